This is an optimization exercise on Yosys and OpenROAD, whose aim is small area, a short achievable clock period and few clock cycles per item, not a production implementation. RTL that was checked went through simulation tests only; none was proved equivalent to the original. Order is by start time. A run may have started before the one above it ended, and the first run may already hold edits. Some runs may be left out. An edit can pass the tests and still lose a function that they never use. Only the layout flow was run in run 2; the RTL was not checked for function there. Power and IR drop assume default switching activity.

**flow/config.mk**
```make
export PLATFORM = sky130hd
export DESIGN_NAME = bitmap_block_allocator_core
export DESIGN_NICKNAME = bitmap_block_allocator_core
export VERILOG_FILES = /design/flow/design.v
export SDC_FILE = /design/flow/constraint.sdc
export NUM_CORES = 4
export LEC_CHECK = 0
export CAP_MARGIN = 20
export CORE_MARGIN = 2
export CORE_UTILIZATION = 40
export SLEW_MARGIN = 20
```
**flow/constraint.sdc**
```tcl
create_clock -name core_clock -period 9.0 [get_ports {clk}]
set_input_delay 1.8000 -clock core_clock [delete_from_list [all_inputs] [get_ports {clk}]]
set_output_delay 1.8000 -clock core_clock [all_outputs]
set_load 0.01 [all_outputs]
```
**flow/design.v**
```verilog
package bba_pkg;
    localparam int BLOCK_W = 10;
    localparam int COUNT_W = 11;
    localparam int STATUS_W = 2;
    localparam int WORD_W = 5;
    localparam int WORDS = 32;
    localparam int MARK_W = 32;
    localparam int POS_W = 5;
    localparam logic REQ_ALLOC = 1'b0;
    localparam logic REQ_FREE = 1'b1;
    localparam logic [STATUS_W-1:0] ST_OK = 2'd0;
    localparam logic [STATUS_W-1:0] ST_NOFREE = 2'd1;
    localparam logic [STATUS_W-1:0] ST_RANGE = 2'd2;
    localparam logic REG_BLK_COUNT = 1'b0;
    localparam logic [COUNT_W-1:0] BLK_COUNT_RESET = 11'd1024;
endpackage
import bba_pkg::*;
module bba_mark_mem (
    input  logic                 clk,
    input  logic                 rst_n,
    input  logic [WORDS-1:0]     wr_en,
    input  logic [MARK_W-1:0]    wr_data,
    input  logic                 wr_full,
    input  logic [WORDS-1:0]     rd_sel,
    output logic [MARK_W-1:0]    rd_data,
    output logic [WORDS-1:0]     full
);
    logic [MARK_W-1:0] mem_q [WORDS];
    logic [WORDS-1:0]  word_vld_reg;
    logic [WORDS-1:0]  full_reg;
    always_ff @(posedge clk or negedge rst_n)
    begin
        if (!rst_n)
        begin
            word_vld_reg <= '0;
            full_reg <= '0;
        end
        else
        begin
            for (int w = 0; w < WORDS; w++)
            begin
                if (wr_en[w])
                begin
                    word_vld_reg[w] <= 1'b1;
                    full_reg[w] <= wr_full;
                end
            end
        end
    end
    always_ff @(posedge clk)
    begin
        for (int w = 0; w < WORDS; w++)
        begin
            if (wr_en[w])
            begin
                mem_q[w] <= wr_data;
            end
        end
    end
    always_comb
    begin
        rd_data = '0;
        for (int w = 0; w < WORDS; w++)
        begin
            rd_data = rd_data | (mem_q[w] & {MARK_W{rd_sel[w] & word_vld_reg[w]}});
        end
    end
    assign full = full_reg;
endmodule
import bba_pkg::*;
module bitmap_block_allocator_core #(
    parameter int NUM_BLOCKS = 1024
) (
    input  logic                           clk,
    input  logic                           rst_n,
    input  logic                           req_valid,
    output logic                           req_ready,
    input  logic                           req_type,
    input  logic [9:0]                     req_block_number,
    output logic                           res_valid,
    input  logic                           res_ready,
    output logic [1:0]                     res_status,
    output logic [9:0]                     res_allocated_block,
    input  logic                           psel,
    input  logic                           penable,
    input  logic                           pwrite,
    input  logic [2:0]                     paddr,
    input  logic [31:0]                    pwdata,
    output logic [31:0]                    prdata,
    output logic                           pready
);
    logic [COUNT_W-1:0] blk_count_reg;
    logic [COUNT_W-1:0] limit;
    logic               cfg_wr;
    assign pready = 1'b1;
    assign cfg_wr = psel && penable && pwrite && (paddr[2] == REG_BLK_COUNT);
    always_ff @(posedge clk or negedge rst_n)
    begin
        if (!rst_n)
            blk_count_reg <= BLK_COUNT_RESET;
        else if (cfg_wr)
            blk_count_reg <= pwdata[COUNT_W-1:0];
    end
    assign prdata = (paddr[2] == REG_BLK_COUNT) ? 32'(blk_count_reg) : '0;
    assign limit = blk_count_reg[10] ? COUNT_W'(1024) : blk_count_reg;
    logic [WORDS-1:0] word_in_range;
    always_comb
    begin
        for (int w = 0; w < WORDS; w++)
            word_in_range[w] = (COUNT_W'(w * MARK_W) < limit);
    end
    logic [MARK_W-1:0] tail_mask;
    always_comb
    begin
        for (int b = 0; b < MARK_W; b++)
            tail_mask[b] = (POS_W'(b) < limit[POS_W-1:0]);
    end
    logic                r_vld;
    logic                r_type;
    logic [BLOCK_W-1:0]  r_blk;
    logic                q0_vld, q1_vld;
    logic [11:0]         q0_data, q1_data;
    logic                accept, proc, pop;
    logic [11:0]         res_new;
    assign req_ready = !r_vld || !q1_vld;
    assign accept = req_valid && req_ready;
    assign pop = q0_vld && res_ready;
    assign proc = r_vld && (!q1_vld || pop);
    always_ff @(posedge clk or negedge rst_n)
    begin
        if (!rst_n)
        begin
            r_vld <= 1'b0;
            q0_vld <= 1'b0;
            q1_vld <= 1'b0;
        end
        else
        begin
            r_vld <= accept || (r_vld && !proc);
            if (pop)
            begin
                q0_vld <= q1_vld || proc;
                q1_vld <= q1_vld && proc;
            end
            else if (proc)
            begin
                q0_vld <= 1'b1;
                q1_vld <= q0_vld;
            end
        end
    end
    always_ff @(posedge clk)
    begin
        if (accept)
        begin
            r_type <= req_type;
            r_blk <= req_block_number;
        end
        if (pop)
        begin
            q0_data <= q1_vld ? q1_data : res_new;
            q1_data <= res_new;
        end
        else if (proc)
        begin
            if (!q0_vld)
                q0_data <= res_new;
            else
                q1_data <= res_new;
        end
    end
    assign res_valid = q0_vld;
    assign res_status = q0_data[11:10];
    assign res_allocated_block = q0_data[9:0];
    logic [WORD_W-1:0]  cw;
    logic               cv;
    logic [MARK_W-1:0]  cd;
    logic               cpart;
    logic [WORDS-1:0]   mem_full;
    logic [WORDS-1:0]   mem_wr_en;
    logic [MARK_W-1:0]  mem_wr_data;
    logic               mem_wr_full;
    logic [WORDS-1:0]   mem_rd_sel;
    logic [MARK_W-1:0]  mem_rd_data;
    logic [MARK_W-1:0]  free_vec;
    logic [MARK_W-1:0]  pick;
    logic [POS_W-1:0]   pick_pos;
    logic               found;
    logic [MARK_W-1:0]  alloc_data;
    logic               alloc_full;
    assign free_vec = ~cd & (cpart ? tail_mask : '1);
    assign found = cv && (|free_vec);
    always_comb
    begin
        pick = '0;
        pick_pos = '0;
        for (int i = MARK_W - 1; i >= 0; i--)
        begin
            if (free_vec[i])
            begin
                pick = MARK_W'(1) << i;
                pick_pos = POS_W'(i);
            end
        end
    end
    assign alloc_data = cd | pick;
    assign alloc_full = &alloc_data;
    logic [WORD_W-1:0]  f_word;
    logic [MARK_W-1:0]  f_bit;
    logic               f_ok;
    logic [MARK_W-1:0]  free_data;
    assign f_word = r_blk[BLOCK_W-1:POS_W];
    assign f_bit = MARK_W'(1) << r_blk[POS_W-1:0];
    assign f_ok = (COUNT_W'(r_blk) < limit);
    assign free_data = mem_rd_data & ~f_bit;
    logic               p_alloc, p_free;
    logic [WORDS-1:0]   avail;
    logic [WORDS-1:0]   next_sel;
    logic [WORD_W-1:0]  next_word;
    logic               next_any;
    assign p_alloc = proc && (r_type == REQ_ALLOC);
    assign p_free = proc && (r_type == REQ_FREE);
    always_comb
    begin
        avail = word_in_range & ~mem_full;
        if (p_alloc)
            avail[cw] = 1'b0;
        next_sel = '0;
        next_word = '0;
        for (int w = WORDS - 1; w >= 0; w--)
        begin
            if (avail[w])
            begin
                next_sel = WORDS'(1) << w;
                next_word = WORD_W'(w);
            end
        end
        next_any = |avail;
    end
    always_comb
    begin
        mem_rd_sel = p_free ? (WORDS'(1) << f_word) : next_sel;
        mem_wr_en = '0;
        if (p_alloc && found)
            mem_wr_en = WORDS'(1) << cw;
        if (p_free && f_ok)
            mem_wr_en = WORDS'(1) << f_word;
        mem_wr_data = p_free ? free_data : alloc_data;
        mem_wr_full = p_free ? 1'b0 : alloc_full;
    end
    bba_mark_mem u_mem (
        .clk     (clk),
        .rst_n   (rst_n),
        .wr_en   (mem_wr_en),
        .wr_data (mem_wr_data),
        .wr_full (mem_wr_full),
        .rd_sel  (mem_rd_sel),
        .rd_data (mem_rd_data),
        .full    (mem_full)
    );
    logic               load_next, load_free;
    assign load_next = !proc || (p_alloc && found && alloc_full);
    assign load_free = p_free && f_ok && (!cv || (f_word <= cw));
    always_ff @(posedge clk)
    begin
        if (load_next)
        begin
            cw <= next_word;
            cv <= next_any;
            cd <= mem_rd_data;
            cpart <= ({1'b0, next_word} == limit[COUNT_W-1:POS_W]);
        end
        else if (load_free)
        begin
            cw <= f_word;
            cv <= 1'b1;
            cd <= free_data;
            cpart <= ({1'b0, f_word} == limit[COUNT_W-1:POS_W]);
        end
        else if (p_alloc && found)
        begin
            cd <= alloc_data;
        end
    end
    always_comb
    begin
        if (r_type == REQ_ALLOC)
            res_new = found ? {ST_OK, cw, pick_pos} : {ST_NOFREE, 10'd0};
        else
            res_new = f_ok ? {ST_OK, 10'd0} : {ST_RANGE, 10'd0};
    end
endmodule
```
**flow/run.sh**
```bash
#!/bin/bash
# synth_recipe.tcl (not shown) runs the flow's synth.tcl, then flattens the netlist and writes it again
# the make line also repeats each setting of config.mk as NAME=value (left out here)
make -C /OpenROAD-flow-scripts/flow DESIGN_CONFIG=/design/flow/config.mk WORK_HOME=/design/flow/orfs CLKGATE_MAP_FILE= SYNTH_SCRIPT=/design/flow/synth_recipe.tcl finish
```
==> impl_metrics.json, run 1 <==
{
  "status": "timing/DRC/antenna clean",
  "fp.dieH_um": 362,
  "critPathTopFamily": "simple AND/OR/NAND/NOR gates",
  "start_kind": "primary input",
  "layout_common_cells": "edfxtp_1, nand2_1, buf_4",
  "post-route-min-period_ns": 7.74,
  "antenna_left": 0,
  "grt.overflow.total": 0,
  "yosys.cell_types.count": 108,
  "crit_slowest_cell": "and4_1",
  "routed-via-count": 38300,
  "vdd_drop_max_mv": 0.222,
  "reg2regPathDepth": 16,
  "drive_above_1_share_pct": 14.5,
  "min_period_over_period_pct": 86.0,
  "critPathLaunch": "res_ready",
  "timing.final.hold_violations": 0,
  "skew_ns": 0.0509,
  "num_rows": 131,
  "postCtsSetupRepairBufs": 0,
  "max_cap_violations": 0,
  "io_buffers": 54,
  "cpPeakStageDelay_ns": 1.07,
  "setup_tns_ns": 0,
  "worstReg2RegStart": "cw[0]$_DFFE_PP_",
  "ys.flop_type": "edfxtp_1",
  "cts.clk_slew.worst_paths_ns": 0.06,
  "die_w_um": 362,
  "drt-total-wl_um": 201000,
  "worstPathCellList": "clkdlybuf4s50_1 > a21boi_1 > or3b_1 > o21ai_1 > nand4_1 > nor2_1 > and4_1 > buf_4 > a22oi_1 > nand4_1 > and4b_1 > nand4_1 > o2bb2ai_2 > buf_12",
  "synth-async-reset-ratio_pct": 6.63,
  "fill_cells": 11200,
  "cp.required_ns": 9.52,
  "worst_pin_slew_ns": 1.23,
  "dp_hpwl_um": 130000,
  "largest_reg_flops": 1024,
  "syn_inst": 3723,
  "worst-path-buf-inv": 3,
  "design.die.area_sq_mm": 0.131,
  "synthesis.area_sq_mm": 0.0512,
  "cts_resized": 0,
  "grt_pass1_wl_um": 276000,
  "area_growth_pct": 15.4,
  "drtPass1Iterations": 9,
  "power_density_mw_per_mm2": 294,
  "largest-register": "u_mem.mem_q",
  "ctsHoldBuffers": 0,
  "start_util_pct": 40.2,
  "final_max_slew_viol_count": 0,
  "multi_input_area_sq_mm": 0.0154,
  "criticalPathCategory": "in -> reg",
  "grtUsageTotal_pct": 29.8,
  "placed_cells": 5430,
  "holdCritPathClass": "reg -> reg",
  "yosys_warnings": 3,
  "clock_sinks": 1176,
  "cts_buffer_depth": 3,
  "remaining_drc_errors": 0,
  "core_area_sq_mm": 0.127,
  "clock-root-buffer": "clkbuf_16",
  "htree_levels": 3,
  "pin_count": 100,
  "timing.fmax_ghz": 0.129,
  "gp_congestion": 0.964,
  "grt_max_degree": 46,
  "regArea_sq_mm": 0.0349,
  "ys_seq_area_share_pct": 68.2,
  "cp_num_cells": 14,
  "end_kind": "flop",
  "synth-seq-cells": 1176,
  "crit_end": "u_mem.mem_q[3][16]$_DFFE_PP_",
  "finalSetupViolCount": 0,
  "crit_fanout": 32,
  "fin_cells": 5654,
  "r2r-end": "u_mem.mem_q[3][16]$_DFFE_PP_",
  "cts_tree": "built",
  "grt_pass1_vias": 35600,
  "clkLatencyLatePin_ns": 0.75,
  "rsz0062_at_grt": "no",
  "antenna_found_initial": 5,
  "drt_iter0_drc": 6460,
  "wl_per_cell_um": 35.5,
  "fin_nets": 3964,
  "slew_headroom_pct": 17.8,
  "hold_depth": 1,
  "mostFrequentLayoutCell": "edfxtp_1",
  "vias_per_cell": 6.78,
  "worst_ep_arrival_time_ns": 8.26,
  "avgSynthCellArea_sq_um": 13.7,
  "p_leak_nw": 19.4,
  "cpMostUsedCell": "nand4_1",
  "synth_edf_count": 1098,
  "regToRegSetupSlack_ns": 1.69,
  "cts_buffers": 120
}
==> cell families (layout without fill, tap and decap cells) <==
group / after synthesis / after routing / synth area share (%)
AOI/OAI and AO/OA: 1098 / 1098 / 16.5
xor gates and xnor gates: 4 / 4 / 0.0684
adders and majority gates: 20 / 20 / 0.489
buffers and inverters: 324 / 569 / 2.77
DFF: 1176 / 1176 / 68.2
muxes: 52 / 52 / 1.14
other: 2 / 26 / 0.0147
and+or+nand+nor: 1047 / 1047 / 10.8
==> final cells by class <==
cell class              count  share of cell area [%]
inverters                  67                   0.426
well taps                1662                    3.52
clock buffers             146                    5.37
clock inverters            73                    1.29
repair buffers            283                    4.29
diodes                      4                  0.0169
multi-input cells        2243                    26.0
flip-flops and latches   1176                    59.1
==> power breakdown <==
group	switching, mW	internal [mW]	total, mW
sequential	0.341	7.23	7.57
combinational	3.50	1.29	4.79
clock	2.15	2.88	5.03
==> worst min path at each step <==
| stage | from | endpoint |
|---|---|---|
| after global routing | u_mem.word_vld_reg[3]$_DFFE_PN0P_ | u_mem.word_vld_reg[3]$_DFFE_PN0P_ |
| after floorplan | u_mem.word_vld_reg[14]$_DFFE_PN0P_ | u_mem.word_vld_reg[14]$_DFFE_PN0P_ |
| after detailed placement | u_mem.word_vld_reg[7]$_DFFE_PN0P_ | u_mem.word_vld_reg[7]$_DFFE_PN0P_ |
| final | u_mem.word_vld_reg[3]$_DFFE_PN0P_ | u_mem.word_vld_reg[3]$_DFFE_PN0P_ |
| after CTS | u_mem.word_vld_reg[7]$_DFFE_PN0P_ | u_mem.word_vld_reg[7]$_DFFE_PN0P_ |
| after global placement | u_mem.word_vld_reg[7]$_DFFE_PN0P_ | u_mem.word_vld_reg[7]$_DFFE_PN0P_ |
==> through the flow <==
stage          util (%)  hold WS [ns]  cell area (sq um)  setup slack, ns  power [mW]
2_1_floorplan         -         0.414              51300             3.04        9.91
3_3_place_gp       43.3         0.443              55100            0.920        12.2
3_5_place_dp       43.3         0.454              55100            0.872        12.3
4_1_cts            46.4         0.470              59100             1.62        17.2
5_1_grt            46.4         0.482              59100             1.20        17.8
6_report           46.5         0.468              59100             1.26        17.4
==> synthesized netlist by cell type, types with 25 or more instances <==
master | instances | area (sq um)
a211oi_1 | 33 | 248
nand4_1 | 77 | 482
mux2_2 | 51 | 574
o2bb2ai_1 | 36 | 315
o21ai_0 | 90 | 450
clkbuf_1 | 152 | 571
a32o_1 | 25 | 250
a21oi_1 | 100 | 500
edfxtp_1 | 1098 | 33000
a31oi_1 | 52 | 325
o22ai_1 | 61 | 382
nor2_1 | 129 | 484
nor3_1 | 52 | 260
nand2b_1 | 48 | 300
and3_1 | 44 | 275
a221oi_1 | 78 | 683
dfrtp_1 | 77 | 1930
nand2_1 | 317 | 1190
o211ai_1 | 30 | 225
buf_2 | 62 | 310
a32oi_1 | 53 | 464
a222oi_1 | 51 | 510
inv_1 | 67 | 251
buf_4 | 29 | 218
a21boi_0 | 25 | 188
nand3_1 | 149 | 746
a221o_1 | 29 | 290
nor4_1 | 25 | 156
and2_1 | 52 | 325
a22oi_1 | 169 | 1270
a22o_1 | 81 | 709
==> metal layers <==
layer	routed length, um	track usage, %
met3	26100	7.02
met1	75000	40.2
met5	13	0
met4	12000	15.9
met2	87400	44.9
Testbench counts, summed over its fixed seeds: cycles 16,168, items 16,152.
==> run 2, diff against run 1 <==
--- a/flow/design.v
+++ b/flow/design.v
@@ -127,3 +127,3 @@
     assign pop = q0_vld && res_ready;
-    assign proc = r_vld && (!q1_vld || pop);
+    assign proc = r_vld && !q1_vld;
     always_ff @(posedge clk or negedge rst_n)
@@ -220,2 +220,5 @@
     logic               next_any;
+    logic               r_alloc, r_free;
+    assign r_alloc = r_vld && (r_type == REQ_ALLOC);
+    assign r_free = r_vld && (r_type == REQ_FREE);
     assign p_alloc = proc && (r_type == REQ_ALLOC);
@@ -225,3 +228,3 @@
         avail = word_in_range & ~mem_full;
-        if (p_alloc)
+        if (r_alloc)
             avail[cw] = 1'b0;
@@ -241,3 +244,3 @@
     begin
-        mem_rd_sel = p_free ? (WORDS'(1) << f_word) : next_sel;
+        mem_rd_sel = r_free ? (WORDS'(1) << f_word) : next_sel;
         mem_wr_en = '0;
@@ -247,4 +250,4 @@
             mem_wr_en = WORDS'(1) << f_word;
-        mem_wr_data = p_free ? free_data : alloc_data;
-        mem_wr_full = p_free ? 1'b0 : alloc_full;
+        mem_wr_data = r_free ? free_data : alloc_data;
+        mem_wr_full = r_free ? 1'b0 : alloc_full;
     end
@@ -261,3 +264,3 @@
     logic               load_next, load_free;
-    assign load_next = !proc || (p_alloc && found && alloc_full);
+    assign load_next = !r_vld || (p_alloc && found && alloc_full);
     assign load_free = p_free && f_ok && (!cv || (f_word <= cw));
--- a/flow/config.mk
+++ b/flow/config.mk
@@ -7,2 +7,3 @@
 export LEC_CHECK = 0
+export ABC_CLOCK_PERIOD_IN_PS = 2500
 export CAP_MARGIN = 20
==> run 2 against run 1 <==
Sequential share of layout area is 0.53 points higher. Count of clock-buffer cells in the layout is 19 higher. Area after synthesis is 0.75% higher. Critical path type is now reg -> reg. Still clean on timing, DRC and antenna. Highest routed layer unchanged. Fmax is 2.8% higher. Worst hold slack better by 0.016 ns. Sequential power is 1% higher. Design area is 0.89% lower.
==> impl_metrics.json, run 2 <==
{
  "remaining_drc_errors": 0,
  "crit_slowest_cell": "nor2b_2",
  "largest-register": "u_mem.mem_q",
  "timing.final.hold_violations": 0,
  "layout_common_cells": "edfxtp_1, nand2_1, buf_4",
  "ys_seq_area_share_pct": 67.7,
  "cp_num_cells": 16,
  "clkLatencyLatePin_ns": 0.79,
  "regToRegSetupSlack_ns": 1.47,
  "synthesis.area_sq_mm": 0.0516,
  "fill_cells": 11400,
  "start_kind": "flop",
  "cts_buffers": 118,
  "drt_iter0_drc": 6782,
  "grt_pass1_vias": 35300,
  "pin_count": 100,
  "ys.flop_type": "edfxtp_1",
  "clock-root-buffer": "clkbuf_16",
  "p_leak_nw": 19.5,
  "yosys_warnings": 3,
  "end_kind": "flop",
  "fin_cells": 5668,
  "crit_fanout": 18,
  "largest_reg_flops": 1024,
  "skew_ns": 0.0648,
  "drive_above_1_share_pct": 14.0,
  "cts_resized": 0,
  "grt.overflow.total": 0,
  "avgSynthCellArea_sq_um": 13.7,
  "antenna_found_initial": 7,
  "area_growth_pct": 13.6,
  "criticalPathCategory": "reg -> reg",
  "whs_ns": 0.484,
  "num_rows": 131,
  "htree_levels": 3,
  "cts.clk_slew.worst_paths_ns": 0.06,
  "cts_tree": "built",
  "mostFrequentLayoutCell": "edfxtp_1",
  "synthTopCellsByArea": "edfxtp_1, dfrtp_1, nand2_1",
  "dp_hpwl_um": 136000,
  "grt_pass1_wl_um": 282000,
  "design.die.area_sq_mm": 0.132,
  "final_max_slew_viol_count": 0,
  "synth.top_cell.area_share_pct": 63.9,
  "drtPass1Iterations": 8,
  "io_buffers": 54,
  "synth-seq-cells": 1176,
  "worstPathCellList": "inv_1 > ha_1 > ha_1 > nor3b_4 > nand3_1 > a2bb2oi_2 > nand4_1 > nor3_4 > a31oi_1 > nor2b_2 > buf_4 > a22oi_1 > nand2_1 > nor3_1 > o21ai_2 > buf_4",
  "routed-via-count": 38400,
  "worst_ep_arrival_time_ns": 8.15,
  "multi_input_area_sq_mm": 0.0156,
  "regArea_sq_mm": 0.0349,
  "vias_per_cell": 6.77,
  "clock_sinks": 1176,
  "worst_pin_slew_ns": 1.23,
  "critPathTopFamily": "simple AND/OR/NAND/NOR gates",
  "gp_congestion": 1.02,
  "power_density_mw_per_mm2": 287,
  "ctsHoldBuffers": 0,
  "hold_depth": 1,
  "total_power_mw": 16.8,
  "synth_commonest_cells": "edfxtp_1, nand2_1, nand3_1",
  "core_area_sq_mm": 0.128,
  "synth-async-reset-ratio_pct": 6.63,
  "die_w_um": 363,
  "synth_edf_count": 1098,
  "cpPeakStageDelay_ns": 0.88,
  "reg2regPathDepth": 16,
  "post-route-min-period_ns": 7.53,
  "fp.dieH_um": 363,
  "antenna_left": 0,
  "min_period_over_period_pct": 83.7,
  "grtUsageTotal_pct": 30.5,
  "holdCritPathClass": "reg -> reg",
  "yosys.cell_types.count": 115,
  "wl_per_cell_um": 36.2,
  "slew_headroom_pct": 17.2,
  "worst-path-buf-inv": 3,
  "placed_cells": 5443,
  "finalSetupViolCount": 0,
  "timing.fmax_ghz": 0.133,
  "start_util_pct": 40.4,
  "status": "timing/DRC/antenna clean",
  "rsz0062_at_grt": "no",
  "postCtsSetupRepairBufs": 0,
  "syn_inst": 3766,
  "yosysMostFrequentCell": "edfxtp_1",
  "cts_buffer_depth": 3,
  "setup_tns_ns": 0,
  "drt-total-wl_um": 205000,
  "cp.required_ns": 9.62,
  "max_cap_violations": 0,
  "vdd_drop_max_mv": 0.174,
  "synth_top_area_cell": "edfxtp_1",
  "grt_max_degree": 60,
  "fin_nets": 3974
}
## run 2: path summary, 6_finish.rpt
kind,from,to
setup / recovery,cw[0]$_DFFE_PP_,u_mem.mem_q[3][7]$_DFFE_PP_
hold / removal,u_mem.word_vld_reg[0]$_DFFE_PN0P_,u_mem.word_vld_reg[0]$_DFFE_PN0P_
setup reg to reg,cw[0]$_DFFE_PP_,u_mem.mem_q[3][7]$_DFFE_PP_
hold reg to reg,u_mem.word_vld_reg[0]$_DFFE_PN0P_,u_mem.word_vld_reg[0]$_DFFE_PN0P_
max in group asynchronous,rst_n,u_mem.full_reg[20]$_DFFE_PN0P_
min in group asynchronous,rst_n,u_mem.word_vld_reg[3]$_DFFE_PN0P_
## run 2: logic make-up (layout without fill, tap and decap cells)
group                      count (synthesis)  count (layout)  synth area share [%]
AOI/OAI and AO/OA                        985             985                  15.0
buffers and inverters                    316             531                  2.78
DFF                                     1176            1176                  67.7
other                                      2              27                0.0146
and+or+nand+nor                         1199            1199                  12.5
adders and majority gates                 20              20                 0.485
xor gates and xnor gates                   3               3                0.0510
muxes                                     65              65                  1.42
## run 2: area by class of cell
| class | count | area share (%) |
|---|---|---|
| Inverter | 68 | 0.436 |
| Timing Repair Buffer | 243 | 3.36 |
| Clock buffer | 165 | 5.45 |
| Antenna cell | 5 | 0.0214 |
| Multi-Input combinational cell | 2294 | 26.7 |
| Sequential cell | 1176 | 59.6 |
| Clock inverter | 55 | 0.833 |
| Tap cell | 1662 | 3.55 |
## run 2: worst reg2reg max path, cell delays in order (launching register included)
cell       delay (ns)
edfxtp_1         0.66
inv_1            0.13
ha_1             0.27
ha_1             0.43
nor3b_4          0.50
nand3_1          0.28
a2bb2oi_2        0.73
nand4_1          0.73
nor3_4           0.71
a31oi_1          0.30
nor2b_2          0.88
buf_4            0.46
a22oi_1          0.16
nand2_1          0.11
nor3_1           0.08
o21ai_2          0.64
buf_4            0.35
## run 2: per-layer routing
layer | track usage [%] | share of wire [%] | up-vias
met5 | 0 | 0.0054 | -
met4 | 15.0 | 5.8 | 2
met3 | 7.95 | 13 | 541
li1 | - | - | 15500
met1 | 42.0 | 39 | 19400
met2 | 44.7 | 43 | 2954
## run 2: power by group
part	switching, mW	internal, mW	leakage [nW]
logic	3.23	1.14	6.70
clock network	2.15	2.62	1.79
registers	0.428	7.23	11.0
## run 2: stage by stage
step | worst slack, ns | util [%] | area, sq um
CTS | 1.73 | 45.8 | 58500
detailed placement | 1.72 | 43.0 | 54900
floorplan | 3.26 | - | 51600
global placement | 1.83 | 43.0 | 54900
global route | 1.27 | 45.9 | 58500
finish | 1.47 | 45.9 | 58600
==> run 3, diff against run 2 <==
--- a/flow/design.v
+++ b/flow/design.v
@@ -59,10 +59,14 @@
     end
+    logic [MARK_W-1:0] rd_raw;
+    logic              rd_vld;
     always_comb
     begin
-        rd_data = '0;
+        rd_raw = '0;
         for (int w = 0; w < WORDS; w++)
         begin
-            rd_data = rd_data | (mem_q[w] & {MARK_W{rd_sel[w] & word_vld_reg[w]}});
+            rd_raw = rd_raw | (mem_q[w] & {MARK_W{rd_sel[w]}});
         end
     end
+    assign rd_vld = |(rd_sel & word_vld_reg);
+    assign rd_data = rd_raw & {MARK_W{rd_vld}};
     assign full = full_reg;
@@ -117,5 +121,5 @@
     end
-    logic                r_vld;
-    logic                r_type;
-    logic [BLOCK_W-1:0]  r_blk;
+    logic                r_vld, r_vld_next;
+    logic                r_type, r_type_next;
+    logic [BLOCK_W-1:0]  r_blk, r_blk_next;
     logic                q0_vld, q1_vld;
@@ -128,2 +132,5 @@
     assign proc = r_vld && !q1_vld;
+    assign r_vld_next = accept || (r_vld && !proc);
+    assign r_type_next = accept ? req_type : r_type;
+    assign r_blk_next = accept ? req_block_number : r_blk;
     always_ff @(posedge clk or negedge rst_n)
@@ -138,3 +145,3 @@
         begin
-            r_vld <= accept || (r_vld && !proc);
+            r_vld <= r_vld_next;
             if (pop)
@@ -142,3 +149,3 @@
                 q0_vld <= q1_vld || proc;
-                q1_vld <= q1_vld && proc;
+                q1_vld <= 1'b0;
             end
@@ -153,7 +160,4 @@
     begin
-        if (accept)
-        begin
-            r_type <= req_type;
-            r_blk <= req_block_number;
-        end
+        r_type <= r_type_next;
+        r_blk <= r_blk_next;
         if (pop)
@@ -174,5 +178,5 @@
     assign res_allocated_block = q0_data[9:0];
-    logic [WORD_W-1:0]  cw;
-    logic               cv;
-    logic [MARK_W-1:0]  cd;
+    logic [WORD_W-1:0]  cw, cw_next;
+    logic               cv, cv_next;
+    logic [WORDS-1:0]   word_sel, word_sel_next;
     logic               cpart;
@@ -182,5 +186,16 @@
     logic               mem_wr_full;
-    logic [WORDS-1:0]   mem_rd_sel;
     logic [MARK_W-1:0]  mem_rd_data;
-    logic [MARK_W-1:0]  free_vec;
+    logic               r_alloc, r_free, p_alloc, p_free;
+    logic [WORD_W-1:0]  f_word;
+    logic [MARK_W-1:0]  f_bit;
+    logic               f_ok;
+    assign r_alloc = r_vld && (r_type == REQ_ALLOC);
+    assign r_free = r_vld && (r_type == REQ_FREE);
+    assign p_alloc = proc && (r_type == REQ_ALLOC);
+    assign p_free = proc && (r_type == REQ_FREE);
+    assign f_word = r_blk[BLOCK_W-1:POS_W];
+    assign f_bit = MARK_W'(1) << r_blk[POS_W-1:0];
+    assign f_ok = (COUNT_W'(r_blk) < limit);
+    logic [MARK_W-1:0]  raw_free;
+    logic [MARK_W-1:0]  lower_free;
     logic [MARK_W-1:0]  pick;
@@ -188,39 +203,30 @@
     logic               found;
-    logic [MARK_W-1:0]  alloc_data;
+    logic               two_free;
     logic               alloc_full;
-    assign free_vec = ~cd & (cpart ? tail_mask : '1);
-    assign found = cv && (|free_vec);
+    assign cpart = ({1'b0, cw} == limit[COUNT_W-1:POS_W]);
+    assign raw_free = ~mem_rd_data;
+    assign found = cv && (|(raw_free & (cpart ? tail_mask : '1)));
+    always_comb
+    begin
+        lower_free[0] = 1'b0;
+        for (int i = 1; i < MARK_W; i++)
+            lower_free[i] = lower_free[i - 1] | raw_free[i - 1];
+    end
+    assign pick = raw_free & ~lower_free;
+    assign two_free = |(raw_free & lower_free);
+    assign alloc_full = !two_free;
     always_comb
     begin
-        pick = '0;
         pick_pos = '0;
-        for (int i = MARK_W - 1; i >= 0; i--)
+        for (int i = 0; i < MARK_W; i++)
         begin
-            if (free_vec[i])
-            begin
-                pick = MARK_W'(1) << i;
-                pick_pos = POS_W'(i);
-            end
+            if (pick[i])
+                pick_pos = pick_pos | POS_W'(i);
         end
     end
-    assign alloc_data = cd | pick;
-    assign alloc_full = &alloc_data;
-    logic [WORD_W-1:0]  f_word;
-    logic [MARK_W-1:0]  f_bit;
-    logic               f_ok;
-    logic [MARK_W-1:0]  free_data;
-    assign f_word = r_blk[BLOCK_W-1:POS_W];
-    assign f_bit = MARK_W'(1) << r_blk[POS_W-1:0];
-    assign f_ok = (COUNT_W'(r_blk) < limit);
-    assign free_data = mem_rd_data & ~f_bit;
-    logic               p_alloc, p_free;
     logic [WORDS-1:0]   avail;
-    logic [WORDS-1:0]   next_sel;
+    logic [WORDS-1:0]   lower_avail;
+    logic [WORDS-1:0]   next_oh;
     logic [WORD_W-1:0]  next_word;
     logic               next_any;
-    logic               r_alloc, r_free;
-    assign r_alloc = r_vld && (r_type == REQ_ALLOC);
-    assign r_free = r_vld && (r_type == REQ_FREE);
-    assign p_alloc = proc && (r_type == REQ_ALLOC);
-    assign p_free = proc && (r_type == REQ_FREE);
     always_comb
@@ -230,11 +236,11 @@
             avail[cw] = 1'b0;
-        next_sel = '0;
+        lower_avail[0] = 1'b0;
+        for (int w = 1; w < WORDS; w++)
+            lower_avail[w] = lower_avail[w - 1] | avail[w - 1];
+        next_oh = avail & ~lower_avail;
         next_word = '0;
-        for (int w = WORDS - 1; w >= 0; w--)
+        for (int w = 0; w < WORDS; w++)
         begin
-            if (avail[w])
-            begin
-                next_sel = WORDS'(1) << w;
-                next_word = WORD_W'(w);
-            end
+            if (next_oh[w])
+                next_word = next_word | WORD_W'(w);
         end
@@ -244,10 +250,5 @@
     begin
-        mem_rd_sel = r_free ? (WORDS'(1) << f_word) : next_sel;
-        mem_wr_en = '0;
-        if (p_alloc && found)
-            mem_wr_en = WORDS'(1) << cw;
-        if (p_free && f_ok)
-            mem_wr_en = WORDS'(1) << f_word;
-        mem_wr_data = r_free ? free_data : alloc_data;
-        mem_wr_full = r_free ? 1'b0 : alloc_full;
+        mem_wr_en = word_sel & {WORDS{proc && (r_free ? f_ok : found)}};
+        mem_wr_data = r_free ? (mem_rd_data & ~f_bit) : (mem_rd_data | pick);
+        mem_wr_full = !r_free && alloc_full;
     end
@@ -259,3 +260,3 @@
         .wr_full (mem_wr_full),
-        .rd_sel  (mem_rd_sel),
+        .rd_sel  (word_sel),
         .rd_data (mem_rd_data),
@@ -264,5 +265,6 @@
     logic               load_next, load_free;
+    logic [WORDS-1:0]   cw_oh_next;
     assign load_next = !r_vld || (p_alloc && found && alloc_full);
-    assign load_free = p_free && f_ok && (!cv || (f_word <= cw));
-    always_ff @(posedge clk)
+    assign load_free = p_free && f_ok && (!cv || (f_word < cw));
+    always_comb
     begin
@@ -270,6 +272,5 @@
         begin
-            cw <= next_word;
-            cv <= next_any;
-            cd <= mem_rd_data;
-            cpart <= ({1'b0, next_word} == limit[COUNT_W-1:POS_W]);
+            cw_next = next_word;
+            cv_next = next_any;
+            cw_oh_next = next_oh;
         end
@@ -277,11 +278,22 @@
         begin
-            cw <= f_word;
-            cv <= 1'b1;
-            cd <= free_data;
-            cpart <= ({1'b0, f_word} == limit[COUNT_W-1:POS_W]);
+            cw_next = f_word;
+            cv_next = 1'b1;
+            cw_oh_next = WORDS'(1) << f_word;
         end
-        else if (p_alloc && found)
+        else
         begin
-            cd <= alloc_data;
+            cw_next = cw;
+            cv_next = cv;
+            cw_oh_next = WORDS'(1) << cw;
         end
+        if (r_vld_next && (r_type_next == REQ_FREE))
+            word_sel_next = WORDS'(1) << r_blk_next[BLOCK_W-1:POS_W];
+        else
+            word_sel_next = cw_oh_next;
+    end
+    always_ff @(posedge clk)
+    begin
+        cw <= cw_next;
+        cv <= cv_next;
+        word_sel <= word_sel_next;
     end
--- a/flow/config.mk
+++ b/flow/config.mk
@@ -7,6 +7,7 @@
 export LEC_CHECK = 0
-export ABC_CLOCK_PERIOD_IN_PS = 2500
+export ABC_CLOCK_PERIOD_IN_PS = 4000
 export CAP_MARGIN = 20
 export CORE_MARGIN = 2
-export CORE_UTILIZATION = 40
+export CORE_UTILIZATION = 55
+export SETUP_SLACK_MARGIN = 4.5
 export SLEW_MARGIN = 20
==> run 3 against run 2 <==
Combinational power up 52%. Clock skew fell by 0.023 ns. Sequential power rose by 8.7%. Worst hold slack worse by 0.013 ns. Critical path depth rose by 1. Fmax up 66%. Total power rose by 17%. Routed wire length fell by 13%. Non-clock buffer count is 21 higher. Sequential share of layout area is 3.3 points higher. Cell count down 20%. Largest cell class unchanged.
==> impl_metrics.json, run 3 <==
{
  "status": "timing/DRC/antenna clean",
  "wl_per_cell_um": 39.3,
  "yosys.cell_types.count": 92,
  "worst-path-buf-inv": 7,
  "cts.clk_slew.worst_paths_ns": 0.06,
  "combPwrFrac_pct": 33.8,
  "grt_pass1_wl_um": 241000,
  "ys_seq_area_share_pct": 73.4,
  "largest_reg_flops": 1024,
  "cp.required_ns": 9.46,
  "worst_pin_slew_ns": 1.09,
  "drtPass1Iterations": 5,
  "timing.final.hold_violations": 0,
  "crit_slowest_cell": "dfxtp_4",
  "end_kind": "flop",
  "clkLatencyLatePin_ns": 0.74,
  "pin_count": 100,
  "remaining_drc_errors": 0,
  "yosys_warnings": 3,
  "fin_cells": 4535,
  "grt_pass1_vias": 30500,
  "synth-async-reset-ratio_pct": 6.64,
  "p_leak_nw": 18.2,
  "fp.dieH_um": 296,
  "htree_levels": 3,
  "num_rows": 107,
  "final_max_slew_viol_count": 0,
  "grt_max_degree": 79,
  "clkPwrFrac_pct": 24.0,
  "vias_per_cell": 7.17,
  "min_period_over_period_pct": 50.4,
  "critPathTopFamily": "buffers and inverters",
  "total_power_mw": 19.7,
  "worst_ep_arrival_time_ns": 4.99,
  "max_cap_violations": 0,
  "clock_sinks": 1175,
  "crit_fanout": 32,
  "grtUsageTotal_pct": 40.4,
  "start_kind": "flop",
  "placed_area_sq_mm": 0.0492,
  "cts_buffers": 113,
  "p_seq_share_pct": 42.3,
  "finalSetupViolCount": 0,
  "syn_inst": 3101,
  "ctsHoldBuffers": 0,
  "synth_top_area_cell": "edfxtp_1",
  "start_util_pct": 55.3,
  "synthTopCellsByArea": "edfxtp_1, a22oi_1, dfrtp_1",
  "cts_buffer_depth": 3,
  "drt-total-wl_um": 178000,
  "largest-register": "u_mem.mem_q",
  "gp_congestion": 0.988,
  "synth.top_cell.area_share_pct": 67.6,
  "design.die.area_sq_mm": 0.0879,
  "synth-seq-cells": 1175,
  "clock-root-buffer": "clkbuf_16",
  "timing.fmax_ghz": 0.221,
  "cpPeakStageDelay_ns": 0.43,
  "drt_iter0_drc": 5337,
  "die_w_um": 296,
  "core_area_sq_mm": 0.0850,
  "area_growth_pct": 16.8,
  "synthesis.area_sq_mm": 0.0471,
  "slew_headroom_pct": 27.4,
  "placed_cells": 4244,
  "avgSynthCellArea_sq_um": 15.2,
  "fin_nets": 3360,
  "yosysMostFrequentCell": "edfxtp_1",
  "synth_commonest_cells": "edfxtp_1, a22oi_1, nor2_1",
  "setup_tns_ns": 0,
  "p_int_mw": 12.5,
  "power_density_mw_per_mm2": 359,
  "io_buffers": 54,
  "antenna_left": 0,
  "holdCritPathClass": "reg -> reg",
  "rsz0062_at_grt": "yes",
  "worstPathCellList": "buf_12 > buf_6 > a22oi_1 > nand4_1 > nor4_1 > buf_4 > a211o_1 > a311o_1 > a2111oi_4 > nand4_1 > buf_4 > a21oi_2 > nor3_4 > buf_12 > nand2_2 > clkinv_8 > buf_8",
  "fin_area_sq_mm": 0.0550,
  "skew_ns": 0.0416,
  "cts_tree": "built",
  "criticalPathCategory": "reg -> reg",
  "mostFrequentLayoutCell": "edfxtp_1",
  "routed-via-count": 32500,
  "drive_above_1_share_pct": 18.8,
  "vdd_drop_max_mv": 0.315,
  "p_sw_mw": 7.24,
  "dp_hpwl_um": 102000,
  "grt.overflow.total": 0,
  "antenna_found_initial": 4,
  "switching_share_pct": 36.8,
  "post-route-min-period_ns": 4.53,
  "layout_common_cells": "edfxtp_1, a22oi_1, nor2_1",
  "ys.flop_type": "edfxtp_1",
  "synth_edf_count": 1059,
  "whs_ns": 0.472
}
run 3: cell count changes after synthesis, moves of 69 or more:
cell | previous run | this run
buf_2 | 57 | 126
a22o_1 | 80 | 3
nand3_1 | 142 | 38
a22oi_1 | 139 | 531
nand2_1 | 357 | 135
clkbuf_1 | 132 | 32
run 3: kinds of logic after synthesis:
kind of cell               Yosys count  synth area share, %
AOI/OAI and AO/OA                  817                 12.8
other                                2               0.0160
DFF                               1175                 73.4
xor gates and xnor gates             9                0.168
buffers and inverters              279                 2.98
muxes                               70                 1.64
and+or+nand+nor                    732                 8.58
adders and majority gates           17                0.447
run 3: routing by layer:
layer | GRT usage (%) | vias up | wire length, um | part of all wire [%]
li1 | - | 12900 | - | -
met1 | 57.2 | 16600 | 66800 | 37
met2 | 60.4 | 2582 | 79700 | 45
met3 | 8.94 | 446 | 23800 | 13
met4 | 18.2 | 2 | 8100 | 4.5
met5 | 0 | - | 46 | 0.026
run 3: per-stage QoR:
step | utilization [%] | setup slack [ns]
floorplan | - | 4.86
global route | 64.6 | 4.44
detailed placement | 57.9 | 2.93
global placement | 57.9 | 2.47
CTS | 63.8 | 4.50
finish | 64.6 | 4.47
run 3: final cells by class:
type | instances | area (sq um)
diodes | 1 | 2.50
clock buffers | 138 | 3000
clock inverters | 76 | 683
fillers | 6064 | 30100
inverters | 66 | 534
multi-input cells | 1670 | 11800
flip-flops and latches | 1175 | 34600
well taps | 1144 | 1430
repair buffers | 264 | 2900
repair inverters | 1 | 8.76
run 3: path summary, 6_finish.rpt:
kind / from / end / slack, ns / cells past startpoint
setup / recovery: word_sel[31]$_DFF_P_ / u_mem.mem_q[11][20]$_DFFE_PP_ / 4.47 / 17
hold reg to reg: u_mem.word_vld_reg[3]$_DFFE_PN0P_ / u_mem.word_vld_reg[3]$_DFFE_PN0P_ / 0.47 / 1
hold / removal: u_mem.word_vld_reg[3]$_DFFE_PN0P_ / u_mem.word_vld_reg[3]$_DFFE_PN0P_ / 0.47 / 1
min in group asynchronous: rst_n / blk_count_reg[9]$_DFFE_PN0P_ / 1.12 / 1
max in group asynchronous: rst_n / u_mem.word_vld_reg[0]$_DFFE_PN0P_ / 7.29 / 1
setup reg to reg: word_sel[31]$_DFF_P_ / u_mem.mem_q[11][20]$_DFFE_PP_ / 4.47 / 17
run 3: power by group through the flow:
| stage | Sequential [mW] | Combinational, mW | Clock, mW |
|---|---|---|---|
| finish | 8.33 | 6.65 | 4.72 |
| global route | 8.36 | 6.94 | 4.94 |
| CTS | 8.34 | 6.24 | 4.74 |
| detailed placement | 8.52 | 5.89 | 0 |
| global placement | 8.51 | 5.73 | 0 |
| floorplan | 8.28 | 3.25 | 0 |
run 3: what timing repair did:
item                                   4_1_cts  5_1_grt
pin swaps                                    8        6
endpoints found under the hold margin        0        0
setup buffers                               48       23
cloned                                       3        2
setup endpoints to repair                 1861      729
resized for setup                          231      115
Testbench counts for the RTL of run 3, summed over its fixed seeds: cycles 16,168, items 16,152.
==> run 4, diff against run 3 <==
--- a/flow/config.mk
+++ b/flow/config.mk
@@ -11,3 +11,3 @@
 export CORE_UTILIZATION = 55
-export SETUP_SLACK_MARGIN = 4.5
+export SETUP_SLACK_MARGIN = 4.2
 export SLEW_MARGIN = 20
==> run 4 against run 3 <==
Still clean. Combinational power fell by 3.3%. Sequential share of layout area rose by 1.1 points. Die area did not move. Count of clock-buffer cells in the layout did not move. Non-clock buffer count fell by 40. Worst setup slack got worse by 0.27 ns. Total power fell by 0.98%. Critical path type unchanged. Largest cell class unchanged.
==> impl_metrics.json, run 4 <==
{
  "status": "timing/DRC/antenna clean",
  "use_met1_pct": 56.7,
  "skew_ns": 0.0424,
  "synthTopCellsByArea": "edfxtp_1, a22oi_1, dfrtp_1",
  "grt.overflow.total": 0,
  "drt_iter0_drc": 5236,
  "clkLatencyLatePin_ns": 0.73,
  "avgSynthCellArea_sq_um": 15.2,
  "largest-register": "u_mem.mem_q",
  "n_antenna_cell": 0,
  "holdCritPathClass": "reg -> reg",
  "rsz0062_at_grt": "yes",
  "antenna_left": 0,
  "p_int_mw": 12.4,
  "clock_sinks": 1175,
  "synth_commonest_cells": "edfxtp_1, a22oi_1, nor2_1",
  "ctsHoldBuffers": 0,
  "slew_headroom_pct": 27.2,
  "grt_pass1_wl_um": 239000,
  "vdd_drop_max_mv": 0.227,
  "grtUsageTotal_pct": 40.0,
  "cp.required_ns": 9.57,
  "fin_nets": 3318,
  "end_kind": "flop",
  "setup_tns_ns": 0,
  "switching_share_pct": 36.7,
  "vias_per_cell": 7.19,
  "htree_levels": 3,
  "worstPathCellList": "buf_6 > buf_8 > a22oi_1 > nand4_1 > nor4_2 > buf_4 > nor4_4 > nand4_1 > or3_1 > o31a_1 > nor4_4 > buf_4 > nand4_4 > a21o_4 > o211ai_1",
  "combPwrFrac_pct": 32.9,
  "crit_slowest_cell": "or3_1",
  "dp_hpwl_um": 102000,
  "grt_max_degree": 79,
  "post-route-min-period_ns": 4.80,
  "worst_ep_arrival_time_ns": 5.36,
  "cts.clk_slew.worst_paths_ns": 0.06,
  "criticalPathCategory": "reg -> reg",
  "cts_buffer_depth": 3,
  "clkPwrFrac_pct": 24.2,
  "start_kind": "flop",
  "p_leak_nw": 17.9,
  "cpPeakStageDelay_ns": 0.48,
  "largest_reg_flops": 1024,
  "finalSetupViolCount": 0,
  "power_density_mw_per_mm2": 361,
  "routed-via-count": 32300,
  "p_seq_share_pct": 42.9,
  "synthesis.area_sq_mm": 0.0471,
  "mostFrequentLayoutCell": "edfxtp_1",
  "grt_pass1_vias": 30100,
  "fp.dieH_um": 296,
  "fin_area_sq_mm": 0.0540,
  "placed_area_sq_mm": 0.0492,
  "area_growth_pct": 14.8,
  "min_period_over_period_pct": 53.3,
  "gp_congestion": 0.988,
  "met3_usage_pct": 9.01,
  "use_met2_pct": 60.1,
  "synth_top_area_cell": "edfxtp_1",
  "drive_above_1_share_pct": 17.1,
  "drt-total-wl_um": 177000,
  "drtPass1Iterations": 6,
  "worst_pin_slew_ns": 1.09,
  "antenna_found_initial": 3,
  "crit_fanout": 19,
  "final_max_slew_viol_count": 0,
  "grt.busiest_layer": "met2",
  "pin_count": 100,
  "ys_seq_area_share_pct": 73.4,
  "fill_cells": 6169,
  "syn_inst": 3101,
  "design.die.area_sq_mm": 0.0879,
  "ys.flop_type": "edfxtp_1",
  "die_w_um": 296,
  "layout_common_cells": "edfxtp_1, a22oi_1, nor2_1",
  "max_cap_violations": 0,
  "start_util_pct": 55.3,
  "cts_buffers": 113,
  "synth_edf_count": 1059,
  "synth-async-reset-ratio_pct": 6.64,
  "yosys_warnings": 3,
  "yosys.cell_types.count": 92,
  "io_buffers": 54,
  "p_sw_mw": 7.16,
  "num_rows": 107,
  "yosysMostFrequentCell": "edfxtp_1",
  "cts_tree": "built",
  "timing.final.hold_violations": 0,
  "wl_per_cell_um": 39.3,
  "synth-seq-cells": 1175,
  "clock-root-buffer": "clkbuf_16",
  "remaining_drc_errors": 0,
  "core_area_sq_mm": 0.0850,
  "timing.fmax_ghz": 0.208,
  "synth.top_cell.area_share_pct": 67.6
}
[run 4: cell types whose count changed in the layout (fill, tap and decap cells not counted), moves of 5 or more]
cell	previous run	this run
buf_12	35	9
buf_4	121	102
buf_6	30	43
clkdlybuf4s50_1	41	52
dlygate4sd2_1	11	1
inv_8	8	0
inv_4	1	8
nand2_1	127	133
nand2_2	7	2
[run 4: kinds of logic after synthesis]
kind of cell	synth area share [%]
adders and majority gates	0.447
other	0.0160
buffers and inverters	2.98
DFF	73.4
xor gates and xnor gates	0.168
AOI/OAI and AO/OA	12.8
muxes	1.64
and+or+nand+nor	8.58
[run 4: layout make-up]
| type | instances | area [sq um] | area share [%] |
|---|---|---|---|
| sequential | 1175 | 34600 | 64.0 |
| multi-input combinational | 1669 | 11700 | 21.6 |
| clock buffer | 138 | 3000 | 5.56 |
| timing repair buffer | 224 | 2210 | 4.10 |
| tap | 1144 | 1430 | 2.65 |
| clock inverter | 76 | 683 | 1.26 |
| inverter | 66 | 410 | 0.760 |
[run 4: power by group through the flow]
| stage | Clock (mW) | Combinational [mW] | Sequential (mW) |
|---|---|---|---|
| 2_1_floorplan | 0 | 3.25 | 8.28 |
| 3_3_place_gp | 0 | 5.73 | 8.51 |
| 3_5_place_dp | 0 | 5.89 | 8.52 |
| 4_1_cts | 4.74 | 6.05 | 8.39 |
| 5_1_grt | 4.94 | 6.71 | 8.40 |
| 6_report | 4.71 | 6.43 | 8.37 |
[run 4: per-layer routing]
layer | vias up | share of wire [%]
met4 | 0 | 4.6
met2 | 2603 | 44
met1 | 16500 | 38
met3 | 430 | 13
met5 | - | 0
li1 | 12800 | -
[run 4: worst paths after layout]
path                                               startpoint                                  to  slack [ns]  cells past startpoint
min reg2reg                u_mem.word_vld_reg[25]$_DFFE_PN0P_  u_mem.word_vld_reg[25]$_DFFE_PN0P_        0.47                      1
max in group asynchronous                               rst_n        blk_count_reg[2]$_DFFE_PN0P_        7.30                      1
min in group asynchronous                               rst_n        blk_count_reg[9]$_DFFE_PN0P_        1.12                      1
max reg2reg                              word_sel[21]$_DFF_P_                word_sel[13]$_DFF_P_        4.20                     15
min                        u_mem.word_vld_reg[25]$_DFFE_PN0P_  u_mem.word_vld_reg[25]$_DFFE_PN0P_        0.47                      1
max                                      word_sel[21]$_DFF_P_                word_sel[13]$_DFF_P_        4.20                     15
[run 4: metrics by stage]
step	power, mW	hold WS [ns]	cells	setup slack (ns)	util [%]
after floorplan	11.5	0.435	3121	4.86	-
final	19.5	0.470	4492	4.20	63.5
after global routing	20.0	0.479	4492	4.16	63.5
after global placement	14.2	0.449	4243	2.47	57.9
after CTS	19.2	0.468	4477	4.19	63.0
after detailed placement	14.4	0.453	4244	2.93	57.9
[run 4: critical path: cells and delay by family, from the launching register on]
kind | cells | cell delay [ns]
AND/OR/NAND/NOR | 7 | 1.95
buffers and inverters | 4 | 1.03
AO/OA/AOI/OAI | 4 | 1.30
flip-flops | 1 | 0.32
[run 4: repair_timing]
action | CTS | global route
gates cloned | 1 | 1
setup endpoints to repair | 1661 | 587
resized for setup | 135 | 56
pin swaps | 6 | 3
setup buffers | 18 | 14
==> run 5, diff against run 4 <==
--- a/flow/design.v
+++ b/flow/design.v
@@ -28,3 +28,2 @@
     logic [MARK_W-1:0] mem_q [WORDS];
-    logic [WORDS-1:0]  word_vld_reg;
     logic [WORDS-1:0]  full_reg;
@@ -34,3 +33,2 @@
         begin
-            word_vld_reg <= '0;
             full_reg <= '0;
@@ -43,3 +41,2 @@
                 begin
-                    word_vld_reg[w] <= 1'b1;
                     full_reg[w] <= wr_full;
@@ -59,14 +56,10 @@
     end
-    logic [MARK_W-1:0] rd_raw;
-    logic              rd_vld;
     always_comb
     begin
-        rd_raw = '0;
+        rd_data = '0;
         for (int w = 0; w < WORDS; w++)
         begin
-            rd_raw = rd_raw | (mem_q[w] & {MARK_W{rd_sel[w]}});
+            rd_data = rd_data | (mem_q[w] & {MARK_W{rd_sel[w]}});
         end
     end
-    assign rd_vld = |(rd_sel & word_vld_reg);
-    assign rd_data = rd_raw & {MARK_W{rd_vld}};
     assign full = full_reg;
@@ -132,2 +125,10 @@
     assign proc = r_vld && !q1_vld;
+    logic                clr;
+    always_ff @(posedge clk or negedge rst_n)
+    begin
+        if (!rst_n)
+            clr <= 1'b1;
+        else
+            clr <= 1'b0;
+    end
     assign r_vld_next = accept || (r_vld && !proc);
@@ -205,5 +206,8 @@
     logic               alloc_full;
+    logic [MARK_W-1:0]  allowed;
+    logic [MARK_W-1:0]  take;
     assign cpart = ({1'b0, cw} == limit[COUNT_W-1:POS_W]);
+    assign allowed = (cpart ? tail_mask : '1) & {MARK_W{cv}};
     assign raw_free = ~mem_rd_data;
-    assign found = cv && (|(raw_free & (cpart ? tail_mask : '1)));
+    assign found = |(raw_free & allowed);
     always_comb
@@ -215,4 +219,5 @@
     assign pick = raw_free & ~lower_free;
+    assign take = pick & allowed;
     assign two_free = |(raw_free & lower_free);
-    assign alloc_full = !two_free;
+    assign alloc_full = found ? !two_free : !(|raw_free);
     always_comb
@@ -250,5 +255,10 @@
     begin
-        mem_wr_en = word_sel & {WORDS{proc && (r_free ? f_ok : found)}};
-        mem_wr_data = r_free ? (mem_rd_data & ~f_bit) : (mem_rd_data | pick);
-        mem_wr_full = !r_free && alloc_full;
+        mem_wr_en = (word_sel & {WORDS{proc && (!r_free || f_ok)}}) | {WORDS{clr}};
+        if (clr)
+            mem_wr_data = '0;
+        else if (r_free)
+            mem_wr_data = mem_rd_data & ~f_bit;
+        else
+            mem_wr_data = mem_rd_data | take;
+        mem_wr_full = !clr && !r_free && alloc_full;
     end
@@ -288,4 +298,8 @@
         end
-        if (r_vld_next && (r_type_next == REQ_FREE))
-            word_sel_next = WORDS'(1) << r_blk_next[BLOCK_W-1:POS_W];
+        if (accept)
+            word_sel_next = (req_type == REQ_FREE)
+                          ? (WORDS'(1) << req_block_number[BLOCK_W-1:POS_W])
+                          : cw_oh_next;
+        else if (r_vld && !proc && (r_type == REQ_FREE))
+            word_sel_next = WORDS'(1) << f_word;
         else
--- a/flow/config.mk
+++ b/flow/config.mk
@@ -7,7 +7,6 @@
 export LEC_CHECK = 0
-export ABC_CLOCK_PERIOD_IN_PS = 4000
 export CAP_MARGIN = 20
 export CORE_MARGIN = 2
-export CORE_UTILIZATION = 55
-export SETUP_SLACK_MARGIN = 4.2
+export CORE_UTILIZATION = 70
+export SETUP_SLACK_MARGIN = 5
 export SLEW_MARGIN = 20
==> run 5 against run 4 <==
The flow now stops in global routing. Synthesized cell count is 1.7% higher. Area after synthesis is 1.5% higher.
==> impl_metrics.json, run 5 <==
{
  "synthesis.area_sq_mm": 0.0477,
  "ys_seq_area_share_pct": 70.8,
  "synth-async-reset-ratio_pct": 4.11,
  "synth-seq-cells": 1144,
  "crit_endpoint": "u_mem.mem_q[16][8]$_DFFE_PP_/DE",
  "ys.flop_type": "edfxtp_1",
  "cts_buffers": 104,
  "pin_count": 100,
  "synth.top_cell.area_share_pct": 67.0,
  "avgSynthCellArea_sq_um": 15.1,
  "place_ws_ns": 3.57,
  "clock_sinks": 1144,
  "ctsHoldBuffers": 0,
  "placed_cells": 4024,
  "synthTopCellsByArea": "edfxtp_1, a22oi_1, dfrtp_1",
  "htree_levels": 3,
  "lastStage": "global routing",
  "antenna_found_initial": 34,
  "grt.overflow.total": 14,
  "yosys.cell_types.count": 107,
  "io_buffers": 54,
  "placed_area_sq_mm": 0.0493,
  "grt_max_degree": 59,
  "first-error": "[ERROR GRT-0232] Routing congestion too high. Check the congestion heatmap in the GUI.",
  "synth_commonest_cells": "edfxtp_1, a22oi_1, nand4_1",
  "endpoint_type": "sequential cell input",
  "yosysMostFrequentCell": "edfxtp_1",
  "cts_buffer_depth": 3,
  "yosys_warnings": 3,
  "num_rows": 95,
  "die_w_um": 265,
  "start_util_pct": 70.8,
  "fp.dieH_um": 265,
  "syn_inst": 3154,
  "synth_top_area_cell": "edfxtp_1",
  "gp_congestion": 0.993,
  "status": "did not finish",
  "dp_hpwl_um": 89100,
  "clock-root-buffer": "clkbuf_16",
  "grtUsageTotal_pct": 84.3,
  "synth_edf_count": 1065
}
run 5: cell types whose count changed after synthesis, moves of 34 or more:
cell and delta:
a21oi_1 +42, buf_2 -111, a221oi_1 +34, o21ai_0 +42, mux2_2 -40, inv_1 -37
buf_6 +59
run 5: worst min-delay path by stage:
stage,endpoint,slack (ns),depth (start not counted)
CTS,u_mem.full_reg[24]$_DFFE_PN0P_,0.52,2
detailed placement,u_mem.full_reg[24]$_DFFE_PN0P_,0.51,2
global placement,u_mem.full_reg[24]$_DFFE_PN0P_,0.49,2
floorplan,u_mem.full_reg[17]$_DFFE_PN0P_,0.47,2
run 5: power by group through the flow:
stage / combinational, mW / clock, mW / sequential, mW
after floorplan: 2.81 / 0 / 9.24
after global placement: 4.96 / 0 / 9.31
after detailed placement: 5.08 / 0 / 9.49
after CTS: 5.91 / 4.50 / 9.63
run 5: cell families after synthesis:
kind of cell    share of synthesized area [%]
flops                                    70.8
compound gates                           14.6
simple gates                             9.44
buf+inv                                  3.42
mux                                      1.03
fa+ha+maj                               0.519
xor+xnor                                0.181
other cells                            0.0157
run 5: metal layers:
| layer | global-route usage [%] | GRT overflow |
|---|---|---|
| met5 | 68.1 | 0 |
| met4 | 81.4 | 6 |
| met3 | 77.8 | 2 |
| met2 | 93.2 | 6 |
| met1 | 83.5 | 0 |
run 5: timing repair:
action                                  4_1_cts
gates resized for setup                     306
endpoints found under the setup margin     1868
hold endpoints to repair                      0
gates cloned                                 20
setup buffers                                85
pin swaps                                    35
Testbench counts for the RTL of run 5, summed over its fixed seeds: cycles 16,168, items 16,152.
==> run 6, diff against run 5 <==
--- a/flow/design.v
+++ b/flow/design.v
@@ -29,19 +29,2 @@
     logic [WORDS-1:0]  full_reg;
-    always_ff @(posedge clk or negedge rst_n)
-    begin
-        if (!rst_n)
-        begin
-            full_reg <= '0;
-        end
-        else
-        begin
-            for (int w = 0; w < WORDS; w++)
-            begin
-                if (wr_en[w])
-                begin
-                    full_reg[w] <= wr_full;
-                end
-            end
-        end
-    end
     always_ff @(posedge clk)
@@ -53,2 +36,3 @@
                 mem_q[w] <= wr_data;
+                full_reg[w] <= wr_full;
             end
@@ -220,4 +204,22 @@
     assign take = pick & allowed;
-    assign two_free = |(raw_free & lower_free);
-    assign alloc_full = found ? !two_free : !(|raw_free);
+    logic [MARK_W-1:0]  t_any [POS_W+1];
+    logic [MARK_W-1:0]  t_two [POS_W+1];
+    always_comb
+    begin
+        t_any[0] = raw_free;
+        t_two[0] = '0;
+        for (int l = 1; l <= POS_W; l++)
+        begin
+            t_any[l] = '0;
+            t_two[l] = '0;
+            for (int i = 0; i < (MARK_W >> l); i++)
+            begin
+                t_any[l][i] = t_any[l - 1][2 * i] | t_any[l - 1][2 * i + 1];
+                t_two[l][i] = t_two[l - 1][2 * i] | t_two[l - 1][2 * i + 1]
+                            | (t_any[l - 1][2 * i] & t_any[l - 1][2 * i + 1]);
+            end
+        end
+    end
+    assign two_free = t_two[POS_W][0];
+    assign alloc_full = found ? !two_free : !t_any[POS_W][0];
     always_comb
@@ -280,3 +282,9 @@
     begin
-        if (load_next)
+        if (clr)
+        begin
+            cw_next = '0;
+            cv_next = 1'b1;
+            cw_oh_next = WORDS'(1);
+        end
+        else if (load_next)
         begin
--- a/flow/config.mk
+++ b/flow/config.mk
@@ -9,3 +9,3 @@
 export CORE_MARGIN = 2
-export CORE_UTILIZATION = 70
+export CORE_UTILIZATION = 60
 export SETUP_SLACK_MARGIN = 5
==> run 6 against run 5 <==
Now clean on timing, DRC and antenna. Synthesized cell count down 0.32%. Area after synthesis decreased by 2.5%.
==> impl_metrics.json, run 6 <==
{
  "crit_fanout": 27,
  "clock-root-buffer": "clkbuf_16",
  "area_growth_pct": 21.8,
  "gp_congestion": 1.02,
  "core_area_sq_mm": 0.0771,
  "grt_pass1_wl_um": 242000,
  "max_cap_violations": 0,
  "ctsHoldBuffers": 0,
  "grt_max_degree": 65,
  "fin_area_sq_mm": 0.0567,
  "multi_input_area_sq_mm": 0.0132,
  "drive_above_1_share_pct": 22.8,
  "post-route-min-period_ns": 4.11,
  "min_period_over_period_pct": 45.7,
  "skew_ns": 0.0773,
  "routed-via-count": 35100,
  "vias_per_cell": 7.69,
  "start_util_pct": 60.4,
  "fin_nets": 3500,
  "vdd_drop_max_mv": 0.250,
  "mostFrequentLayoutCell": "edfxtp_1",
  "htree_levels": 3,
  "regArea_sq_mm": 0.0340,
  "io_buffers": 54,
  "cts_buffer_depth": 3,
  "yosys_warnings": 5,
  "status": "timing/DRC/antenna clean",
  "cts_buffers": 108,
  "grt.overflow.total": 0,
  "start_kind": "flop",
  "p_leak_nw": 19.3,
  "synth-seq-cells": 1144,
  "syn_inst": 3144,
  "timing.final.hold_violations": 0,
  "cts_tree": "built",
  "synth_commonest_cells": "edfxtp_1, a22oi_1, clkbuf_1",
  "ys.flop_type": "edfxtp_1",
  "fp.dieH_um": 283,
  "layout_common_cells": "edfxtp_1, a22oi_1, buf_4",
  "dp_hpwl_um": 95400,
  "criticalPathCategory": "reg -> reg",
  "pin_count": 100,
  "wl_per_cell_um": 40.7,
  "remaining_drc_errors": 0,
  "final_max_slew_viol_count": 0,
  "synth-async-reset-ratio_pct": 1.31,
  "synth_top_area_cell": "edfxtp_1",
  "power_density_mw_per_mm2": 355,
  "design.die.area_sq_mm": 0.0798,
  "avgSynthCellArea_sq_um": 14.8,
  "worst_pin_slew_ns": 1.26,
  "antenna_left": 0,
  "synth_edf_count": 1091,
  "grtUsageTotal_pct": 44.0,
  "num_rows": 102,
  "clkLatencyLatePin_ns": 0.74,
  "finalSetupViolCount": 0,
  "cp.required_ns": 9.54,
  "finalCoreUtilization_pct": 73.5,
  "largest_reg_flops": 1024,
  "setup_tns_ns": 0,
  "end_kind": "flop",
  "fill_cells": 4822,
  "drt_iter0_drc": 6653,
  "clock_sinks": 1144,
  "yosysMostFrequentCell": "edfxtp_1",
  "yosys.cell_types.count": 88,
  "drtPass1Iterations": 9,
  "die_w_um": 283,
  "grt_pass1_vias": 32100,
  "placed_area_sq_mm": 0.0490,
  "timing.fmax_ghz": 0.243,
  "synthTopCellsByArea": "edfxtp_1, a22oi_1, nand4_1",
  "drt-total-wl_um": 186000,
  "holdCritPathClass": "reg -> reg",
  "worst_ep_arrival_time_ns": 4.65,
  "rsz0062_at_grt": "yes",
  "ys_seq_area_share_pct": 72.8,
  "synth.top_cell.area_share_pct": 70.4,
  "slew_headroom_pct": 16.0,
  "synthesis.area_sq_mm": 0.0466,
  "cts.clk_slew.worst_paths_ns": 0.06,
  "antenna_found_initial": 3
}
-- run 6: cell type report --
cell class	count	area share, %
antenna	7	0.0309
clock inverter	67	1.34
timing repair buffer	380	7.99
inverter	25	0.166
multi-input combinational	1769	23.2
tap	1040	2.30
clock buffer	131	4.94
sequential	1144	60.0
-- run 6: critical path: stages, from the launching register on --
cell and delay, ns:
dfxtp_1 0.30, buf_4 0.22, inv_1 0.94, a31oi_4 0.04
or2_4 0.29, a221o_1 0.32, or4_4 0.45, o31a_4 0.31
a41oi_4 0.17, buf_12 0.17, buf_12 0.13, a21oi_1 0.06
a31o_1 0.20, a222oi_1 0.37
-- run 6: per-stage QoR --
stage	setup WS, ns	power (mW)	cells	hold slack, ns
2_1_floorplan	4.63	11.4	3165	0.495
4_1_cts	4.87	19.2	4467	0.538
3_5_place_dp	3.01	14.1	4167	0.525
6_report	4.89	20.1	4563	0.536
3_3_place_gp	2.99	13.9	4167	0.510
5_1_grt	4.85	20.5	4557	0.558
-- run 6: layer usage --
metal | track usage (%) | vias to the layer above | share of wire (%)
li1 | - | 13500 | -
met1 | 60.0 | 17200 | 34
met2 | 64.8 | 3648 | 43
met3 | 12.6 | 727 | 17
met4 | 23.1 | 2 | 6.5
met5 | 0 | - | 0.028
-- run 6: kinds of logic (layout without fill, tap and decap cells) --
family	count (synthesis)	in the layout	synth area share [%]
adder cells (fa/ha/maj)	19	19	0.511
AND/OR/NAND/NOR	739	741	8.57
flip-flops	1144	1144	72.8
other	2	30	0.0161
buffers and inverters	257	603	2.31
multiplexers	31	31	0.736
XOR/XNOR	5	5	0.0941
AO/OA/AOI/OAI	947	950	15.0
-- run 6: repair_timing --
action / in CTS / in global routing
cloned: 9 / 19
setup buffers: 93 / 69
pin swaps: 33 / 38
resized for setup: 344 / 153
setup endpoints to repair: 1959 / 605
hold endpoints to repair: 0 / 0
-- run 6: path summary, 6_finish.rpt --
check | start | end | slack, ns | cells past startpoint
setup reg to reg | cv$_SDFFE_PP1P_ | word_sel[11]$_DFF_P_ | 4.89 | 13
setup / recovery | cv$_SDFFE_PP1P_ | word_sel[11]$_DFF_P_ | 4.89 | 13
hold reg to reg | q1_data[10]$_DFFE_PP_ | q0_data[10]$_DFFE_PP_ | 0.54 | 2
max in group asynchronous | rst_n | blk_count_reg[8]$_DFFE_PN0P_ | 6.92 | 1
min in group asynchronous | rst_n | blk_count_reg[0]$_DFFE_PN0P_ | 1.55 | 1
hold / removal | q1_data[10]$_DFFE_PP_ | q0_data[10]$_DFFE_PP_ | 0.54 | 2
-- run 6: where the power goes --
group,switching (mW),total (mW),internal [mW]
clock network,2.03,4.58,2.55
logic,4.50,6.58,2.08
registers,0.628,8.97,8.35
total,7.16,20.1,13.0
Testbench counts for the RTL of run 6, summed over its fixed seeds: cycles 16,168, items 16,152.
==> run 7, diff against run 6 <==
--- a/flow/config.mk
+++ b/flow/config.mk
@@ -9,3 +9,3 @@
 export CORE_MARGIN = 2
-export CORE_UTILIZATION = 60
+export CORE_UTILIZATION = 65
 export SETUP_SLACK_MARGIN = 5
==> run 7 against run 6 <==
Now fails the layout checks on capacitance limit, slew limit. Area after synthesis unchanged. Critical endpoint is now word_sel[26]$_DFF_P_. First-iteration DRC count increased by 27%. Routed wire length increased by 5.9%. Die area decreased by 7.6%. Via count increased by 6.6%. Design area decreased by 1.2%. Non-clock buffer count decreased by 5. Global-route usage increased by 7.6 points. Largest cell class unchanged.
==> impl_metrics.json, run 7 <==
{
  "layout_setup_ws_ns": 4.78,
  "dp_hpwl_um": 95900,
  "design.die.area_sq_mm": 0.0738,
  "slew_headroom_pct": -3.48,
  "clock_sinks": 1144,
  "p_sw_mw": 7.44,
  "io_buffers": 54,
  "synthTopCellsByArea": "edfxtp_1, a22oi_1, nand4_1",
  "syn_inst": 3144,
  "grt_pass1_vias": 34600,
  "avgSynthCellArea_sq_um": 14.8,
  "wl_per_cell_um": 44.1,
  "synth-async-reset-ratio_pct": 1.31,
  "htree_levels": 3,
  "core_area_sq_mm": 0.0712,
  "antenna_found_initial": 6,
  "fin_cells": 4467,
  "grt_pass1_wl_um": 263000,
  "synth_edf_count": 1091,
  "drt-total-wl_um": 197000,
  "pin_count": 100,
  "vias_per_cell": 8.37,
  "synth.top_cell.area_share_pct": 70.4,
  "final_max_slew_viol_count": 3,
  "cts_tree": "built",
  "drt_iter0_drc": 8464,
  "timing.fmax_ghz": 0.237,
  "gp_congestion": 1.04,
  "remaining_drc_errors": 0,
  "cts.clk_slew.worst_paths_ns": 0.07,
  "switching_share_pct": 36.8,
  "criticalPathCategory": "reg -> reg",
  "finalCoreUtilization_pct": 78.6,
  "yosysMostFrequentCell": "edfxtp_1",
  "antenna_left": 0,
  "cts_buffer_depth": 3,
  "start_util_pct": 65.4,
  "largest_reg_flops": 1024,
  "routed-via-count": 37400,
  "skew_ns": 0.111,
  "worst_pin_slew_ns": 1.54,
  "post-route-min-period_ns": 4.22,
  "place_ws_ns": 2.69,
  "finalSetupViolCount": 0,
  "mostFrequentLayoutCell": "edfxtp_1",
  "cts_buffers": 107,
  "grtUsageTotal_pct": 51.6,
  "timing.final.hold_violations": 0,
  "clkPwrFrac_pct": 22.7,
  "rsz0062_at_grt": "yes",
  "vdd_drop_max_mv": 0.294,
  "p_leak_nw": 19.2,
  "grt_max_degree": 54,
  "fp.dieH_um": 272,
  "power_density_mw_per_mm2": 361,
  "max_cap_violations": 1,
  "holdCritPathClass": "reg -> reg",
  "drtPass1Iterations": 12,
  "so.violations": "capacitance limit, slew limit",
  "yosys.cell_types.count": 88,
  "fin_area_sq_mm": 0.0560,
  "start_kind": "flop",
  "yosys_warnings": 5,
  "area_growth_pct": 20.3,
  "synthesis.area_sq_mm": 0.0466,
  "grt.overflow.total": 0,
  "status": "finished with violations",
  "end_kind": "flop",
  "synth_top_area_cell": "edfxtp_1",
  "layout_common_cells": "edfxtp_1, a22oi_1, buf_4",
  "die_w_um": 272,
  "worst_ep_arrival_time_ns": 4.85,
  "drive_above_1_share_pct": 22.4,
  "whs_ns": 0.548,
  "synth_commonest_cells": "edfxtp_1, a22oi_1, clkbuf_1",
  "placed_cells": 4077,
  "min_period_over_period_pct": 46.9,
  "clock-root-buffer": "clkbuf_16",
  "fin_nets": 3493,
  "crit_fanout": 8,
  "synth-seq-cells": 1144,
  "total_power_mw": 20.2,
  "p_seq_share_pct": 45.5,
  "cp.required_ns": 9.63,
  "clkLatencyLatePin_ns": 0.76,
  "ys.flop_type": "edfxtp_1",
  "setup_tns_ns": 0,
  "combPwrFrac_pct": 31.8,
  "p_int_mw": 12.8,
  "num_rows": 98,
  "ys_seq_area_share_pct": 72.8,
  "ctsHoldBuffers": 0,
  "fill_cells": 3721,
  "placed_area_sq_mm": 0.0488
}
## run 7: cell counts after synthesis
No cell type changed its count.
## run 7: worst paths after layout
path,startpoint,to,slack [ns],cells past startpoint
max in group asynchronous,rst_n,blk_count_reg[2]$_DFFE_PN0P_,7.01,1
min in group asynchronous,rst_n,blk_count_reg[8]$_DFFE_PN0P_,1.51,1
hold / removal,q1_data[1]$_DFFE_PP_,q0_data[1]$_DFFE_PP_,0.55,1
setup reg to reg,word_sel[16]$_DFF_P_,word_sel[26]$_DFF_P_,4.78,17
setup / recovery,word_sel[16]$_DFF_P_,word_sel[26]$_DFF_P_,4.78,17
hold reg to reg,q1_data[1]$_DFFE_PP_,q0_data[1]$_DFFE_PP_,0.55,1
## run 7: cells by family after synthesis
kind of cell,Yosys count,synth area share (%)
xor+xnor,5,0.0941
compound gates,947,15.0
flops,1144,72.8
other cells,2,0.0161
simple gates,739,8.57
fa+ha+maj,19,0.511
buf+inv,257,2.31
mux,31,0.736
## run 7: layout make-up
class / count / area, sq um / share of cell area, %
Sequential cell: 1144 / 34000 / 60.8
Multi-Input combinational cell: 1768 / 13000 / 23.2
Timing Repair Buffer: 375 / 4210 / 7.51
Clock buffer: 133 / 2800 / 4.99
Tap cell: 950 / 1190 / 2.12
Clock inverter: 64 / 641 / 1.14
Inverter: 25 / 97.6 / 0.174
Antenna cell: 8 / 20.0 / 0.0358
## run 7: timing repair
item / 4_1_cts / 5_1_grt
gates resized for setup: 353 / 103
pin swaps: 35 / 40
cloned: 16 / 6
endpoints found under the setup margin: 2023 / 752
setup buffers: 137 / 25
## run 7: metal layers
layer / wire length [um] / global-route usage [%]
met5: 131 / 0
met4: 17400 / 34.5
met3: 39000 / 22.1
met2: 79700 / 71.3
met1: 60600 / 66.7
## run 7: power by group through the flow
stage | logic [mW] | registers (mW) | clock network, mW
finish | 6.42 | 9.20 | 4.58
global placement | 4.76 | 9.01 | 0
detailed placement | 4.83 | 9.14 | 0
CTS | 5.69 | 9.01 | 4.42
floorplan | 2.64 | 8.80 | 0
global route | 6.43 | 9.25 | 4.70
## run 7: critical path: stages (launching register included)
cell and delay [ns]:
dfxtp_4 0.60, buf_12 0.25, buf_12 0.14, a22oi_1 0.09
nand4_1 0.12, nor4_1 0.10, buf_4 0.19, nor2_4 0.17
o22ai_1 0.13, or4_1 0.59, a221oi_4 0.34, a41oi_4 0.18
buf_6 0.17, buf_6 0.12, buf_12 0.13, clkbuf_16 0.17
or3_4 0.35, a31oi_4 0.26
==> run 8, diff against run 7 <==
--- a/flow/design.v
+++ b/flow/design.v
@@ -50,2 +50,27 @@
 endmodule
+module bba_prefix_or #(
+    parameter int N = 32,
+    parameter int L = 5
+) (
+    input  logic [N-1:0] x,
+    output logic [N-1:0] y
+);
+    logic [N-1:0] p [L+1];
+    assign p[0] = x;
+    for (genvar l = 0; l < L; l++)
+    begin : g_level
+        for (genvar i = 0; i < N; i++)
+        begin : g_bit
+            if ((i >> l) & 1)
+            begin : g_or
+                assign p[l + 1][i] = p[l][i] | p[l][((i >> l) << l) - 1];
+            end
+            else
+            begin : g_pass
+                assign p[l + 1][i] = p[l][i];
+            end
+        end
+    end
+    assign y = p[L];
+endmodule
 import bba_pkg::*;
@@ -101,2 +126,3 @@
     logic [BLOCK_W-1:0]  r_blk, r_blk_next;
+    logic                r_fok, r_fok_next;
     logic                q0_vld, q1_vld;
@@ -120,2 +146,3 @@
     assign r_blk_next = accept ? req_block_number : r_blk;
+    assign r_fok_next = accept ? (COUNT_W'(req_block_number) < limit) : r_fok;
     always_ff @(posedge clk or negedge rst_n)
@@ -147,2 +174,3 @@
         r_blk <= r_blk_next;
+        r_fok <= r_fok_next;
         if (pop)
@@ -182,3 +210,3 @@
     assign f_bit = MARK_W'(1) << r_blk[POS_W-1:0];
-    assign f_ok = (COUNT_W'(r_blk) < limit);
+    assign f_ok = r_fok;
     logic [MARK_W-1:0]  raw_free;
@@ -196,8 +224,8 @@
     assign found = |(raw_free & allowed);
-    always_comb
-    begin
-        lower_free[0] = 1'b0;
-        for (int i = 1; i < MARK_W; i++)
-            lower_free[i] = lower_free[i - 1] | raw_free[i - 1];
-    end
+    logic [MARK_W-1:0]  any_free_upto;
+    bba_prefix_or #(.N(MARK_W), .L(POS_W)) u_pre_free (
+        .x (raw_free),
+        .y (any_free_upto)
+    );
+    assign lower_free = {any_free_upto[MARK_W-2:0], 1'b0};
     assign pick = raw_free & ~lower_free;
@@ -235,2 +263,8 @@
     logic [WORDS-1:0]   lower_avail;
+    logic [WORDS-1:0]   any_avail_upto;
+    assign avail = word_in_range & ~mem_full & ~(word_sel & {WORDS{r_alloc}});
+    bba_prefix_or #(.N(WORDS), .L(WORD_W)) u_pre_avail (
+        .x (avail),
+        .y (any_avail_upto)
+    );
     logic [WORDS-1:0]   next_oh;
@@ -240,8 +274,3 @@
     begin
-        avail = word_in_range & ~mem_full;
-        if (r_alloc)
-            avail[cw] = 1'b0;
-        lower_avail[0] = 1'b0;
-        for (int w = 1; w < WORDS; w++)
-            lower_avail[w] = lower_avail[w - 1] | avail[w - 1];
+        lower_avail = {any_avail_upto[WORDS-2:0], 1'b0};
         next_oh = avail & ~lower_avail;
--- a/flow/config.mk
+++ b/flow/config.mk
@@ -9,3 +9,3 @@
 export CORE_MARGIN = 2
-export CORE_UTILIZATION = 65
+export CORE_UTILIZATION = 60
 export SETUP_SLACK_MARGIN = 5
==> run 8 against run 7 <==
Now clean on timing, DRC and antenna. Clock power down 3%. Critical endpoint is now cw[3]$_SDFFE_PP0P_. Cell count up 1.4%. Total power down 18%. Fmax up 5.3%. Critical path depth down 3. Critical path type unchanged. Synthesized cell count up 1.5%. Largest power group unchanged. Clock skew down 0.047 ns. Sequential share of layout area up 1.5 points.
==> impl_metrics.json, run 8 <==
{
  "status": "timing/DRC/antenna clean",
  "io_buffers": 54,
  "regToRegSetupSlack_ns": 4.99,
  "ys.flop_type": "edfxtp_1",
  "pin_count": 100,
  "wl_met2_um": 77400,
  "power_density_mw_per_mm2": 302,
  "fp.dieH_um": 283,
  "min_period_over_period_pct": 44.5,
  "p_leak_nw": 18.6,
  "synth_commonest_cells": "edfxtp_1, a22oi_1, nand2_1",
  "design.die.area_sq_mm": 0.0800,
  "synth_edf_count": 1092,
  "synth-xor-area-share_pct": 0.113,
  "synth.top_cell.area_share_pct": 70.3,
  "layout_common_cells": "edfxtp_1, a22oi_1, buf_4",
  "yosysMostFrequentCell": "edfxtp_1",
  "post-route-min-period_ns": 4.01,
  "antenna_left": 0,
  "start_kind": "flop",
  "cts_buffer_depth": 3,
  "synth_compound_area_share_pct": 14.3,
  "antenna_found_initial": 4,
  "mostFrequentLayoutCell": "edfxtp_1",
  "combPwrFrac_pct": 23.7,
  "yosys.area_share.simple_pct": 8.67,
  "num_rows": 102,
  "finalSetupViolCount": 0,
  "routed.top_layer": "met5",
  "max_cap_violations": 0,
  "vdd_drop_max_mv": 0.232,
  "dp_hpwl_um": 99200,
  "clkPwrFrac_pct": 26.9,
  "vias_per_cell": 7.58,
  "grt_max_degree": 75,
  "holdCritPathClass": "reg -> reg",
  "drt_iter0_drc": 6214,
  "clock_sinks": 1145,
  "p_seq_share_pct": 49.4,
  "rsz0062_at_grt": "yes",
  "final_max_slew_viol_count": 0,
  "fill_cells": 4930,
  "drt-total-wl_um": 178000,
  "routed-via-count": 34300,
  "total_power_mw": 16.5,
  "cts_buffers": 107,
  "criticalPathCategory": "reg -> reg",
  "clock-root-buffer": "clkbuf_16",
  "yosys_warnings": 7,
  "die_w_um": 283,
  "muxShareOfSynthArea_pct": 1.20,
  "yosys.cell_types.count": 81,
  "ys_seq_area_share_pct": 72.7,
  "drtPass1Iterations": 6,
  "wl_met3_um": 29400,
  "cts.clk_slew.worst_paths_ns": 0.06,
  "slew_headroom_pct": 25.4,
  "synthTopCellsByArea": "edfxtp_1, a22oi_1, nand4_1",
  "drive_above_1_share_pct": 19.6,
  "skew_ns": 0.0642,
  "area_growth_pct": 17.1,
  "synth-async-reset-ratio_pct": 1.31,
  "remaining_drc_errors": 0,
  "end_kind": "flop",
  "cts_tree": "built",
  "p_sw_mw": 5.26,
  "worst_ep_arrival_time_ns": 4.56,
  "p_int_mw": 11.3,
  "timing.final.hold_violations": 0,
  "setup_tns_ns": 0,
  "grtUsageTotal_pct": 43.6,
  "start_util_pct": 60.4,
  "htree_levels": 3,
  "wl_met1_um": 58100,
  "switching_share_pct": 31.9,
  "synth_comb_area_leader": "compound AO/OA/AOI/OAI gates",
  "synth-seq-cells": 1145,
  "synth-adder-area-share_pct": 0.349,
  "timing.fmax_ghz": 0.250,
  "core_area_sq_mm": 0.0772,
  "fin_nets": 3463,
  "synth_top_area_cell": "edfxtp_1",
  "grt_pass1_wl_um": 240000,
  "syn_inst": 3191,
  "crit_fanout": 16,
  "wl_per_cell_um": 39.2,
  "cp.required_ns": 9.55,
  "largest_reg_flops": 1024,
  "grt_pass1_vias": 32200,
  "worst_pin_slew_ns": 1.12,
  "avgSynthCellArea_sq_um": 14.6,
  "whs_ns": 0.523,
  "synthesis.area_sq_mm": 0.0467,
  "grt.overflow.total": 0,
  "clkLatencyLatePin_ns": 0.72,
  "gp_congestion": 0.971
}
-- run 8: area by class of cell --
class                      instances  area (sq um)  area share [%]
antenna                            1          2.50         0.00458
clock buffer                     131          2770            5.07
clock inverter                    68           693            1.27
inverter                          17          63.8           0.117
multi-input combinational       1807         12500            22.9
sequential                      1145         34100            62.3
tap                             1040          1300            2.38
timing repair buffer             319          3230            5.92
-- run 8: final timing paths --
check                                          start                           end  depth (start not counted)
min in group asynchronous                      rst_n  blk_count_reg[4]$_DFFE_PN0P_                          1
worst max register to register   word_sel[9]$_DFF_P_            cw[3]$_SDFFE_PP0P_                         14
worst max-delay path             word_sel[9]$_DFF_P_            cw[3]$_SDFFE_PP0P_                         14
max in group asynchronous                      rst_n  blk_count_reg[5]$_DFFE_PN0P_                          1
worst min-delay path            q1_data[6]$_DFFE_PP_          q0_data[6]$_DFFE_PP_                          2
worst min register to register  q1_data[6]$_DFFE_PP_          q0_data[6]$_DFFE_PP_                          2
-- run 8: through the flow --
| stage | setup slack [ns] | util (%) | cell area, sq um | instances |
|---|---|---|---|---|
| floorplan | 4.65 | - | 46800 | 3212 |
| global placement | 3.36 | 63.4 | 48900 | 4203 |
| detailed placement | 3.40 | 63.4 | 49000 | 4204 |
| CTS | 5.01 | 69.2 | 53500 | 4445 |
| global route | 4.98 | 70.8 | 54600 | 4527 |
| finish | 4.99 | 70.8 | 54600 | 4528 |
-- run 8: timing repair --
| action | in CTS | in global routing |
|---|---|---|
| resized for setup | 215 | 82 |
| setup buffers | 38 | 79 |
| hold buffers | 0 | 0 |
| cloned | 4 | 3 |
| endpoints found under the setup margin | 871 | 356 |
| pin swaps | 16 | 21 |
-- run 8: kinds of logic (layout without fill, tap and decap cells) --
group	Yosys count	after routing
other	2	24
xor gates and xnor gates	6	6
AOI/OAI and AO/OA	938	941
muxes	51	51
adders and majority gates	13	13
and+or+nand+nor	772	773
buffers and inverters	264	535
DFF	1145	1145
-- run 8: worst max-delay path, cell delays in order, from the launching register on --
cell      delay [ns]
dfxtp_2         0.33
buf_12          0.17
buf_16          0.17
a22oi_1         0.19
nand4_1         0.24
nor4_2          0.44
buf_4           0.39
o311ai_2        0.17
o21ai_0         0.14
or4_4           0.19
o21ai_4         0.07
buf_4           0.15
o31a_4          0.43
or3_1           0.45
o221a_2         0.30
-- run 8: power by group through the flow --
| stage | clock network [mW] | registers, mW | logic [mW] |
|---|---|---|---|
| 2_1_floorplan | 0 | 8.04 | 1.65 |
| 3_3_place_gp | 0 | 8.15 | 3.16 |
| 3_5_place_dp | 0 | 8.24 | 3.20 |
| 4_1_cts | 4.44 | 8.14 | 3.45 |
| 5_1_grt | 4.64 | 8.23 | 4.01 |
| 6_report | 4.45 | 8.16 | 3.91 |
-- run 8: per-layer routing --
metal | GRT usage [%] | vias to the layer above
li1 | - | 13400
met2 | 65.5 | 3434
met3 | 13.9 | 786
met1 | 57.0 | 16700
met5 | 0 | -
met4 | 24.0 | 4
Testbench counts for the RTL of run 8, summed over its fixed seeds: cycles 16,168, items 16,152.
==> run 9, diff against run 8 <==
--- a/flow/config.mk
+++ b/flow/config.mk
@@ -10,2 +10,3 @@
 export CORE_UTILIZATION = 60
+export CTS_BUF_LIST = sky130_fd_sc_hd__clkbuf_8
 export SETUP_SLACK_MARGIN = 5
==> run 9 against run 8 <==
Critical path depth unchanged. First-iteration DRC count increased by 0.40%. Synthesized cell count unchanged. Clock power decreased by 7.2%. Non-clock buffer count decreased by 5. Combinational power about the same.
==> impl_metrics.json, run 9 <==
{
  "avgSynthCellArea_sq_um": 14.6,
  "ctsHoldBuffers": 0,
  "end_kind": "flop",
  "design.die.area_sq_mm": 0.0800,
  "post-route-min-period_ns": 3.98,
  "die_w_um": 283,
  "fill_cells": 4992,
  "vias_per_cell": 7.45,
  "start_kind": "flop",
  "ys.flop_type": "edfxtp_1",
  "wl_per_cell_um": 38.0,
  "synthTopCellsByArea": "edfxtp_1, a22oi_1, nand4_1",
  "grt_pass1_vias": 32100,
  "cts_tree": "built",
  "dp_hpwl_um": 99200,
  "timing.fmax_ghz": 0.251,
  "pin_count": 100,
  "status": "timing/DRC/antenna clean",
  "yosys_warnings": 7,
  "criticalPathCategory": "reg -> reg",
  "antenna_found_initial": 4,
  "holdCritPathClass": "reg -> reg",
  "drtPass1Iterations": 9,
  "crit_fanout": 15,
  "htree_levels": 4,
  "switching_share_pct": 32.9,
  "setup_tns_ns": 0,
  "grt_pass1_wl_um": 239000,
  "placed_area_sq_mm": 0.0490,
  "finalSetupViolCount": 0,
  "drt_iter0_drc": 6239,
  "start_util_pct": 60.4,
  "skew_ns": 0.0617,
  "drive_above_1_share_pct": 20.7,
  "fp.dieH_um": 283,
  "p_leak_nw": 18.7,
  "largest_reg_flops": 1024,
  "syn_inst": 3191,
  "layout_common_cells": "edfxtp_1, a22oi_1, buf_4",
  "regToRegSetupSlack_ns": 5.02,
  "yosys.cell_types.count": 81,
  "holdPathEnd": "q0_data[5]$_DFFE_PP_",
  "core_area_sq_mm": 0.0772,
  "cts_buffer_depth": 3,
  "reg2regPathDepth": 14,
  "area_growth_pct": 16.5,
  "r2r-end": "cw[3]$_SDFFE_PP0P_",
  "grt.overflow.total": 0,
  "use_met2_pct": 64.3,
  "hold_depth": 2,
  "fin_nets": 3522,
  "slew_headroom_pct": 27.5,
  "worst_pin_slew_ns": 1.09,
  "synthesis.area_sq_mm": 0.0467,
  "grtUsageTotal_pct": 43.6,
  "remaining_drc_errors": 0,
  "p_sw_mw": 5.32,
  "synth-seq-cells": 1145,
  "synth_commonest_cells": "edfxtp_1, a22oi_1, nand2_1",
  "synth.top_cell.area_share_pct": 70.3,
  "routed-via-count": 34500,
  "min_period_over_period_pct": 44.3,
  "rsz0062_at_grt": "yes",
  "cp.required_ns": 9.74,
  "worst_ep_arrival_time_ns": 4.72,
  "max_cap_violations": 0,
  "vdd_drop_max_mv": 0.263,
  "worstReg2RegStart": "word_sel[1]$_DFF_P_",
  "met3_usage_pct": 15.4,
  "synth_edf_count": 1092,
  "antenna_left": 0,
  "clkPwrFrac_pct": 25.6,
  "timing.final.hold_violations": 0,
  "use_met1_pct": 57.6,
  "cts_buffers": 171,
  "clock-root-buffer": "clkbuf_8",
  "p_int_mw": 10.8,
  "io_buffers": 54,
  "grt.busiest_layer": "met2",
  "power_density_mw_per_mm2": 297,
  "final_max_slew_viol_count": 0,
  "synth_top_area_cell": "edfxtp_1",
  "p_seq_share_pct": 50.4,
  "yosysMostFrequentCell": "edfxtp_1",
  "clock_sinks": 1145,
  "drt-total-wl_um": 176000,
  "gp_congestion": 0.971,
  "mostFrequentLayoutCell": "edfxtp_1",
  "grt_max_degree": 75,
  "min_from": "q1_data[5]$_DFFE_PP_",
  "fin_area_sq_mm": 0.0544,
  "combPwrFrac_pct": 24.1,
  "synth-async-reset-ratio_pct": 1.31,
  "clkLatencyLatePin_ns": 0.87,
  "num_rows": 102,
  "ys_seq_area_share_pct": 72.7,
  "cts.clk_slew.worst_paths_ns": 0.06
}
[run 9: cell count changes in the layout (fill, tap and decap cells not counted), sizes merged]
| cell | change |
|---|---|
| buf | -5 |
| bufinv | -3 |
| clkbuf | +49 |
| clkinv | +16 |
| clkinvlp | -5 |
| diode | +1 |
| inv | +46 |
[run 9: critical path, cell delays in order, from the launching register on]
cell and delay, ns:
dfxtp_4 0.36, buf_4 0.14, buf_6 0.19, a22oi_1 0.24
nand4_1 0.16, nor4_2 0.37, buf_4 0.30, a311oi_1 0.08
nor3_2 0.36, or4_4 0.23, o21ai_4 0.08, buf_4 0.15
o31a_4 0.44, or3_1 0.45, o221a_2 0.30
[run 9: per-layer routing]
metal  vias to the layer above  wire, um
li1                      13500         -
met1                     16800     58600
met2                      3463     76300
met3                       712     30000
met4                         2     11000
met5                         -        12
[run 9: power by group through the flow]
| stage | logic, mW | registers [mW] | clock network (mW) |
|---|---|---|---|
| 2_1_floorplan | 1.65 | 8.04 | 0 |
| 6_report | 3.89 | 8.14 | 4.13 |
| 4_1_cts | 3.48 | 8.13 | 4.11 |
| 3_5_place_dp | 3.20 | 8.24 | 0 |
| 5_1_grt | 3.99 | 8.22 | 4.35 |
| 3_3_place_gp | 3.16 | 8.15 | 0 |
[run 9: timing repair]
action                                  in CTS  in global routing
setup buffers                               41                 71
endpoints found under the setup margin     872                503
pin swaps                                   17                 15
gates resized for setup                    208                 73
gates cloned                                 5                  2
[run 9: area by class of cell]
class / count / area [sq um] / area share, %
antenna: 2 / 5.00 / 0.00921
clock buffer: 180 / 2480 / 4.56
clock inverter: 122 / 818 / 1.51
inverter: 17 / 67.6 / 0.124
multi-input combinational: 1807 / 12500 / 22.9
sequential: 1145 / 34100 / 62.7
tap: 1040 / 1300 / 2.39
timing repair buffer: 314 / 3170 / 5.84
[run 9: logic make-up after synthesis]
kind of cell    count (synthesis)  share of synthesized area, %
buf+inv                       264                          2.66
compound gates                938                          14.3
mux                            51                          1.20
other cells                     2                        0.0161
xor+xnor                        6                         0.113
fa+ha+maj                      13                         0.349
flops                        1145                          72.7
simple gates                  772                          8.67
[run 9: worst max path at each step]
stage	startpoint	end
final	word_sel[1]$_DFF_P_	cw[3]$_SDFFE_PP0P_
after global routing	word_sel[6]$_DFF_P_	word_sel[21]$_DFF_P_
after CTS	word_sel[7]$_DFF_P_	word_sel[23]$_DFF_P_
after detailed placement	word_sel[25]$_DFF_P_	word_sel[23]$_DFF_P_
after global placement	word_sel[16]$_DFF_P_	word_sel[2]$_DFF_P_
after floorplan	word_sel[18]$_DFF_P_	u_mem.mem_q[0][30]$_DFFE_PP_
[run 9: stage by stage]
step / utilization [%] / cells / hold slack (ns) / setup WS, ns / power (mW)
floorplan: - / 3212 / 0.495 / 4.65 / 9.69
global placement: 63.4 / 4203 / 0.502 / 3.36 / 11.3
detailed placement: 63.4 / 4204 / 0.519 / 3.40 / 11.4
CTS: 69.1 / 4552 / 0.534 / 4.89 / 15.7
global route: 70.4 / 4626 / 0.564 / 4.98 / 16.6
finish: 70.4 / 4627 / 0.533 / 5.02 / 16.2
==> run 10, diff against run 9 <==
--- a/flow/config.mk
+++ b/flow/config.mk
@@ -10,3 +10,5 @@
 export CORE_UTILIZATION = 60
-export CTS_BUF_LIST = sky130_fd_sc_hd__clkbuf_8
+export CTS_BUF_LIST = sky130_fd_sc_hd__clkbuf_16
+export CTS_CLUSTER_DIAMETER = 50
+export CTS_CLUSTER_SIZE = 20
 export SETUP_SLACK_MARGIN = 5
==> run 10 against run 9 <==
Total power decreased by 0.46%. Die area unchanged. Worst setup slack got worse by 0.032 ns. Combinational power decreased by 2%. Via count decreased by 0.82%. Still clean.
==> impl_metrics.json, run 10 <==
{
  "status": "timing/DRC/antenna clean",
  "fp.dieH_um": 283,
  "yosys_warnings": 7,
  "cts.clk_slew.worst_paths_ns": 0.07,
  "yosys.cell_types.count": 81,
  "io_buffers": 54,
  "crit_end": "prdata[9]",
  "vias_per_cell": 7.60,
  "synth-seq-cells": 1145,
  "grt.overflow.total": 0,
  "synth.top_cell.area_share_pct": 70.3,
  "htree_levels": 3,
  "max_cap_violations": 0,
  "synth_commonest_cells": "edfxtp_1, a22oi_1, nand2_1",
  "worstReg2RegStart": "word_sel[17]$_DFF_P_",
  "clkLatencyLatePin_ns": 0.71,
  "ys_seq_area_share_pct": 72.7,
  "die_w_um": 283,
  "cp.required_ns": 7.20,
  "power_density_mw_per_mm2": 296,
  "area_growth_pct": 16.4,
  "synth_edf_count": 1092,
  "crit_fanout": 12,
  "routed-via-count": 34200,
  "num_rows": 102,
  "design.die.area_sq_mm": 0.0800,
  "drtPass1Iterations": 6,
  "antenna_left": 0,
  "clock-root-buffer": "clkbuf_16",
  "setup_tns_ns": 0,
  "cts_buffers": 92,
  "dp_hpwl_um": 99200,
  "largest_reg_flops": 1024,
  "n_antenna_cell": 0,
  "grt_max_degree": 75,
  "mostFrequentLayoutCell": "edfxtp_1",
  "regToRegSetupSlack_ns": 5.01,
  "syn_inst": 3191,
  "ys.flop_type": "edfxtp_1",
  "vdd_drop_max_mv": 0.277,
  "start_kind": "primary input",
  "grt_pass1_vias": 31500,
  "synthTopCellsByArea": "edfxtp_1, a22oi_1, nand4_1",
  "p_leak_nw": 18.4,
  "slew_headroom_pct": 25.1,
  "drive_above_1_share_pct": 19.8,
  "holdCritPathClass": "reg -> reg",
  "timing.fmax_ghz": 0.249,
  "rsz0062_at_grt": "yes",
  "wl_per_cell_um": 39.0,
  "gp_congestion": 0.971,
  "start_util_pct": 60.4,
  "fin_nets": 3445,
  "worst_ep_arrival_time_ns": 2.22,
  "synthesis.area_sq_mm": 0.0467,
  "yosysMostFrequentCell": "edfxtp_1",
  "worst_pin_slew_ns": 1.12,
  "layout_common_cells": "edfxtp_1, a22oi_1, buf_4",
  "criticalPathCategory": "in -> out",
  "post-route-min-period_ns": 4.02,
  "core_area_sq_mm": 0.0772,
  "pin_count": 100,
  "cts_buffer_depth": 3,
  "r2r-end": "word_sel[7]$_DFF_P_",
  "grtUsageTotal_pct": 43.2,
  "placed_area_sq_mm": 0.0490,
  "synth_top_area_cell": "edfxtp_1",
  "remaining_drc_errors": 0,
  "drt-total-wl_um": 175000,
  "grt_pass1_wl_um": 237000,
  "synth-async-reset-ratio_pct": 1.31,
  "end_kind": "output port",
  "critPathLaunch": "paddr[2]",
  "clock_sinks": 1145,
  "fill_cells": 4949,
  "timing.final.hold_violations": 0,
  "reg2regPathDepth": 14,
  "avgSynthCellArea_sq_um": 14.6,
  "final_max_slew_viol_count": 0,
  "multi_input_area_sq_mm": 0.0125,
  "antenna_found_initial": 3,
  "regArea_sq_mm": 0.0341,
  "min_period_over_period_pct": 44.6,
  "cts_tree": "built",
  "drt_iter0_drc": 6026,
  "fin_area_sq_mm": 0.0543,
  "finalSetupViolCount": 0,
  "skew_ns": 0.0540
}
run 10: power breakdown:
group,internal (mW),switching [mW],total (mW)
Clock,2.05,2.09,4.13
Combinational,1.07,2.76,3.83
Sequential,7.66,0.473,8.13
run 10: worst max-delay path, cell delays in order:
cell	delay, ns
buf_12	0.13
nor2b_1	0.13
buf_2	0.15
run 10: cells by family after synthesis:
kind of cell / synth area share, %
other: 0.0161
xor gates and xnor gates: 0.113
muxes: 1.20
and+or+nand+nor: 8.67
adders and majority gates: 0.349
AOI/OAI and AO/OA: 14.3
DFF: 72.7
buffers and inverters: 2.66
run 10: final cells by class:
cell class,instances,area share [%]
Clock inverter,76,1.53
Inverter,17,0.117
Timing Repair Buffer,316,6.01
Sequential cell,1145,62.7
Clock buffer,92,4.24
Multi-Input combinational cell,1807,23.0
Tap cell,1040,2.40
run 10: routing by layer:
layer	GRT usage [%]	vias up	part of all wire, %
met2	64.9	3419	44
met5	0	-	0
met3	12.7	640	16
met1	58.0	16800	33
li1	-	13400	-
met4	21.8	0	5.9
run 10: worst min-delay path by stage:
stage,from,slack [ns],endpoint,depth (start not counted)
after global placement,q1_data[9]$_DFFE_PP_,0.50,q0_data[9]$_DFFE_PP_,2
after global routing,q1_data[4]$_DFFE_PP_,0.57,q0_data[4]$_DFFE_PP_,1
after CTS,q1_data[9]$_DFFE_PP_,0.54,q0_data[9]$_DFFE_PP_,2
final,q1_data[5]$_DFFE_PP_,0.54,q0_data[5]$_DFFE_PP_,2
after floorplan,q1_data[5]$_DFFE_PP_,0.49,q0_data[5]$_DFFE_PP_,2
after detailed placement,q1_data[5]$_DFFE_PP_,0.52,q0_data[5]$_DFFE_PP_,2
run 10: timing repair:
action,in CTS,in global routing
setup endpoints to repair,871,383
gates resized for setup,213,84
cloned,4,3
setup buffers,42,72
pin swaps,16,17
hold buffers,0,0
run 10: metrics by stage:
| step | utilization [%] | power [mW] | setup WS, ns | hold WS [ns] | cells |
|---|---|---|---|---|---|
| after floorplan | - | 9.69 | 4.65 | 0.495 | 3212 |
| after global placement | 63.4 | 11.3 | 3.36 | 0.502 | 4203 |
| after detailed placement | 63.4 | 11.4 | 3.40 | 0.519 | 4204 |
| after CTS | 68.9 | 15.7 | 4.96 | 0.537 | 4418 |
| after global routing | 70.3 | 16.5 | 4.97 | 0.567 | 4493 |
| final | 70.3 | 16.1 | 4.98 | 0.539 | 4493 |
==> run 11, diff against run 10 <==
--- a/flow/config.mk
+++ b/flow/config.mk
@@ -10,5 +10,5 @@
 export CORE_UTILIZATION = 60
-export CTS_BUF_LIST = sky130_fd_sc_hd__clkbuf_16
-export CTS_CLUSTER_DIAMETER = 50
-export CTS_CLUSTER_SIZE = 20
+export CTS_BUF_LIST = sky130_fd_sc_hd__clkbuf_8
+export CTS_CLUSTER_DIAMETER = 60
+export CTS_CLUSTER_SIZE = 15
 export SETUP_SLACK_MARGIN = 5
==> run 11 against run 10 <==
Critical path depth grew 10. Clock power is 38% lower. Cell count decreased by 1.4%. Utilization down 2.5 points. Register-to-register slack lost 0.04 ns. Sequential share of layout area grew 2.3 points. Area after synthesis stayed put. Worst hold slack improved by 0.0020 ns. Critical endpoint is now cw[3]$_SDFFE_PP0P_.
==> impl_metrics.json, run 11 <==
{
  "status": "timing/DRC/antenna clean",
  "vias_per_cell": 7.61,
  "mostFrequentLayoutCell": "edfxtp_1",
  "criticalPathCategory": "reg -> reg",
  "final_max_slew_viol_count": 0,
  "clock-root-buffer": "clkbuf_8",
  "synthTopCellsByArea": "edfxtp_1, a22oi_1, nand4_1",
  "clkPwrFrac_pct": 17.6,
  "p_sw_mw": 4.82,
  "fin_area_sq_mm": 0.0524,
  "core_area_sq_mm": 0.0772,
  "ys.flop_type": "edfxtp_1",
  "synthesis.area_sq_mm": 0.0467,
  "synth_top_area_cell": "edfxtp_1",
  "holdCritPathClass": "reg -> reg",
  "fp.dieH_um": 283,
  "wl_per_cell_um": 39.1,
  "grt_pass1_vias": 31300,
  "design.die.area_sq_mm": 0.0800,
  "htree_levels": 3,
  "placed_area_sq_mm": 0.0490,
  "drtPass1Iterations": 6,
  "fin_nets": 3427,
  "die_w_um": 283,
  "grt_max_degree": 75,
  "start_kind": "flop",
  "layout_common_cells": "edfxtp_1, a22oi_1, buf_4",
  "ys_seq_area_share_pct": 72.7,
  "synth_edf_count": 1092,
  "synth-seq-cells": 1145,
  "regArea_sq_mm": 0.0341,
  "setup_tns_ns": 0,
  "max_cap_violations": 0,
  "yosys.cell_types.count": 81,
  "synth-async-reset-ratio_pct": 1.31,
  "cp.required_ns": 9.62,
  "drive_above_1_share_pct": 18.0,
  "post-route-min-period_ns": 4.03,
  "end_kind": "flop",
  "rsz0062_at_grt": "yes",
  "clock_sinks": 1145,
  "finalSetupViolCount": 0,
  "synth_commonest_cells": "edfxtp_1, a22oi_1, nand2_1",
  "drt_iter0_drc": 6168,
  "cts_buffer_depth": 3,
  "start_util_pct": 60.4,
  "antenna_left": 0,
  "p_leak_nw": 17.6,
  "ctsHoldBuffers": 0,
  "routed-via-count": 33700,
  "yosys_warnings": 7,
  "grt.overflow.total": 0,
  "drt-total-wl_um": 173000,
  "grtUsageTotal_pct": 43.0,
  "power_density_mw_per_mm2": 276,
  "pin_count": 100,
  "multi_input_area_sq_mm": 0.0125,
  "slew_headroom_pct": 25.7,
  "synth.top_cell.area_share_pct": 70.3,
  "cts_tree": "built",
  "dp_hpwl_um": 99200,
  "gp_congestion": 0.971,
  "fill_cells": 5239,
  "remaining_drc_errors": 0,
  "largest_reg_flops": 1024,
  "num_rows": 102,
  "p_int_mw": 9.67,
  "area_growth_pct": 12.3,
  "cts.clk_slew.worst_paths_ns": 0.09,
  "vdd_drop_max_mv": 0.254,
  "min_period_over_period_pct": 44.7,
  "io_buffers": 54,
  "switching_share_pct": 33.3,
  "cts_buffers": 89,
  "grt_pass1_wl_um": 236000,
  "avgSynthCellArea_sq_um": 14.6,
  "p_seq_share_pct": 55.9,
  "timing.fmax_ghz": 0.248,
  "clkLatencyLatePin_ns": 0.75,
  "yosysMostFrequentCell": "edfxtp_1",
  "antenna_found_initial": 2,
  "worst_pin_slew_ns": 1.11,
  "skew_ns": 0.0459,
  "worst_ep_arrival_time_ns": 4.64,
  "syn_inst": 3191,
  "timing.final.hold_violations": 0,
  "combPwrFrac_pct": 26.4,
  "crit_fanout": 26
}
run 11: cell types whose count changed in the layout (fill, tap and decap cells not counted), sizes merged:
cell,change
inv,-11
clkinvlp,-3
buf,-16
bufinv,-2
diode,+1
clkinv,-30
run 11: stage by stage:
stage	std cells	worst slack, ns	total power, mW	hold WS [ns]	utilization [%]
after floorplan	3212	4.65	9.69	0.495	-
after global placement	4203	3.36	11.3	0.502	63.4
after detailed placement	4204	3.40	11.4	0.519	63.4
after CTS	4372	5.00	14.1	0.541	66.8
after global routing	4432	4.93	14.8	0.571	67.9
final	4432	4.97	14.5	0.541	67.9
run 11: power groups by stage:
stage | Sequential (mW) | Combinational, mW | Clock [mW]
final | 8.11 | 3.83 | 2.56
after global routing | 8.19 | 3.93 | 2.73
after CTS | 8.11 | 3.50 | 2.55
after detailed placement | 8.24 | 3.20 | 0
after global placement | 8.15 | 3.16 | 0
after floorplan | 8.04 | 1.65 | 0
run 11: critical path: stages, from the launching register on:
cell	delay (ns)
dfxtp_4	0.44
buf_12	0.21
a22oi_1	0.27
nand4_1	0.15
nor4_2	0.39
buf_4	0.29
a311oi_1	0.08
nor3_2	0.37
or4_4	0.23
o21ai_4	0.08
buf_4	0.15
o31a_4	0.43
or3_1	0.45
o221a_2	0.30
run 11: area by class of cell:
class | instances | area share [%]
flip-flops and latches | 1145 | 65.0
inverters | 17 | 0.122
clock inverters | 30 | 0.360
well taps | 1040 | 2.48
multi-input cells | 1807 | 23.8
clock buffers | 91 | 2.39
repair buffers | 301 | 5.90
diodes | 1 | 0.00477
run 11: what timing repair did:
action,in CTS,in global routing
resized for setup,213,65
cloned,5,1
pin swaps,18,18
setup buffers,42,58
endpoints found under the setup margin,871,404
run 11: cell families (layout without fill, tap and decap cells):
family | count (synthesis) | after routing | share of synthesized area, %
and+or+nand+nor | 772 | 773 | 8.67
buffers and inverters | 264 | 439 | 2.66
muxes | 51 | 51 | 1.20
xor gates and xnor gates | 6 | 6 | 0.113
other | 2 | 24 | 0.0161
AOI/OAI and AO/OA | 938 | 941 | 14.3
adders and majority gates | 13 | 13 | 0.349
DFF | 1145 | 1145 | 72.7
run 11: metal layers:
layer / routed length [um] / up-vias / global-route usage, %
li1: - / 13200 / -
met3: 29000 / 610 / 13.3
met5: 0 / - / 0
met4: 9830 / 0 / 21.1
met1: 57900 / 16500 / 58.2
met2: 76600 / 3431 / 64.0
run 11: path summary, 6_finish.rpt:
kind | from | to | depth (start not counted) | slack [ns]
hold / removal | q1_data[5]$_DFFE_PP_ | q0_data[5]$_DFFE_PP_ | 2 | 0.54
setup reg to reg | word_sel[3]$_DFF_P_ | cw[3]$_SDFFE_PP0P_ | 13 | 4.97
max in group asynchronous | rst_n | blk_count_reg[3]$_DFFE_PN0P_ | 1 | 6.97
setup / recovery | word_sel[3]$_DFF_P_ | cw[3]$_SDFFE_PP0P_ | 13 | 4.97
min in group asynchronous | rst_n | q1_vld$_DFFE_PN0P_ | 1 | 1.50
hold reg to reg | q1_data[5]$_DFFE_PP_ | q0_data[5]$_DFFE_PP_ | 2 | 0.54
==> run 12, diff against run 11 <==
--- a/flow/config.mk
+++ b/flow/config.mk
@@ -11,4 +11,4 @@
 export CTS_BUF_LIST = sky130_fd_sc_hd__clkbuf_8
-export CTS_CLUSTER_DIAMETER = 60
-export CTS_CLUSTER_SIZE = 15
+export CTS_CLUSTER_DIAMETER = 70
+export CTS_CLUSTER_SIZE = 12
 export SETUP_SLACK_MARGIN = 5
==> run 12 against run 11 <==
Worst hold slack lost 0.019 ns. Sequential cell count is the same. Via count is essentially flat. Synthesized cell count is the same. Still clean. Utilization grew 0.69 points. Total power grew 2.1%. Routed wire length grew 0.50%. Die area is the same. Design area grew 1.0%. Critical path type is now in -> out.
==> impl_metrics.json, run 12 <==
{
  "holdCritPathClass": "reg -> reg",
  "vdd_drop_max_mv": 0.205,
  "grt.overflow.total": 0,
  "mostFrequentLayoutCell": "edfxtp_1",
  "post-route-min-period_ns": 4.00,
  "pin_count": 100,
  "grtUsageTotal_pct": 43.0,
  "slew_headroom_pct": 23.8,
  "synthesis.area_sq_mm": 0.0467,
  "antenna_left": 0,
  "skew_ns": 0.0653,
  "start_kind": "primary input",
  "synth_top_area_cell": "edfxtp_1",
  "grt_pass1_wl_um": 236000,
  "wl_per_cell_um": 38.9,
  "cts_buffers": 109,
  "crit_fanout": 12,
  "drive_above_1_share_pct": 19.1,
  "fin_nets": 3470,
  "remaining_drc_errors": 0,
  "gp_congestion": 0.971,
  "die_w_um": 283,
  "grt_max_degree": 75,
  "regToRegSetupSlack_ns": 5.03,
  "synth_commonest_cells": "edfxtp_1, a22oi_1, nand2_1",
  "drt-total-wl_um": 174000,
  "synth_edf_count": 1092,
  "largest_reg_flops": 1024,
  "whs_ns": 0.522,
  "r2r-end": "u_mem.mem_q[26][15]$_DFFE_PP_",
  "crit_end": "prdata[9]",
  "timing.fmax_ghz": 0.250,
  "dp_hpwl_um": 99200,
  "synthTopCellsByArea": "edfxtp_1, a22oi_1, nand4_1",
  "place_ws_ns": 3.40,
  "drtPass1Iterations": 6,
  "ctsHoldBuffers": 0,
  "cts_tree": "built",
  "yosys.cell_types.count": 81,
  "area_growth_pct": 13.5,
  "setup_tns_ns": 0,
  "vias_per_cell": 7.53,
  "antenna_found_initial": 7,
  "yosys_warnings": 7,
  "status": "timing/DRC/antenna clean",
  "fp.dieH_um": 283,
  "synth-seq-cells": 1145,
  "worst_pin_slew_ns": 1.13,
  "clock-root-buffer": "clkbuf_8",
  "finalSetupViolCount": 0,
  "rsz0062_at_grt": "yes",
  "criticalPathCategory": "in -> out",
  "design.die.area_sq_mm": 0.0800,
  "max_cap_violations": 0,
  "ys.flop_type": "edfxtp_1",
  "layout_setup_ws_ns": 5.00,
  "routed-via-count": 33800,
  "htree_levels": 3,
  "p_leak_nw": 17.9,
  "layout_common_cells": "edfxtp_1, a22oi_1, buf_4",
  "io_buffers": 54,
  "cts_buffer_depth": 3,
  "timing.final.hold_violations": 0,
  "num_rows": 102,
  "avgSynthCellArea_sq_um": 14.6,
  "cts.clk_slew.worst_paths_ns": 0.07,
  "reg2regPathDepth": 12,
  "clock_sinks": 1145,
  "start_util_pct": 60.4,
  "synth.top_cell.area_share_pct": 70.3,
  "critPathLaunch": "paddr[2]",
  "cp.required_ns": 7.20,
  "synth-async-reset-ratio_pct": 1.31,
  "power_density_mw_per_mm2": 280,
  "final_max_slew_viol_count": 0,
  "core_area_sq_mm": 0.0772,
  "min_period_over_period_pct": 44.4,
  "clkLatencyLatePin_ns": 0.80,
  "ys_seq_area_share_pct": 72.7,
  "drt_iter0_drc": 6489,
  "total_power_mw": 14.8,
  "end_kind": "output port",
  "syn_inst": 3191,
  "grt_pass1_vias": 31400,
  "worst_ep_arrival_time_ns": 2.20,
  "yosysMostFrequentCell": "edfxtp_1",
  "worstReg2RegStart": "word_sel[7]$_DFF_P_"
}
## run 12: cell counts after synthesis
No cell type changed its count.
## run 12: stage by stage
| stage | cells | util, % | instance area, sq um |
|---|---|---|---|
| after floorplan | 3212 | - | 46800 |
| after global placement | 4203 | 63.4 | 48900 |
| after detailed placement | 4204 | 63.4 | 49000 |
| after CTS | 4394 | 67.1 | 51800 |
| after global routing | 4479 | 68.6 | 52900 |
| final | 4482 | 68.6 | 52900 |
## run 12: area by class of cell
type / instances / area, sq um
diodes: 4 / 10.0
inverters: 17 / 63.8
clock inverters: 35 / 243
repair buffers: 324 / 3260
flip-flops and latches: 1145 / 34100
clock buffers: 110 / 1510
multi-input cells: 1807 / 12500
well taps: 1040 / 1300
fillers: 5170 / 24300
## run 12: repair_timing
item / CTS / global route
resized for setup: 210 / 77
pin swaps: 16 / 17
cloned: 4 / 3
setup buffers: 41 / 81
endpoints found under the setup margin: 871 / 492
## run 12: logic make-up (layout without fill, tap and decap cells)
logic type / Yosys count / count (layout) / share of synthesized area, %
compound gates: 938 / 941 / 14.3
xor+xnor: 6 / 6 / 0.113
fa+ha+maj: 13 / 13 / 0.349
buf+inv: 264 / 486 / 2.66
flops: 1145 / 1145 / 72.7
mux: 51 / 51 / 1.20
other cells: 2 / 27 / 0.0161
simple gates: 772 / 773 / 8.67
## run 12: per-layer routing
metal	wire length (um)	track usage [%]	vias up
li1	-	-	13300
met5	13	0	-
met1	57800	57.0	16400
met2	76600	64.0	3427
met3	29600	14.1	658
met4	10100	21.8	2
## run 12: worst min-delay path by stage
stage / startpoint / end / cells past startpoint
6_report: q1_data[9]$_DFFE_PP_ / q0_data[9]$_DFFE_PP_ / 2
5_1_grt: q1_data[5]$_DFFE_PP_ / q0_data[5]$_DFFE_PP_ / 2
4_1_cts: q1_data[9]$_DFFE_PP_ / q0_data[9]$_DFFE_PP_ / 2
3_5_place_dp: q1_data[5]$_DFFE_PP_ / q0_data[5]$_DFFE_PP_ / 2
3_3_place_gp: q1_data[9]$_DFFE_PP_ / q0_data[9]$_DFFE_PP_ / 2
2_1_floorplan: q1_data[5]$_DFFE_PP_ / q0_data[5]$_DFFE_PP_ / 2
## run 12: power by group
part / internal [mW] / switching, mW
logic: 1.09 / 2.76
clock network: 1.14 / 1.71
registers: 7.65 / 0.459
total: 9.87 / 4.93
## run 12: critical path: stages
cell and delay, ns:
buf_12 0.12, nor2b_1 0.12, buf_2 0.15
==> run 13, diff against run 12 <==
--- a/flow/config.mk
+++ b/flow/config.mk
@@ -7,3 +7,3 @@
 export LEC_CHECK = 0
-export CAP_MARGIN = 20
+export CAP_MARGIN = 10
 export CORE_MARGIN = 2
@@ -14,2 +14,2 @@
 export SETUP_SLACK_MARGIN = 5
-export SLEW_MARGIN = 20
+export SLEW_MARGIN = 10
==> run 13 against run 12 <==
Still clean. Die area unchanged. Cell count down 0.38%. Critical path depth increased by 12. Non-clock buffer count is 13 lower. Sequential power about the same. Total power about the same. Synthesized cell count unchanged. Worst setup slack got worse by 0.058 ns. Combinational power barely moved. Register-to-register slack worse by 0.09 ns. First-iteration DRC count shrank 8.9%. Critical endpoint is now word_sel[21]$_DFF_P_. Highest routed layer unchanged.
==> impl_metrics.json, run 13 <==
{
  "synth_top_area_cell": "edfxtp_1",
  "synth_commonest_cells": "edfxtp_1, a22oi_1, nand2_1",
  "timing.final.hold_violations": 0,
  "place_ws_ns": 3.38,
  "ys_seq_area_share_pct": 72.7,
  "final_max_slew_viol_count": 0,
  "worst_ep_arrival_time_ns": 4.69,
  "cp.required_ns": 9.63,
  "fill_cells": 5167,
  "gp_congestion": 0.971,
  "clock-root-buffer": "clkbuf_8",
  "yosys_warnings": 7,
  "synthesis.area_sq_mm": 0.0467,
  "core_area_sq_mm": 0.0772,
  "start_util_pct": 60.4,
  "grt_max_degree": 75,
  "grt_pass1_wl_um": 237000,
  "fp.dieH_um": 283,
  "remaining_drc_errors": 0,
  "vias_per_cell": 7.60,
  "wl_per_cell_um": 39.1,
  "rsz0062_at_grt": "yes",
  "setup_tns_ns": 0,
  "clock_sinks": 1145,
  "max_cap_violations": 0,
  "criticalPathCategory": "reg -> reg",
  "vdd_drop_max_mv": 0.200,
  "num_rows": 102,
  "fin_nets": 3456,
  "post-route-min-period_ns": 4.06,
  "skew_ns": 0.0735,
  "clkLatencyLatePin_ns": 0.80,
  "syn_inst": 3191,
  "p_sw_mw": 4.94,
  "slew_headroom_pct": 19.1,
  "routed-via-count": 33900,
  "pin_count": 100,
  "htree_levels": 3,
  "drt-total-wl_um": 175000,
  "end_kind": "flop",
  "dp_hpwl_um": 99300,
  "synth_edf_count": 1092,
  "synthTopCellsByArea": "edfxtp_1, a22oi_1, nand4_1",
  "p_leak_nw": 17.8,
  "avgSynthCellArea_sq_um": 14.6,
  "p_seq_share_pct": 54.9,
  "holdCritPathClass": "reg -> reg",
  "crit_fanout": 19,
  "status": "timing/DRC/antenna clean",
  "yosysMostFrequentCell": "edfxtp_1",
  "drt_iter0_drc": 5914,
  "area_growth_pct": 13.2,
  "antenna_left": 0,
  "cts_buffers": 108,
  "whs_ns": 0.527,
  "synth-async-reset-ratio_pct": 1.31,
  "fin_area_sq_mm": 0.0528,
  "finalSetupViolCount": 0,
  "placed_area_sq_mm": 0.0489,
  "clkPwrFrac_pct": 19.2,
  "grt_pass1_vias": 31600,
  "worst_pin_slew_ns": 1.20,
  "multi_input_area_sq_mm": 0.0125,
  "min_period_over_period_pct": 45.1,
  "combPwrFrac_pct": 26.0,
  "io_buffers": 54,
  "grtUsageTotal_pct": 43.1,
  "grt.overflow.total": 0,
  "mostFrequentLayoutCell": "edfxtp_1",
  "cts_tree": "built",
  "synth.top_cell.area_share_pct": 70.3,
  "start_kind": "flop",
  "design.die.area_sq_mm": 0.0800,
  "die_w_um": 283,
  "layout_setup_ws_ns": 4.94,
  "cts_buffer_depth": 3,
  "switching_share_pct": 33.4,
  "cts.clk_slew.worst_paths_ns": 0.09,
  "ys.flop_type": "edfxtp_1",
  "layout_common_cells": "edfxtp_1, a22oi_1, buf_4",
  "power_density_mw_per_mm2": 280,
  "regArea_sq_mm": 0.0341,
  "timing.fmax_ghz": 0.247,
  "drtPass1Iterations": 8,
  "largest_reg_flops": 1024,
  "regToRegSetupSlack_ns": 4.94,
  "antenna_found_initial": 3,
  "p_int_mw": 9.86,
  "drive_above_1_share_pct": 18.7,
  "yosys.cell_types.count": 81,
  "synth-seq-cells": 1145
}
run 13: path summary, 6_finish.rpt:
kind	startpoint	endpoint	cells past startpoint
worst max-delay path	word_sel[30]$_DFF_P_	word_sel[21]$_DFF_P_	15
worst max register to register	word_sel[30]$_DFF_P_	word_sel[21]$_DFF_P_	15
min in group asynchronous	rst_n	blk_count_reg[2]$_DFFE_PN0P_	1
worst min-delay path	q1_data[5]$_DFFE_PP_	q0_data[5]$_DFFE_PP_	2
max in group asynchronous	rst_n	blk_count_reg[3]$_DFFE_PN0P_	1
worst min register to register	q1_data[5]$_DFFE_PP_	q0_data[5]$_DFFE_PP_	2
run 13: through the flow:
stage          total power [mW]  instances  utilization [%]
3_5_place_dp               11.4       4204             63.4
5_1_grt                    15.2       4465             68.4
4_1_cts                    14.4       4391             67.0
2_1_floorplan              9.69       3212                -
6_report                   14.8       4465             68.4
3_3_place_gp               11.3       4203             63.4
run 13: power groups by stage:
stage          combinational [mW]  sequential (mW)  clock [mW]
4_1_cts                      3.48             8.11        2.82
3_5_place_dp                 3.19             8.24           0
5_1_grt                      3.94             8.19        3.02
6_report                     3.85             8.12        2.84
2_1_floorplan                1.65             8.04           0
3_3_place_gp                 3.16             8.15           0
run 13: logic make-up after synthesis:
group,after synthesis,synth area share [%]
xor gates and xnor gates,6,0.113
other,2,0.0161
muxes,51,1.20
DFF,1145,72.7
adders and majority gates,13,0.349
buffers and inverters,264,2.66
AOI/OAI and AO/OA,938,14.3
and+or+nand+nor,772,8.67
run 13: metal layers:
layer	GRT usage [%]	share of wire, %	routed length, um
met2	64.2	44	76800
met4	22.6	5.8	10200
met1	57.1	33	58200
met3	13.9	17	29400
met5	0.549	0.030	53
run 13: timing repair:
| item | CTS | global route |
|---|---|---|
| pin swaps | 17 | 13 |
| setup endpoints to repair | 871 | 414 |
| cloned | 5 | 3 |
| setup buffers | 38 | 70 |
| hold buffers | 0 | 0 |
| gates resized for setup | 205 | 78 |
| endpoints found under the hold margin | 0 | 0 |
run 13: area by class of cell:
class	count	area share (%)
flip-flops and latches	1145	64.5
multi-input cells	1807	23.6
repair buffers	311	6.06
clock buffers	109	2.84
well taps	1040	2.46
clock inverters	35	0.450
inverters	17	0.121
diodes	1	0.00474
run 13: critical path, stage by stage (launching register included):
cell       delay (ns)
dfxtp_4          0.60
buf_8            0.30
a22oi_1          0.12
nand4_1          0.20
nor4_4           0.08
buf_4            0.21
a22oi_1          0.26
nand2_1          0.11
nor4_2           0.38
nand4_1          0.14
buf_4            0.21
o31ai_4          0.35
buf_4            0.20
bufbuf_16        0.32
mux2i_1          0.25
a21oi_2          0.11
==> run 14, diff against run 13 <==
--- a/flow/config.mk
+++ b/flow/config.mk
@@ -7,5 +7,5 @@
 export LEC_CHECK = 0
-export CAP_MARGIN = 10
+export CAP_MARGIN = 20
 export CORE_MARGIN = 2
-export CORE_UTILIZATION = 60
+export CORE_UTILIZATION = 63
 export CTS_BUF_LIST = sky130_fd_sc_hd__clkbuf_8
@@ -14,2 +14,2 @@
 export SETUP_SLACK_MARGIN = 5
-export SLEW_MARGIN = 10
+export SLEW_MARGIN = 20
==> run 14 against run 13 <==
Die area is 4.7% lower. Still clean. Design area down 1.6%. Combinational power fell by 8.6%.
==> impl_metrics.json, run 14 <==
{
  "core_area_sq_mm": 0.0731,
  "worstPathCellList": "xor2_1 > nor4_4 > buf_6 > o211ai_1 > a22oi_2 > nor2_1 > a211o_1 > or3_1 > o41ai_4 > buf_4 > a31oi_1 > mux2_2",
  "setup_tns_ns": 0,
  "final_max_slew_viol_count": 0,
  "grt_pass1_vias": 31400,
  "fill_cells": 4765,
  "worstReg2RegStart": "cw[3]$_SDFFE_PP0P_",
  "htree_levels": 3,
  "fp.dieH_um": 276,
  "ys_seq_area_share_pct": 72.7,
  "antenna_found_initial": 5,
  "holdCritPathClass": "reg -> reg",
  "synth-seq-cells": 1145,
  "yosys.cell_types.count": 81,
  "largest_reg_flops": 1024,
  "p_int_mw": 9.75,
  "syn_inst": 3191,
  "synth_top_area_cell": "edfxtp_1",
  "vdd_drop_max_mv": 0.200,
  "min_from": "q1_data[5]$_DFFE_PP_",
  "cts_buffers": 106,
  "multi_input_area_sq_mm": 0.0124,
  "ys.flop_type": "edfxtp_1",
  "p_sw_mw": 4.70,
  "criticalPathCategory": "reg -> reg",
  "hold_depth": 2,
  "r2r-end": "q0_data[2]$_DFFE_PP_",
  "cp.required_ns": 9.50,
  "gp_congestion": 1.06,
  "placed_cells": 4113,
  "start_util_pct": 63.8,
  "slew_headroom_pct": 20.9,
  "vias_per_cell": 7.84,
  "clock_sinks": 1145,
  "die_w_um": 276,
  "clock-root-buffer": "clkbuf_8",
  "synth.top_cell.area_share_pct": 70.3,
  "end_kind": "flop",
  "fin_cells": 4337,
  "synthTopCellsByArea": "edfxtp_1, a22oi_1, nand4_1",
  "area_growth_pct": 11.5,
  "grtUsageTotal_pct": 44.4,
  "antenna_left": 0,
  "regArea_sq_mm": 0.0340,
  "yosys_warnings": 7,
  "wl_per_cell_um": 40.1,
  "clkPwrFrac_pct": 19.3,
  "cpPeakStageDelay_ns": 0.52,
  "crit_fanout": 11,
  "switching_share_pct": 32.5,
  "pin_count": 100,
  "start_kind": "flop",
  "num_rows": 99,
  "min_period_over_period_pct": 44.6,
  "worst_pin_slew_ns": 1.18,
  "routed-via-count": 34000,
  "mostFrequentLayoutCell": "edfxtp_1",
  "power_density_mw_per_mm2": 278,
  "synth_commonest_cells": "edfxtp_1, a22oi_1, nand2_1",
  "cts.clk_slew.worst_paths_ns": 0.08,
  "layout_setup_ws_ns": 4.98,
  "grt_pass1_wl_um": 236000,
  "synth_edf_count": 1092,
  "p_leak_nw": 17.5,
  "reg2regPathDepth": 12,
  "ctsHoldBuffers": 0,
  "drtPass1Iterations": 7,
  "finalSetupViolCount": 0,
  "cts_buffer_depth": 3,
  "yosysMostFrequentCell": "edfxtp_1",
  "status": "timing/DRC/antenna clean",
  "grt_max_degree": 75,
  "holdPathEnd": "q0_data[5]$_DFFE_PP_",
  "fin_area_sq_mm": 0.0520,
  "synth-async-reset-ratio_pct": 1.31,
  "place_ws_ns": 3.42,
  "drt-total-wl_um": 174000,
  "crit_slowest_cell": "dfxtp_1",
  "synthesis.area_sq_mm": 0.0467,
  "clkLatencyLatePin_ns": 0.80,
  "rsz0062_at_grt": "yes",
  "regToRegSetupSlack_ns": 4.98,
  "io_buffers": 54,
  "skew_ns": 0.0695,
  "timing.fmax_ghz": 0.249,
  "grt.overflow.total": 0,
  "remaining_drc_errors": 0,
  "total_power_mw": 14.5,
  "drt_iter0_drc": 6887,
  "timing.final.hold_violations": 0,
  "worst_ep_arrival_time_ns": 4.52,
  "layout_common_cells": "edfxtp_1, a22oi_1, nand4_1",
  "fin_nets": 3410,
  "cts_tree": "built",
  "p_seq_share_pct": 56.3,
  "max_cap_violations": 0,
  "dp_hpwl_um": 92900,
  "avgSynthCellArea_sq_um": 14.6,
  "post-route-min-period_ns": 4.02,
  "placed_area_sq_mm": 0.0487,
  "drive_above_1_share_pct": 17.1,
  "design.die.area_sq_mm": 0.0762,
  "combPwrFrac_pct": 24.4
}
[run 14: cells by family after synthesis]
kind of cell	Yosys count	share of synthesized area, %
adders and majority gates	13	0.349
other	2	0.0161
buffers and inverters	264	2.66
DFF	1145	72.7
xor gates and xnor gates	6	0.113
AOI/OAI and AO/OA	938	14.3
muxes	51	1.20
and+or+nand+nor	772	8.67
[run 14: what timing repair did]
action | 4_1_cts | 5_1_grt
resized for setup | 188 | 64
gates cloned | 6 | 6
setup endpoints to repair | 869 | 241
setup buffers | 32 | 37
pin swaps | 13 | 8
[run 14: worst max path at each step]
stage / startpoint / end / slack [ns] / cells past startpoint
final: cw[3]$_SDFFE_PP0P_ / q0_data[2]$_DFFE_PP_ / 4.98 / 12
after global routing: word_sel[20]$_DFF_P_ / cw[3]$_SDFFE_PP0P_ / 4.92 / 14
after CTS: blk_count_reg[7]$_DFFE_PN0P_ / word_sel[23]$_DFF_P_ / 5.01 / 11
after detailed placement: word_sel[9]$_DFF_P_ / u_mem.mem_q[16][27]$_DFFE_PP_ / 3.42 / 11
after global placement: word_sel[9]$_DFF_P_ / u_mem.mem_q[16][27]$_DFFE_PP_ / 3.54 / 11
after floorplan: word_sel[18]$_DFF_P_ / u_mem.mem_q[0][30]$_DFFE_PP_ / 4.65 / 11
[run 14: area by class of cell]
cell class / instances / area share [%]
inverter: 17 / 0.130
clock buffer: 107 / 2.83
multi-input combinational: 1809 / 23.8
clock inverter: 32 / 0.373
tap: 959 / 2.31
sequential: 1145 / 65.4
antenna: 3 / 0.0144
timing repair buffer: 265 / 5.07
[run 14: per-stage QoR]
stage / hold slack, ns / utilization, %
2_1_floorplan: 0.495 / -
6_report: 0.542 / 71.2
5_1_grt: 0.570 / 71.2
3_5_place_dp: 0.519 / 66.6
3_3_place_gp: 0.507 / 66.6
4_1_cts: 0.543 / 70.2
[run 14: routing by layer]
layer | wire, um | GRT usage [%] | share of wire (%)
met5 | 13 | 0 | 0.0075
met4 | 12400 | 26.6 | 7.2
met3 | 29700 | 12.7 | 17
met2 | 74200 | 64.1 | 43
met1 | 57400 | 60.8 | 33
[run 14: critical path: cells and delay by family, from the launching register on]
family / cells / cell delay [ns]
mux: 1 / 0.36
simple gates: 3 / 0.89
xor+xnor: 1 / 0.18
buf+inv: 2 / 0.44
flops: 1 / 0.52
compound gates: 5 / 1.37
[run 14: power groups by stage]
stage | Sequential [mW] | Combinational (mW) | Clock [mW]
2_1_floorplan | 8.04 | 1.65 | 0
3_3_place_gp | 8.16 | 2.89 | 0
3_5_place_dp | 8.25 | 2.96 | 0
4_1_cts | 8.13 | 3.21 | 2.79
5_1_grt | 8.22 | 3.61 | 2.99
6_report | 8.14 | 3.52 | 2.79
==> run 15, diff against run 14 <==
--- a/flow/config.mk
+++ b/flow/config.mk
@@ -9,3 +9,3 @@
 export CORE_MARGIN = 2
-export CORE_UTILIZATION = 63
+export CORE_UTILIZATION = 66
 export CTS_BUF_LIST = sky130_fd_sc_hd__clkbuf_8
==> run 15 against run 14 <==
Still clean on timing, DRC and antenna. Sequential cell count stayed put. Total power hardly changed. Critical path depth is 1 higher. Count of clock-buffer cells in the layout stayed put. First-iteration DRC count is 1.8% lower. Die area is 4.5% lower. Critical path type unchanged. Largest cell class unchanged. Largest power group unchanged. Highest routed layer unchanged.
==> impl_metrics.json, run 15 <==
{
  "status": "timing/DRC/antenna clean",
  "ys.flop_type": "edfxtp_1",
  "power_density_mw_per_mm2": 277,
  "worstPathCellList": "buf_8 > buf_6 > a22oi_1 > nand4_1 > nor4_2 > buf_4 > a22oi_1 > nor2_1 > a211o_1 > or3_1 > o41ai_4 > a31oi_1 > mux2_2",
  "grt.overflow.total": 0,
  "grt_pass1_wl_um": 240000,
  "synth-seq-cells": 1145,
  "cp.required_ns": 9.52,
  "mostFrequentLayoutCell": "edfxtp_1",
  "crit_slowest_cell": "o41ai_4",
  "ys_seq_area_share_pct": 72.7,
  "cts_buffers": 106,
  "max_cap_violations": 0,
  "synth.top_cell.area_share_pct": 70.3,
  "criticalPathCategory": "reg -> reg",
  "largest_reg_flops": 1024,
  "synth_edf_count": 1092,
  "drt_iter0_drc": 6766,
  "yosys_warnings": 7,
  "core_area_sq_mm": 0.0700,
  "critPathTopFamily": "compound AO/OA/AOI/OAI gates",
  "synth_commonest_cells": "edfxtp_1, a22oi_1, nand2_1",
  "fin_nets": 3430,
  "antenna_left": 0,
  "cpMostUsedCell": "a22oi_1",
  "drive_above_1_share_pct": 17.5,
  "drtPass1Iterations": 6,
  "grt_pass1_vias": 32400,
  "dp_hpwl_um": 98600,
  "timing.final.hold_violations": 0,
  "post-route-min-period_ns": 4.03,
  "htree_levels": 3,
  "min_period_over_period_pct": 44.8,
  "clock_sinks": 1145,
  "io_buffers": 54,
  "fp.dieH_um": 270,
  "num_rows": 97,
  "skew_ns": 0.0433,
  "worst_pin_slew_ns": 1.21,
  "grt_max_degree": 75,
  "area_growth_pct": 11.7,
  "synth_top_area_cell": "edfxtp_1",
  "wl_per_cell_um": 40.3,
  "finalSetupViolCount": 0,
  "final_max_slew_viol_count": 0,
  "crit_fanout": 20,
  "synthesis.area_sq_mm": 0.0467,
  "cts_buffer_depth": 3,
  "holdCritPathClass": "reg -> reg",
  "slew_headroom_pct": 18.7,
  "yosysMostFrequentCell": "edfxtp_1",
  "ctsHoldBuffers": 0,
  "worst-path-buf-inv": 3,
  "drt-total-wl_um": 175000,
  "antenna_found_initial": 5,
  "clkLatencyLatePin_ns": 0.80,
  "p_leak_nw": 17.6,
  "rsz0062_at_grt": "yes",
  "layout_common_cells": "edfxtp_1, a22oi_1, buf_4",
  "gp_congestion": 1.03,
  "vdd_drop_max_mv": 0.242,
  "worst_ep_arrival_time_ns": 4.55,
  "start_kind": "flop",
  "clock-root-buffer": "clkbuf_8",
  "cts.clk_slew.worst_paths_ns": 0.09,
  "synth-async-reset-ratio_pct": 1.31,
  "avgSynthCellArea_sq_um": 14.6,
  "syn_inst": 3191,
  "cts_tree": "built",
  "critPathLaunch": "word_sel[2]$_DFF_P_",
  "synthTopCellsByArea": "edfxtp_1, a22oi_1, nand4_1",
  "yosys.cell_types.count": 81,
  "routed-via-count": 34700,
  "timing.fmax_ghz": 0.248,
  "cpPeakStageDelay_ns": 0.50,
  "grtUsageTotal_pct": 47.2,
  "pin_count": 100,
  "start_util_pct": 66.6,
  "end_kind": "flop",
  "setup_tns_ns": 0,
  "min_from": "q1_data[2]$_DFFE_PP_",
  "vias_per_cell": 8.00,
  "total_power_mw": 14.5,
  "die_w_um": 270,
  "remaining_drc_errors": 0,
  "regToRegSetupSlack_ns": 4.97,
  "design.die.area_sq_mm": 0.0728,
  "worstReg2RegStart": "word_sel[2]$_DFF_P_"
}
==> run 15: cell counts after synthesis <==
No cell type changed its count.
==> run 15: cells by family (layout without fill, tap and decap cells) <==
group,after synthesis,after routing,synth area share (%)
DFF,1145,1145,72.7
buffers and inverters,264,445,2.66
xor gates and xnor gates,6,6,0.113
other,2,27,0.0161
and+or+nand+nor,772,772,8.67
muxes,51,51,1.20
AOI/OAI and AO/OA,938,942,14.3
adders and majority gates,13,13,0.349
==> run 15: area by class of cell <==
class	count	area, sq um
Inverter	17	63.8
Sequential cell	1145	34100
Tap cell	940	1180
Antenna cell	4	10.0
Clock buffer	107	1470
Multi-Input combinational cell	1807	12300
Fill cell	4212	17900
Clock inverter	34	245
Timing Repair Buffer	287	2800
==> run 15: per-layer routing <==
| layer | wire length [um] | share of wire (%) | GRT usage, % | vias to the layer above |
|---|---|---|---|---|
| li1 | - | - | - | 13200 |
| met1 | 56500 | 32 | 63.6 | 16700 |
| met2 | 73600 | 42 | 67.0 | 3897 |
| met3 | 30300 | 17 | 14.8 | 908 |
| met4 | 14400 | 8.2 | 30.7 | 4 |
| met5 | 42 | 0.024 | 0.329 | - |
==> run 15: path summary, 6_finish.rpt <==
kind | depth (start not counted) | end
max in group asynchronous | 1 | blk_count_reg[7]$_DFFE_PN0P_
min in group asynchronous | 1 | blk_count_reg[6]$_DFFE_PN0P_
worst max register to register | 13 | q0_data[2]$_DFFE_PP_
worst min register to register | 1 | q0_data[2]$_DFFE_PP_
worst min-delay path | 1 | q0_data[2]$_DFFE_PP_
worst max-delay path | 13 | q0_data[2]$_DFFE_PP_
==> run 15: metrics by stage <==
| step | instances | area [sq um] | hold slack (ns) | setup WS, ns | utilization [%] |
|---|---|---|---|---|---|
| finish | 4341 | 52100 | 0.573 | 4.97 | 74.4 |
| global route | 4339 | 52100 | 0.584 | 4.94 | 74.4 |
| CTS | 4314 | 51700 | 0.572 | 5.00 | 73.8 |
| detailed placement | 4103 | 48700 | 0.545 | 3.57 | 69.6 |
| global placement | 4103 | 48700 | 0.537 | 3.65 | 69.6 |
| floorplan | 3212 | 46800 | 0.495 | 4.65 | - |
==> run 15: report_power, final <==
group          switching (mW)  internal, mW  total (mW)  leakage, nW
clock network            1.68          1.15        2.83        0.966
logic                    2.49         0.958        3.45         4.93
registers               0.519          7.66        8.18         11.7
total                    4.69          9.76        14.5         17.6
==> run 15: repair_timing <==
action,in CTS,in global routing
endpoints found under the setup margin,871,170
resized for setup,187,46
pin swaps,12,10
cloned,4,1
setup buffers,66,22

port drivers added, routing unchanged:
No port has a modelled driver above. Below, the same layouts with a new extraction and two added sets of constraints.
Step 1 (the two cells are an assumption about what drives the block):
set clk [get_ports {clk}]
set_driving_cell -lib_cell sky130_fd_sc_hd__clkbuf_16 $clk
set_driving_cell -lib_cell sky130_fd_sc_hd__buf_2 [delete_from_list [all_inputs] $clk]
Step 2 also shifts input and output timing later by t, the mid clock arrival at the registers, as if the neighbouring blocks saw the same clock.
Three values: ideal ports, drivers, drivers and shift; two values: the first two.
| run | t, ns | setup WS [ns] | worst register clock-pin slew, ns | pins driven straight from the clock port |
|---|---|---|---|---|
| run 1 | 0.797 | 1.261 / 1.311 / 0.514 | 0.07 / 0.07 | 1 |
| run 2 | 0.838 | 1.470 / 1.470 / 1.470 | 0.07 / 0.07 | 1 |
| run 3 | 0.789 | 4.468 / 4.468 / 4.278 | 0.07 / 0.07 | 1 |
| run 4 | 0.788 | 4.203 / 4.203 / 4.203 | 0.07 / 0.07 | 1 |
| run 6 | 0.768 | 4.891 / 4.891 / 4.472 | 0.07 / 0.07 | 1 |
| run 7 | 0.777 | 4.782 / 4.782 / 4.681 | 0.10 / 0.10 | 1 |
| run 8 | 0.761 | 4.994 / 4.949 / 4.554 | 0.07 / 0.07 | 1 |
| run 9 | 0.905 | 5.016 / 4.977 / 4.549 | 0.07 / 0.07 | 1 |
| run 10 | 0.748 | 4.985 / 4.934 / 4.453 | 0.09 / 0.09 | 1 |
| run 11 | 0.794 | 4.974 / 4.959 / 4.453 | 0.11 / 0.11 | 1 |
| run 12 | 0.836 | 5.002 / 4.951 / 4.470 | 0.09 / 0.09 | 1 |
| run 13 | 0.833 | 4.945 / 4.945 / 4.610 | 0.09 / 0.09 | 1 |
| run 14 | 0.823 | 4.984 / 4.969 / 4.374 | 0.09 / 0.09 | 1 |
| run 15 | 0.843 | 4.968 / 4.951 / 4.189 | 0.10 / 0.10 | 1 |
For run 15, which loses most, drivers alone change the setup slack by -0.017 ns; drivers and shift together by -0.779 ns.
